Background: an optimization exercise with open tools, aiming at small area, a short achievable clock period and few clock cycles. Do not read the settings as production practice.
Where RTL was checked, it was by simulation tests only, not by an equivalence proof against the original.
Order is by start time. A run may have started before the one above it ended, and the first run may already hold edits.
The series may have gaps, and a smaller design here may also do less where the tests do not look.
The RTL of run 3 was laid out without a check of its function.
No activity file was given, so power comes from the tool's default toggle rates.

==> design.v <==
package mips_pkg;
  localparam logic [5:0] OP_RTYPE = 6'h00, OP_LW = 6'h23, OP_SW = 6'h2B,
                         OP_BEQ = 6'h04, OP_J = 6'h02, OP_ADDI = 6'h08;
  localparam logic [5:0] FN_ADD = 6'h20, FN_SUB = 6'h22, FN_AND = 6'h24,
                         FN_OR = 6'h25, FN_SLT = 6'h2A;
  typedef enum logic [3:0] {
    FETCH, DECODE, MEMADR, MEMRD, MEMWB, MEMWR, REXEC, RWB, BEQEX, JEX
    , IEXEC, IWB
  } state_e;
  typedef enum logic [2:0] {ALU_ADD, ALU_SUB, ALU_AND, ALU_OR, ALU_SLT} alu_op_e;
  typedef struct packed {
    logic        req;
    logic        we;
    logic [31:0] addr;
    logic [31:0] wdata;
  } mem_req_t;
endpackage
module mips_regfile #(
  parameter  int NUM_REGS = 32,
  localparam int AW       = $clog2(NUM_REGS)
) (
  input  logic          clk,
  input  logic          we,
  input  logic [AW-1:0] waddr,
  input  logic [31:0]   wdata,
  input  logic [AW-1:0] raddr1,
  input  logic [AW-1:0] raddr2,
  output logic [31:0]   rdata1,
  output logic [31:0]   rdata2
);
  logic [NUM_REGS-1:0][31:0] regs;
  always_ff @(posedge clk)
    if (we && waddr != '0) regs[waddr] <= wdata;
  assign rdata1 = (raddr1 == '0) ? 32'h0 : regs[raddr1];
  assign rdata2 = (raddr2 == '0) ? 32'h0 : regs[raddr2];
endmodule
import mips_pkg::*;
module mips_multicycle #(
  parameter logic [31:0] RESET_PC = 32'h0000_0000,
  parameter int          NUM_REGS = 32
) (
  input  logic        clk,
  input  logic        rst,
  output logic        mem_req,
  output logic        mem_we,
  output logic [31:0] mem_addr,
  output logic [31:0] mem_wdata,
  input  logic [31:0] mem_rdata,
  input  logic        mem_ready,
  output logic [31:0] pc,
  output logic        illegal
);
  localparam int AW = $clog2(NUM_REGS);
  mips_pkg::state_e        state, state_nx, dec_nx;
  logic [31:0]   ir, a_q, b_q, alu_out, mdr;
  logic [31:0]   rd1, rd2, sext, rf_wdata, alu_res;
  logic          rf_we, fn_ok, dec_ok;
  logic [AW-1:0] rf_waddr;
  mips_pkg::alu_op_e       alu_op;
  mips_pkg::mem_req_t      mreq;
  assign sext = {{16{ir[15]}}, ir[15:0]};
  mips_regfile #(.NUM_REGS(NUM_REGS)) u_rf (
    .clk(clk), .we(rf_we), .waddr(rf_waddr), .wdata(rf_wdata),
    .raddr1(ir[21 +: AW]), .raddr2(ir[16 +: AW]), .rdata1(rd1), .rdata2(rd2)
  );
  always_comb begin
    alu_op = ALU_ADD;
    fn_ok  = 1'b1;
    unique case (ir[5:0])
      FN_ADD:  alu_op = ALU_ADD;
      FN_SUB:  alu_op = ALU_SUB;
      FN_AND:  alu_op = ALU_AND;
      FN_OR:   alu_op = ALU_OR;
      FN_SLT:  alu_op = ALU_SLT;
      default: fn_ok  = 1'b0;
    endcase
  end
  always_comb begin
    dec_nx = FETCH;
    dec_ok = 1'b1;
    unique case (ir[31:26])
      OP_LW, OP_SW: dec_nx = MEMADR;
      OP_RTYPE:     begin dec_nx = REXEC; dec_ok = fn_ok; end
      OP_BEQ:       dec_nx = BEQEX;
      OP_J:         dec_nx = JEX;
      OP_ADDI:      dec_nx = IEXEC;
      default:      dec_ok = 1'b0;
    endcase
    if (!dec_ok) dec_nx = FETCH;
  end
  always_comb begin
    unique case (alu_op)
      ALU_SUB: alu_res = a_q - b_q;
      ALU_AND: alu_res = a_q & b_q;
      ALU_OR:  alu_res = a_q | b_q;
      ALU_SLT: alu_res = {31'h0, $signed(a_q) < $signed(b_q)};
      default: alu_res = a_q + b_q;
    endcase
  end
  always_ff @(posedge clk or posedge rst)
    if (rst) state <= FETCH;
    else     state <= state_nx;
  always_comb begin
    state_nx = state;
    unique case (state)
      FETCH:   if (mem_ready) state_nx = DECODE;
      DECODE:  state_nx = dec_nx;
      MEMADR:  state_nx = (ir[31:26] == OP_LW) ? MEMRD : MEMWR;
      MEMRD:   if (mem_ready) state_nx = MEMWB;
      MEMWR:   if (mem_ready) state_nx = FETCH;
      REXEC:   state_nx = RWB;
      IEXEC:   state_nx = IWB;
      default: state_nx = FETCH;
    endcase
  end
  always_comb begin
    mreq     = '0;
    illegal  = 1'b0;
    rf_we    = 1'b0;
    rf_waddr = ir[16 +: AW];
    rf_wdata = mdr;
    unique case (state)
      FETCH:  begin mreq.req = 1'b1; mreq.addr = pc; end
      DECODE: illegal = !dec_ok;
      MEMRD:  begin mreq.req = 1'b1; mreq.addr = alu_out; end
      MEMWR:  begin mreq.req = 1'b1; mreq.we = 1'b1; mreq.addr = alu_out; mreq.wdata = b_q; end
      MEMWB:  rf_we = 1'b1;
      RWB:    begin rf_we = 1'b1; rf_waddr = ir[11 +: AW]; rf_wdata = alu_out; end
      IWB:    begin rf_we = 1'b1; rf_wdata = alu_out; end
      default: ;
    endcase
  end
  assign mem_req   = mreq.req & ~rst;
  assign mem_we    = mreq.we & ~rst;
  assign mem_addr  = mreq.addr;
  assign mem_wdata = mreq.wdata;
  always_ff @(posedge clk or posedge rst)
    if (rst) begin
      pc      <= RESET_PC;
      ir      <= '0;
      a_q     <= '0;
      b_q     <= '0;
      alu_out <= '0;
      mdr     <= '0;
    end else begin
      unique case (state)
        FETCH:  if (mem_ready) begin ir <= mem_rdata; pc <= pc + 32'd4; end
        DECODE: if (dec_ok) begin
                  a_q     <= rd1;
                  b_q     <= rd2;
                  alu_out <= pc + {sext[29:0], 2'b00};
                end
        MEMADR: alu_out <= a_q + sext;
        MEMRD:  if (mem_ready) mdr <= mem_rdata;
        REXEC:  alu_out <= alu_res;
        BEQEX:  if (a_q == b_q) pc <= alu_out;
        JEX:    pc <= {pc[31:28], ir[25:0], 2'b00};
        IEXEC:  alu_out <= a_q + sext;
        default: ;
      endcase
    end
endmodule
==> run.sh <==
#!/bin/bash
# synth_recipe.tcl (not shown) runs the flow's synth.tcl, then flattens the netlist and writes it again
# the make line also repeats each setting of config.mk as NAME=value (left out here)
make -C /OpenROAD-flow-scripts/flow DESIGN_CONFIG=/design/flow/config.mk WORK_HOME=/design/flow/orfs CLKGATE_MAP_FILE= SYNTH_SCRIPT=/design/flow/synth_recipe.tcl finish
==> config.mk <==
export PLATFORM = sky130hd
export DESIGN_NAME = mips_multicycle
export DESIGN_NICKNAME = mips_multicycle
export VERILOG_FILES = /design/flow/design.v
export SDC_FILE = /design/flow/constraint.sdc
export NUM_CORES = 4
export LEC_CHECK = 0
export CAP_MARGIN = 20
export CORE_MARGIN = 2
export CORE_UTILIZATION = 40
export SLEW_MARGIN = 20
==> constraint.sdc <==
create_clock -name core_clock -period 10.0 [get_ports {clk}]
set_input_delay 2.0000 -clock core_clock [delete_from_list [all_inputs] [get_ports {clk}]]
set_output_delay 2.0000 -clock core_clock [all_outputs]
set_load 0.01 [all_outputs]
==> results.sh, run 1 <==
export IMPL_status="complete, no violations"
export IMPL_antenna_found_initial=2
export IMPL_cts_made_buffers=137
export IMPL_ys_flop_type="edfxtp_1"
export IMPL_reg2reg_slack_ps=4320
export IMPL_synth_seq_cells=1220
export IMPL_wl_met3_um=22690
export IMPL_swShare_pct=40.16
export IMPL_grt_pass1_wl_um=360200
export IMPL_hold_class="register to register"
export IMPL_power_frac_clock_pct=24.2
export IMPL_powerDensity_nw_per_um2=260.8
export IMPL_fp_dieW_um=433.6
export IMPL_cts_setup_buffers=0
export IMPL_slew_violations=0
export IMPL_syn_nets=6558
export IMPL_seqPwrFrac_pct=31.4
export IMPL_dieArea_um2=188000
export IMPL_skew_ps=39.66
export IMPL_synth_edff_count=1024
export IMPL_r2r_end="u_rf.regs[389]$_DFFE_PP_"
export IMPL_critical_path_cell_chain="nand2b_2 > buf_4 > nor3_1 > clkdlybuf4s50_1"
export IMPL_tightest_slew_ps=1120
export IMPL_core_area_um2=183300
export IMPL_r2r_start="state[2]$_DFFE_PP0P_"
export IMPL_highest_layer="met5"
export IMPL_cp_required_ps=8000
export IMPL_start_kind="register"
export IMPL_syn_inst=6360
export IMPL_post_route_min_period_ps=5871
export IMPL_drt_wl_total_um=246300
export IMPL_area_growth_pct=12.19
export IMPL_yosys_warnings=2
export IMPL_crit_path_top_delay_cell="dfrtp_1"
export IMPL_leakagePower_nw=28.05
export IMPL_io_buffers=133
export IMPL_cts_root_buf="clkbuf_16"
export IMPL_crit_fanout=24
export IMPL_grt_total_usage_pct=25.89
export IMPL_rsz0062_at_grt="false"
export IMPL_min_to="mdr[23]$_DFFE_PP0P_"
export IMPL_row_count=157
export IMPL_p_switching_mw=8.675
export IMPL_vias_per_cell=6.299
export IMPL_yosys_cell_types_count=80
export IMPL_ctsHoldBuffers=0
export IMPL_grt_pass1_vias=52812
export IMPL_pre_cts_slack_ps=4444
export IMPL_internal_power_mw=12.93
export IMPL_finalWorstSetupSlack_ps=4129
export IMPL_drtAntennaViolNets=0
export IMPL_peakVddDrop_mv=0.1980
export IMPL_nets=6400
export IMPL_hold_viol=0
export IMPL_cts_num_sinks=1220
export IMPL_grt_ovfl_total=0
export IMPL_cts_htree_levels=4
export IMPL_grt_max_degree=189
export IMPL_worstSetupPathType="register to output port"
export IMPL_cts_tree="done"
export IMPL_seq_area_frac_synth_pct=48.29
export IMPL_initial_core_util_pct=40.28
export IMPL_arrival_ps=3870
export IMPL_setup_violations=0
export IMPL_syn_area_per_cell_um2=11.61
export IMPL_synth_area_um2=73830
export IMPL_drc=0
export IMPL_dpl_hpwl_um=152200
export IMPL_startpoint="state[2]$_DFFE_PP0P_"
export IMPL_die_y_um=433.6
export IMPL_hold_start="mdr[23]$_DFFE_PP0P_"
export IMPL_setup_worst_path_end_class="output port"
export IMPL_fin_crit_sh_pct=58.71
export IMPL_clkLatencyLatePin_ps=800
export IMPL_async_flop_share_pct=16.07
export IMPL_max_freq_mhz=170.3
export IMPL_relSlewSlack_pct=25.16
export IMPL_drive_above_1_share_pct=18.24
export IMPL_vias=55278
export IMPL_clk_path_buf_depth=3
export IMPL_gp_congestion=0.9746
export IMPL_cts_resized_gates=0
export IMPL_crit_path_max_incr_delay_ps=840
export IMPL_antennaDiodeCount=0
export IMPL_io_pins=134
export IMPL_power_share_combinational_pct=44.5
export IMPL_reg2reg_depth=10
export IMPL_whs_path_depth=1
export IMPL_wire_per_inst_um=28.07
export IMPL_utilization_pct=45.19
export IMPL_dr_wl_met2_um=115600
export IMPL_drtIter0Drc=7143
export IMPL_power_mw=21.60
export IMPL_drv_cap=0
export IMPL_clk_pin_slew_ps=70
export IMPL_wl_met1_um=99750
export IMPL_first_pass_iters=8
[layout make-up]
cell class,instances,area (µm²)
inverter,112,432.9
sequential,1220,35690
multi-input combinational,4456,36250
tap,2464,3083
fill,16673,100400
clock buffer,181,3794
timing repair buffer,275,2855
clock inverter,67,725.7
[routing by layer]
layer / up-vias / track usage (%)
met4: 4 / 8.871
met5: - / 0
met3: 450 / 4.312
li1: 24106 / -
met1: 27846 / 35.98
met2: 2872 / 41.17
[Yosys cell counts (all sizes together) (24+ instances only)]
master / instances / share of area, %
edfxtp: 1024 / 42
a31oi: 30 / 0.25
xor2: 30 / 0.36
inv: 112 / 0.57
mux2i: 114 / 1.5
nand2: 127 / 0.65
nand3: 42 / 0.28
o21ai: 164 / 1.1
ha: 159 / 2.7
a211oi: 26 / 0.26
dfrtp: 196 / 6.6
a22o: 29 / 0.34
xnor2: 46 / 0.55
nand2b: 24 / 0.20
o221ai: 24 / 0.28
a21o: 40 / 0.41
clkbuf: 500 / 2.5
o22ai: 86 / 0.73
nor3: 67 / 0.45
mux4: 630 / 19
buf: 72 / 0.38
mux2: 69 / 1.1
a21oi: 1192 / 8.1
nor2: 1242 / 6.3
[state kept, by name, indices dropped and copies added, names as in the netlist]
register and cells:
u_rf.regs 1024, a_q 32, alu_out 32, b_q 32, ir 32, mdr 32
pc 32, state 4
[stage by stage]
step	cells	hold WS, ps	area [µm²]	setup TNS [ps]
final	8775	533.5	82830	0
after detailed placement	8518	515.0	78060	0
after global placement	8508	509.8	77820	0
after global routing	8775	552.0	82830	0
after floorplan	6360	478.7	73890	-7256500
after CTS	8766	534.0	82580	0
[critical path, delay by kind of cell (launching register included)]
kind,cells,cell delay (ps)
buffers and inverters,2,1110
flip-flops,1,840
AND/OR/NAND/NOR,2,1110
[worst max-delay path by stage]
stage	endpoint	slack, ps	cells after the start
6_report	mem_wdata[1]	4130	4
5_1_grt	u_rf.regs[395]$_DFFE_PP_	4090	9
4_1_cts	mem_wdata[1]	4220	4
3_5_place_dp	u_rf.regs[395]$_DFFE_PP_	4440	10
3_3_place_gp	u_rf.regs[391]$_DFFE_PP_	4610	10
2_1_floorplan	u_rf.regs[0]$_DFFE_PP_	-7090	8
[kinds of logic after synthesis]
| kind of cell | share of synthesized area [%] |
|---|---|
| buffers and inverters | 3.498 |
| XOR/XNOR | 0.9016 |
| AND/OR/NAND/NOR | 9.070 |
| AO/OA/AOI/OAI | 13.62 |
| adder cells (fa/ha/maj) | 2.803 |
| flip-flops | 48.29 |
| multiplexers | 21.82 |
[power groups by stage]
stage	combinational (mW)	clock, mW	sequential, mW
after floorplan	6.60	0	6.41
after global routing	10.3	5.46	6.82
after CTS	9.48	5.29	6.76
after global placement	9.33	0	6.85
after detailed placement	9.45	0	6.86
final	9.61	5.22	6.78
[layout by cell type, fill, tap and decap left out, types with 124 or more instances in the layout]
cell type           n
nor2_1           1207
a21oi_1          1191
edfxtp_1         1024
mux4_2            630
dfrtp_1           185
o21ai_0           160
ha_1              157
clkbuf_16         147
clkdlybuf4s50_1   133
nand2_1           124
Testbench counts, summed over its fixed seeds: cycles 188,691.
==> run 2, diff against run 1 <==
==> design.v (replaced) <==
package mips_pkg;
  localparam logic [5:0] OP_RTYPE = 6'h00, OP_LW = 6'h23, OP_SW = 6'h2B,
                         OP_BEQ = 6'h04, OP_J = 6'h02, OP_ADDI = 6'h08;
  localparam logic [5:0] FN_ADD = 6'h20, FN_SUB = 6'h22, FN_AND = 6'h24,
                         FN_OR = 6'h25, FN_SLT = 6'h2A;
endpackage
module mips_regfile #(
  parameter  int NUM_REGS = 32,
  localparam int AW       = $clog2(NUM_REGS)
) (
  input  logic          clk,
  input  logic          we,
  input  logic [AW-1:0] waddr,
  input  logic [31:0]   wdata,
  input  logic [AW-1:0] raddr1,
  input  logic [AW-1:0] raddr2,
  output logic [31:0]   rdata1,
  output logic [31:0]   rdata2
);
  logic [NUM_REGS-1:0][31:0] regs;
  always_ff @(posedge clk)
    if (we && waddr != '0) regs[waddr] <= wdata;
  assign rdata1 = (raddr1 == '0) ? 32'h0 : regs[raddr1];
  assign rdata2 = (raddr2 == '0) ? 32'h0 : regs[raddr2];
endmodule
import mips_pkg::*;
module mips_multicycle #(
  parameter logic [31:0] RESET_PC = 32'h0000_0000,
  parameter int          NUM_REGS = 32
) (
  input  logic        clk,
  input  logic        rst,
  output logic        mem_req,
  output logic        mem_we,
  output logic [31:0] mem_addr,
  output logic [31:0] mem_wdata,
  input  logic [31:0] mem_rdata,
  input  logic        mem_ready,
  output logic [31:0] pc,
  output logic        illegal
);
  localparam int AW = $clog2(NUM_REGS);
  logic          xs;
  logic [25:0]   ir;
  logic          k_alu, k_addi, k_lw, k_sw, k_beq, k_j, k_ill;
  logic          f_sub, f_and, f_or, f_slt;
  logic [31:0]   a_q, b_q;
  logic [29:0]   p4;        
  logic [31:0]   sext, bop, res, rd1, rd2, fwd_a, fwd_b, daddr;
  logic [29:0]   nf, bt, fa;
  logic          eq, fetch_x, hs_f, rf_we, fw;
  logic [AW-1:0] rf_waddr;
  logic [31:0]   rf_wdata;
  logic [5:0]    d_op, d_fn;
  logic          d_alu, d_addi, d_lw, d_sw, d_beq, d_j;
  assign d_op = mem_rdata[31:26];
  assign d_fn = mem_rdata[5:0];
  always_comb begin
    d_alu  = d_op == OP_RTYPE && (d_fn == FN_ADD || d_fn == FN_SUB || d_fn == FN_AND ||
                                  d_fn == FN_OR  || d_fn == FN_SLT);
    d_addi = d_op == OP_ADDI;
    d_lw   = d_op == OP_LW;
    d_sw   = d_op == OP_SW;
    d_beq  = d_op == OP_BEQ;
    d_j    = d_op == OP_J;
  end
  assign sext = {{16{ir[15]}}, ir[15:0]};
  mips_regfile #(.NUM_REGS(NUM_REGS)) u_rf (
    .clk(clk), .we(rf_we), .waddr(rf_waddr), .wdata(rf_wdata),
    .raddr1(mem_rdata[21 +: AW]), .raddr2(mem_rdata[16 +: AW]), .rdata1(rd1), .rdata2(rd2)
  );
  assign bop = k_addi ? sext : b_q;
  always_comb begin
    if (f_sub)      res = a_q - b_q;
    else if (f_and) res = a_q & b_q;
    else if (f_or)  res = a_q | b_q;
    else if (f_slt) res = {31'h0, $signed(a_q) < $signed(b_q)};
    else            res = a_q + bop;
  end
  assign daddr = a_q + sext;
  assign eq    = a_q == b_q;
  assign bt    = p4 + {{14{ir[15]}}, ir[15:0]};
  assign nf    = k_j ? {p4[29:26], ir[25:0]} : (k_beq && eq) ? bt : p4;
  assign fetch_x = k_alu | k_addi | k_beq | k_j;
  assign fa      = xs ? nf : p4;
  assign hs_f    = mem_ready && (!xs || fetch_x);
  assign rf_waddr = k_alu ? ir[15:11] : ir[20:16];
  assign rf_wdata = k_lw ? mem_rdata : res;
  assign rf_we    = xs && (k_alu || k_addi || (k_lw && mem_ready));
  assign fw       = xs && (k_alu || k_addi) && rf_waddr != '0;
  assign fwd_a    = (fw && mem_rdata[21 +: AW] == rf_waddr) ? res : rd1;
  assign fwd_b    = (fw && mem_rdata[16 +: AW] == rf_waddr) ? res : rd2;
  assign mem_req   = !rst && (!xs || !k_ill);
  assign mem_we    = !rst && xs && k_sw;
  assign mem_addr  = (xs && (k_lw || k_sw)) ? daddr : {fa, 2'b00};
  assign mem_wdata = b_q;
  assign pc        = mem_addr;
  assign illegal   = xs && k_ill;
  always_ff @(posedge clk or posedge rst)
    if (rst) begin
      xs <= 1'b0;
      p4 <= RESET_PC[31:2];
    end else if (hs_f) begin
      xs <= 1'b1;
      p4 <= fa + 30'd1;
    end else if (xs && (k_ill || ((k_lw || k_sw) && mem_ready))) begin
      xs <= 1'b0;
    end
  always_ff @(posedge clk)
    if (hs_f) begin
      ir     <= mem_rdata[25:0];
      k_alu  <= d_alu;
      k_addi <= d_addi;
      k_lw   <= d_lw;
      k_sw   <= d_sw;
      k_beq  <= d_beq;
      k_j    <= d_j;
      k_ill  <= !(d_alu || d_addi || d_lw || d_sw || d_beq || d_j);
      f_sub  <= d_alu && d_fn == FN_SUB;
      f_and  <= d_alu && d_fn == FN_AND;
      f_or   <= d_alu && d_fn == FN_OR;
      f_slt  <= d_alu && d_fn == FN_SLT;
      a_q    <= fwd_a;
      b_q    <= fwd_b;
    end
endmodule
==> run 2 against run 1 <==
Still clean on timing, DRC and antenna. Area after synthesis is 0.39% lower. Flip-flop and latch count is 64 lower. Sequential power is 7.7% lower. Clock power is 3% lower. Sequential share of layout area is 0.58 points lower. Global-route usage is 0.42 points lower. Register-to-register slack worse by 320 ps.
==> results.sh, run 2 <==
export IMPL_peakVddDrop_mv=0.1413
export IMPL_worstSetupPathType="register to output port"
export IMPL_grt_pass1_vias=51411
export IMPL_reg2reg_depth=14
export IMPL_rsz0062_at_grt="false"
export IMPL_syn_inst=6311
export IMPL_syn_nets=6540
export IMPL_drtIter0Drc=6839
export IMPL_post_route_min_period_ps=7910
export IMPL_seq_area_frac_synth_pct=46.99
export IMPL_grt_max_degree=181
export IMPL_cts_tree="done"
export IMPL_die_y_um=432.8
export IMPL_fp_dieW_um=432.8
export IMPL_vias_per_cell=6.213
export IMPL_cts_setup_buffers=0
export IMPL_cts_resized_gates=0
export IMPL_utilization_pct=44.44
export IMPL_antenna_found_initial=6
export IMPL_setup_worst_path_end_class="output port"
export IMPL_slew_violations=0
export IMPL_top_register="u_rf.regs"
export IMPL_cts_htree_levels=4
export IMPL_synth_seq_cells=1156
export IMPL_io_buffers=133
export IMPL_synth_edff_count=1125
export IMPL_cts_num_sinks=1156
export IMPL_nets=6336
export IMPL_n_fill_cell=16689
export IMPL_async_flop_share_pct=2.682
export IMPL_mostFrequentLayoutCells="edfxtp_1, o21ai_0, nand2_1"
export IMPL_synthTopCellsByArea="edfxtp_1, mux4_2, o21ai_0"
export IMPL_initial_core_util_pct=40.21
export IMPL_r2r_end="u_rf.regs[317]$_DFFE_PP_"
export IMPL_dpl_hpwl_um=146100
export IMPL_yosys_warnings=2
export IMPL_vias=53933
export IMPL_tightest_slew_ps=1172
export IMPL_io_pins=134
export IMPL_min_to="p4[7]$_DFFE_PP0P_"
export IMPL_syn_area_per_cell_um2=11.65
export IMPL_relSlewSlack_pct=21.87
export IMPL_cts_made_buffers=135
export IMPL_clk_pin_slew_ps=60
export IMPL_crit_fanout=4
export IMPL_core_area_um2=182900
export IMPL_cts_root_buf="clkbuf_16"
export IMPL_fin_crit_sh_pct=79.10
export IMPL_drv_cap=0
export IMPL_arrival_ps=5910
export IMPL_reg_top3="u_rf.regs: 1024 flops, a_q: 32 flops, b_q: 32 flops"
export IMPL_first_pass_iters=7
export IMPL_final_cells=8681
export IMPL_synth_most_common_cell="edfxtp_1"
export IMPL_grt_pass1_wl_um=352300
export IMPL_layout_commonest_cell="edfxtp_1"
export IMPL_ys_flop_type="edfxtp_1"
export IMPL_synth_area_um2=73540
export IMPL_yosys_cell_types_count=88
export IMPL_largest_reg_flops=1024
export IMPL_grt_ovfl_total=0
export IMPL_ctsHoldBuffers=0
export IMPL_row_count=157
export IMPL_finalWorstSetupSlack_ps=2090
export IMPL_skew_ps=34.12
export IMPL_wire_per_inst_um=27.78
export IMPL_start_kind="register"
export IMPL_hold_viol=0
export IMPL_synth_top_area_share_pct=45.94
export IMPL_hold_start="p4[7]$_DFFE_PP0P_"
export IMPL_pre_cts_slack_ps=3093
export IMPL_leakagePower_nw=29.58
export IMPL_clkLatencyLatePin_ps=820
export IMPL_drive_above_1_share_pct=17.83
export IMPL_cp_required_ps=8000
export IMPL_drtAntennaViolNets=0
export IMPL_r2r_start="ir[15]$_DFFE_PP_"
export IMPL_placedCellCount=8433
export IMPL_reg2reg_slack_ps=4000
export IMPL_powerDensity_nw_per_um2=186.3
export IMPL_clk_path_buf_depth=3
export IMPL_drc=0
export IMPL_grt_total_usage_pct=25.47
export IMPL_hold_class="register to register"
export IMPL_power_mw=15.14
export IMPL_synth_largest_area_cell="edfxtp_1"
export IMPL_drt_wl_total_um=241200
export IMPL_area_growth_pct=10.53
export IMPL_max_freq_mhz=126.4
export IMPL_dieArea_um2=187300
export IMPL_setup_violations=0
export IMPL_status="complete, no violations"
export IMPL_whs_path_depth=2
export IMPL_gp_congestion=0.9576
export IMPL_synthTopCellsByCount="edfxtp_1, nand2_1, o21ai_0"
-- run 2: cell count changes after synthesis, moves of 25 or more --
cell	delta
a21oi_1	-1012
mux2i_1	-27
buf_4	+34
inv_1	+26
nor2_1	-992
dfrtp_1	-165
a31oi_1	+25
ha_1	+31
clkbuf_1	-39
nand2_1	+959
o21a_1	+29
edfxtp_1	+101
o21ai_0	+904
-- run 2: worst max path at each step --
stage | startpoint | slack [ps] | end | depth (start not counted)
CTS | ir[0]$_DFFE_PP_ | 2210 | mem_addr[22] | 13
detailed placement | ir[0]$_DFFE_PP_ | 3090 | mem_addr[22] | 13
global route | ir[0]$_DFFE_PP_ | 1950 | mem_addr[22] | 13
floorplan | mem_ready | -9220 | u_rf.regs[0]$_DFFE_PP_ | 2
finish | ir[0]$_DFFE_PP_ | 2090 | mem_addr[22] | 13
global placement | ir[0]$_DFFE_PP_ | 3000 | mem_addr[24] | 14
-- run 2: power breakdown --
part | switching [mW] | internal (mW) | total, mW
Sequential | 0.335 | 5.92 | 6.26
Clock | 2.17 | 2.89 | 5.06
Combinational | 2.31 | 1.52 | 3.83
Total | 4.81 | 10.3 | 15.1
-- run 2: kinds of logic (layout without fill, tap and decap cells) --
logic type,count (synthesis),after routing,share of synthesized area (%)
compound gates,1676,1676,12.87
simple gates,1655,1655,9.652
flops,1156,1156,46.99
mux,802,802,21.93
buf+inv,714,617,3.854
fa+ha+maj,194,194,3.342
xor+xnor,114,114,1.358
other cells,0,3,0
-- run 2: final cells by class --
cell class | instances | area (µm²) | share of cell area [%]
diodes | 3 | 7.507 | 0.009236
clock buffers | 166 | 3558 | 4.378
clock inverters | 78 | 843.3 | 1.038
inverters | 140 | 533.0 | 0.6558
multi-input cells | 4441 | 36470 | 44.87
flip-flops and latches | 1156 | 34560 | 42.52
well taps | 2464 | 3083 | 3.793
repair buffers | 233 | 2226 | 2.738
-- run 2: stage by stage --
step	hold slack [ps]	instance area (µm²)	TNS, ps
after floorplan	464.2	73560	-9442000
after CTS	506.8	81240	0
final	508.0	81280	0
after global routing	542.5	81280	0
after detailed placement	495.4	76840	0
after global placement	478.5	76830	0
-- run 2: metal layers --
| metal | vias to the layer above | GRT usage, % | wire length [µm] |
|---|---|---|---|
| li1 | 23797 | - | - |
| met1 | 27132 | 34.75 | 98010 |
| met2 | 2534 | 40.30 | 111600 |
| met3 | 468 | 4.294 | 20890 |
| met4 | 2 | 10.58 | 10650 |
| met5 | - | 0 | 13 |
-- run 2: critical path, cell delays in order (launching register included) --
cell and delay [ps]:
edfxtp_1 450, ha_1 270, fa_1 410, a21o_1 170, a21o_1 210, a2111oi_0 880
o211ai_1 230, a31oi_1 400, o21ai_0 290, or2_2 350, a21oi_1 260, xor2_1 120
o21ai_0 420, clkdlybuf4s50_1 630
Testbench counts for the RTL of run 2, summed over its fixed seeds: cycles 62,207.
==> run 3, diff against run 2 <==
==> design.v (replaced) <==
package mips_pkg;
  localparam logic [5:0] OP_RTYPE = 6'h00, OP_LW = 6'h23, OP_SW = 6'h2B,
                         OP_BEQ = 6'h04, OP_J = 6'h02, OP_ADDI = 6'h08;
  localparam logic [5:0] FN_ADD = 6'h20, FN_SUB = 6'h22, FN_AND = 6'h24,
                         FN_OR = 6'h25, FN_SLT = 6'h2A;
endpackage
module mips_regfile #(
  parameter  int NUM_REGS = 32,
  localparam int AW       = $clog2(NUM_REGS)
) (
  input  logic          clk,
  input  logic          we,
  input  logic [AW-1:0] waddr,
  input  logic [31:0]   wdata,
  input  logic [AW-1:0] raddr1,
  input  logic [AW-1:0] raddr2,
  output logic [31:0]   rdata1,
  output logic [31:0]   rdata2
);
  logic [NUM_REGS-1:1][31:0] regs;
  for (genvar k = 1; k < NUM_REGS; k++) begin : g_reg
    always_ff @(posedge clk)
      if (we && waddr == AW'(k)) regs[k] <= wdata;
  end
  always_comb begin
    rdata1 = '0;
    rdata2 = '0;
    for (int k = 1; k < NUM_REGS; k++) begin
      rdata1 = rdata1 | ({32{raddr1 == AW'(k)}} & regs[k]);
      rdata2 = rdata2 | ({32{raddr2 == AW'(k)}} & regs[k]);
    end
  end
endmodule
import mips_pkg::*;
module mips_multicycle #(
  parameter logic [31:0] RESET_PC = 32'h0000_0000,
  parameter int          NUM_REGS = 32
) (
  input  logic        clk,
  input  logic        rst,
  output logic        mem_req,
  output logic        mem_we,
  output logic [31:0] mem_addr,
  output logic [31:0] mem_wdata,
  input  logic [31:0] mem_rdata,
  input  logic        mem_ready,
  output logic [31:0] pc,
  output logic        illegal
);
  localparam int AW = $clog2(NUM_REGS);
  logic          xs;        
  logic          sel_d;     
  logic          sel_b;     
  logic [29:0]   nseq_q;    
  logic [29:0]   bt_q;      
  logic [31:0]   daddr_q;   
  logic          k_alu, k_addi, k_lw, k_sw, k_ill, k_wr;
  logic          f_sub, f_and, f_or, f_slt;
  logic [AW-1:0] wd_q;
  logic [15:0]   imm_q;
  logic [31:0]   a_q, b_q;
  logic [5:0]    d_op, d_fn;
  logic [AW-1:0] d_rs, d_rt, d_dst;
  logic          d_alu, d_addi, d_lw, d_sw, d_beq, d_j;
  assign d_op = mem_rdata[31:26];
  assign d_fn = mem_rdata[5:0];
  assign d_rs = mem_rdata[21 +: AW];
  assign d_rt = mem_rdata[16 +: AW];
  always_comb begin
    d_alu  = d_op == OP_RTYPE && (d_fn == FN_ADD || d_fn == FN_SUB || d_fn == FN_AND ||
                                  d_fn == FN_OR  || d_fn == FN_SLT);
    d_addi = d_op == OP_ADDI;
    d_lw   = d_op == OP_LW;
    d_sw   = d_op == OP_SW;
    d_beq  = d_op == OP_BEQ;
    d_j    = d_op == OP_J;
    d_dst  = d_alu ? mem_rdata[11 +: AW] : d_rt;
  end
  logic [31:0]   rd1, rd2, fwd_a, fwd_b, res, bop, rf_wdata;
  logic          rf_we, fw, hs_f;
  logic [29:0]   fa, fa1;
  mips_regfile #(.NUM_REGS(NUM_REGS)) u_rf (
    .clk(clk), .we(rf_we), .waddr(wd_q), .wdata(rf_wdata),
    .raddr1(d_rs), .raddr2(d_rt), .rdata1(rd1), .rdata2(rd2)
  );
  assign bop = k_addi ? {{16{imm_q[15]}}, imm_q} : b_q;
  always_comb begin
    if (f_sub)      res = a_q - b_q;
    else if (f_and) res = a_q & b_q;
    else if (f_or)  res = a_q | b_q;
    else if (f_slt) res = {31'h0, $signed(a_q) < $signed(b_q)};
    else            res = a_q + bop;
  end
  assign fw       = xs && k_wr;
  assign rf_we    = fw || (sel_d && k_lw && mem_ready);
  assign rf_wdata = k_lw ? mem_rdata : res;
  assign fwd_a    = (fw && d_rs == wd_q) ? res : rd1;
  assign fwd_b    = (fw && d_rt == wd_q) ? res : rd2;
  assign fa        = sel_b ? bt_q : nseq_q;
  assign fa1       = fa + 30'd1;
  assign hs_f      = mem_ready && !sel_d && !(xs && k_ill);
  assign mem_req   = !rst && !(xs && k_ill);
  assign mem_we    = !rst && sel_d && k_sw;
  assign mem_addr  = sel_d ? daddr_q : {fa, 2'b00};
  assign mem_wdata = b_q;
  assign pc        = mem_addr;
  assign illegal   = xs && k_ill;
  always_ff @(posedge clk or posedge rst)
    if (rst) begin
      xs     <= 1'b0;
      sel_d  <= 1'b0;
      sel_b  <= 1'b0;
      nseq_q <= RESET_PC[31:2];
    end else if (hs_f) begin
      xs     <= 1'b1;
      sel_d  <= d_lw || d_sw;
      sel_b  <= d_beq && fwd_a == fwd_b;
      nseq_q <= d_j ? {fa1[29:26], mem_rdata[25:0]} : fa1;
    end else if ((xs && k_ill) || (sel_d && mem_ready)) begin
      xs     <= 1'b0;
      sel_d  <= 1'b0;
    end
  always_ff @(posedge clk)
    if (hs_f) begin
      bt_q    <= fa1 + {{14{mem_rdata[15]}}, mem_rdata[15:0]};
      daddr_q <= fwd_a + {{16{mem_rdata[15]}}, mem_rdata[15:0]};
      k_alu   <= d_alu;
      k_addi  <= d_addi;
      k_lw    <= d_lw;
      k_sw    <= d_sw;
      k_ill   <= !(d_alu || d_addi || d_lw || d_sw || d_beq || d_j);
      k_wr    <= (d_alu || d_addi) && d_dst != '0;
      f_sub   <= d_alu && d_fn == FN_SUB;
      f_and   <= d_alu && d_fn == FN_AND;
      f_or    <= d_alu && d_fn == FN_OR;
      f_slt   <= d_alu && d_fn == FN_SLT;
      wd_q    <= d_dst;
      imm_q   <= mem_rdata[15:0];
      a_q     <= fwd_a;
      b_q     <= fwd_b;
    end
endmodule
--- a/config.mk
+++ b/config.mk
@@ -8,4 +8,5 @@
 export CAP_MARGIN = 20
 export CORE_MARGIN = 2
 export CORE_UTILIZATION = 40
+export SETUP_SLACK_MARGIN = 5
 export SLEW_MARGIN = 20
==> run 3 against run 2 <==
Non-clock buffer count increased by 341. Maximum frequency rose by 16%. Largest power group unchanged. Global-route usage increased by 14 points. Critical path type is now primary input to register. Final cell count decreased by 14%. Worst hold slack got worse by 30 ps. First-iteration DRC count rose by 71%. Synthesized cell count down 21%.
==> results.sh, run 3 <==
export IMPL_status="complete, no violations"
export IMPL_drtIter0Drc=11709
export IMPL_powerDensity_nw_per_um2=203.5
export IMPL_clk_pin_slew_ps=60
export IMPL_drc=0
export IMPL_pre_cts_slack_ps=1307
export IMPL_grt_ovfl_total=0
export IMPL_post_route_min_period_ps=6792
export IMPL_startpoint="mem_rdata[24]"
export IMPL_p_switching_mw=4.675
export IMPL_nets=5589
export IMPL_drtAntennaViolNets=0
export IMPL_synth_area_um2=60130
export IMPL_io_buffers=133
export IMPL_synth_edff_count=1148
export IMPL_leakagePower_nw=26.05
export IMPL_dieArea_um2=153400
export IMPL_finalSetupTns_ps=0
export IMPL_setup_violations=0
export IMPL_clkLatencyLatePin_ps=820
export IMPL_async_flop_share_pct=2.794
export IMPL_fin_crit_sh_pct=67.92
export IMPL_path_delay_family="compound AO/OA/AOI/OAI gates"
export IMPL_antenna_found_initial=11
export IMPL_finalWorstSetupSlack_ps=3208
export IMPL_critical_path_cell_chain="buf_12 > or3_1 > nor2_4 > buf_4 > a22oi_1 > nand3_1 > nor2_1 > nand3_1 > o21a_2 > ha_1 > o2111ai_2 > o211ai_1 > buf_4 > a31o_4 > o41ai_4 > buf_4 > o311ai_4 > a211o_1 > a21oi_2 > o21a_1 > o21bai_1 > a21oi_1 > xnor2_1"
export IMPL_internal_power_mw=10.26
export IMPL_synth_seq_cells=1181
export IMPL_row_count=142
export IMPL_ctsHoldBuffers=0
export IMPL_arrival_ps=7330
export IMPL_setup_worst_path_end_class="register"
export IMPL_r2r_end="daddr_q[29]$_DFFE_PP_"
export IMPL_grt_max_degree=65
export IMPL_initial_core_util_pct=40.19
export IMPL_dpl_hpwl_um=182600
export IMPL_power_share_combinational_pct=23.9
export IMPL_drv_cap=0
export IMPL_grt_pass1_wl_um=411500
export IMPL_timing_critical_path_mode_cell="buf_4"
export IMPL_start_kind="primary input"
export IMPL_yosys_cell_types_count=95
export IMPL_cp_required_ps=10540
export IMPL_largest_reg_flops=992
export IMPL_clk_path_buf_depth=3
export IMPL_grt_total_usage_pct=38.99
export IMPL_synthTopCellsByArea="edfxtp_1, a22oi_1, ha_1"
export IMPL_cts_tree="done"
export IMPL_reg2reg_depth=29
export IMPL_drt_wl_total_um=307900
export IMPL_crit_fanout=15
export IMPL_synth_largest_area_cell="edfxtp_1"
export IMPL_die_y_um=391.7
export IMPL_worstSetupPathType="primary input to register"
export IMPL_cts_made_buffers=134
export IMPL_cts_root_buf="clkbuf_16"
export IMPL_crit_path_max_incr_delay_ps=500
export IMPL_critPathBufInv=4
export IMPL_grt_pass1_vias=50355
export IMPL_swShare_pct=31.30
export IMPL_cts_htree_levels=4
export IMPL_skew_ps=38.02
export IMPL_max_freq_mhz=147.2
export IMPL_core_area_um2=149600
export IMPL_power_frac_clock_pct=34.7
export IMPL_min_to="nseq_q[18]$_DFFE_PP0P_"
export IMPL_crit_path_top_delay_cell="or3_1"
export IMPL_tightest_slew_ps=1164
export IMPL_slew_violations=0
export IMPL_vias=53788
export IMPL_seqPwrFrac_pct=41.4
export IMPL_synth_most_common_cell="edfxtp_1"
export IMPL_rsz0062_at_grt="true"
export IMPL_relSlewSlack_pct=20.75
export IMPL_synth_top_area_share_pct=57.34
export IMPL_gp_congestion=1.014
export IMPL_cts_num_sinks=1181
export IMPL_ys_flop_type="edfxtp_1"
export IMPL_whs_path_depth=2
export IMPL_reg2reg_slack_ps=3420
export IMPL_hold_start="nseq_q[18]$_DFFE_PP0P_"
export IMPL_fp_dieW_um=391.7
export IMPL_r2r_start="b_q[0]$_DFFE_PP_"
export IMPL_io_pins=134
export IMPL_synthTopCellsByCount="edfxtp_1, a22oi_1, nand2_1"
export IMPL_hold_viol=0
export IMPL_wire_per_inst_um=41.08
export IMPL_seq_area_frac_synth_pct=58.71
export IMPL_syn_nets=5197
export IMPL_syn_inst=4970
export IMPL_yosys_warnings=2
export IMPL_mostFrequentLayoutCells="edfxtp_1, a22oi_1, buf_4"
export IMPL_drive_above_1_share_pct=19.53
export IMPL_n_fill_cell=12924
export IMPL_layout_commonest_cell="edfxtp_1"
export IMPL_hold_class="register to register"
export IMPL_syn_area_per_cell_um2=12.10
export IMPL_top_register="u_rf.regs"
export IMPL_first_pass_iters=17
export IMPL_area_growth_pct=22.06
export IMPL_peakVddDrop_mv=0.2126
export IMPL_vias_per_cell=7.177
## run 3: changes by cell type after synthesis, sizes merged, moves of 80 or more
cell	previous run	this run
clkbuf	460	203
nand3	40	130
nand4	27	107
a22oi	12	773
mux4	640	0
o21ai	1073	167
and3	20	113
nand2	1086	336
## run 3: routing by layer
metal	track usage, %	part of all wire, %	vias to the layer above
met2	57.70	42	5492
met3	15.14	15	1627
met4	27.34	9.2	16
li1	-	-	20568
met5	0.1914	0.084	-
met1	46.50	34	26085
## run 3: cells by family (layout without fill, tap and decap cells)
kind of cell | count (synthesis) | after routing | synth area share (%)
other | 0 | 10 | 0
xor gates and xnor gates | 160 | 160 | 2.331
DFF | 1181 | 1181 | 58.71
muxes | 113 | 113 | 1.967
buffers and inverters | 484 | 980 | 3.415
AOI/OAI and AO/OA | 1535 | 1535 | 18.56
and+or+nand+nor | 1305 | 1308 | 10.98
adders and majority gates | 192 | 192 | 4.045
## run 3: worst reg2reg max path, delay by kind of cell (launching register included)
family	cells	cell delay (ps)
AOI/OAI and AO/OA	19	3780
buffers and inverters	3	570
xor gates and xnor gates	1	90
and+or+nand+nor	3	570
adders and majority gates	3	770
DFF	1	510
## run 3: how the worst max path moves through the flow
stage / slack [ps] / end / cells after the start
final: 3210 / daddr_q[29]$_DFFE_PP_ / 23
after global placement: 1300 / daddr_q[29]$_DFFE_PP_ / 21
after detailed placement: 1310 / daddr_q[29]$_DFFE_PP_ / 21
after global routing: 3290 / daddr_q[29]$_DFFE_PP_ / 23
after CTS: 3270 / daddr_q[29]$_DFFE_PP_ / 29
after floorplan: 3450 / daddr_q[30]$_DFFE_PP_ / 28
## run 3: layout make-up
cell class	count	area [µm²]	area share, %
diodes	10	25.02	0.03410
repair buffers	574	5260	7.167
well taps	2016	2522	3.437
clock buffers	155	3495	4.762
clock inverters	88	1052	1.434
inverters	163	620.6	0.8456
multi-input cells	3308	25110	34.22
flip-flops and latches	1181	35300	48.10
## run 3: through the flow
step | utilization (%) | cells | area (µm²) | hold WS (ps) | total power [mW]
floorplan | - | 4970 | 60510 | 442.2 | 8.127
global placement | 43.42 | 6995 | 64960 | 461.9 | 9.303
detailed placement | 43.45 | 6996 | 64990 | 470.0 | 9.342
CTS | 48.53 | 7448 | 72600 | 482.7 | 14.68
global route | 49.04 | 7486 | 73370 | 502.1 | 15.35
finish | 49.06 | 7495 | 73390 | 477.6 | 14.93
## run 3: what timing repair did
item / in CTS / in global routing
setup buffers: 207 / 35
cloned: 2 / 2
pin swaps: 129 / 87
endpoints found under the hold margin: 0 / 0
endpoints found under the setup margin: 451 / 148
resized for setup: 320 / 111
## run 3: power by group through the flow
stage	sequential, mW	combinational (mW)	clock [mW]
after CTS	6.17	3.31	5.20
after floorplan	6.22	1.90	0
after global placement	6.28	3.03	0
final	6.18	3.57	5.19
after detailed placement	6.28	3.07	0
after global routing	6.19	3.76	5.40
==> run 4, diff against run 3 <==
==> design.v (replaced) <==
package mips_pkg;
  localparam logic [5:0] OP_RTYPE = 6'h00, OP_LW = 6'h23, OP_SW = 6'h2B,
                         OP_BEQ = 6'h04, OP_J = 6'h02, OP_ADDI = 6'h08;
  localparam logic [5:0] FN_ADD = 6'h20, FN_SUB = 6'h22, FN_AND = 6'h24,
                         FN_OR = 6'h25, FN_SLT = 6'h2A;
endpackage
module mips_regfile #(
  parameter  int NUM_REGS = 32,
  localparam int AW       = $clog2(NUM_REGS)
) (
  input  logic          clk,
  input  logic          we,
  input  logic [AW-1:0] waddr,
  input  logic [31:0]   wdata,
  input  logic [AW-1:0] raddr1,
  input  logic [AW-1:0] raddr2,
  output logic [31:0]   rdata1,
  output logic [31:0]   rdata2
);
  localparam int NG = (NUM_REGS - 1) / 3;    
  logic [NUM_REGS-1:1][31:0] regs;
  logic [NUM_REGS-1:1]       sel1, sel2;
  logic [NG-1:0][31:0]       y1, y2;
  logic [31:0]               z1, z2;
  for (genvar k = 1; k < NUM_REGS; k++) begin : g_reg
    always_ff @(posedge clk)
      if (we && waddr == AW'(k)) regs[k] <= wdata;
  end
  mips_rf_dec #(.NUM_REGS(NUM_REGS)) u_dec1 (.addr(raddr1), .sel(sel1));
  mips_rf_dec #(.NUM_REGS(NUM_REGS)) u_dec2 (.addr(raddr2), .sel(sel2));
  for (genvar g = 0; g < NG; g++) begin : g_grp
    mips_rf_aoi3 u_aoi1 (
      .s0(sel1[3*g+1]), .s1(sel1[3*g+2]), .s2(sel1[3*g+3]),
      .d0(regs[3*g+1]), .d1(regs[3*g+2]), .d2(regs[3*g+3]), .y(y1[g])
    );
    mips_rf_aoi3 u_aoi2 (
      .s0(sel2[3*g+1]), .s1(sel2[3*g+2]), .s2(sel2[3*g+3]),
      .d0(regs[3*g+1]), .d1(regs[3*g+2]), .d2(regs[3*g+3]), .y(y2[g])
    );
  end
  always_comb begin
    z1 = '0;
    z2 = '0;
    for (int k = 3 * NG + 1; k < NUM_REGS; k++) begin
      z1 = z1 | ({32{sel1[k]}} & regs[k]);
      z2 = z2 | ({32{sel2[k]}} & regs[k]);
    end
  end
  always_comb begin
    rdata1 = z1;
    rdata2 = z2;
    for (int g = 0; g < NG; g++) begin
      rdata1 = rdata1 | ~y1[g];
      rdata2 = rdata2 | ~y2[g];
    end
  end
endmodule
module mips_rf_dec #(
  parameter  int NUM_REGS = 32,
  localparam int AW       = $clog2(NUM_REGS)
) (
  input  logic [AW-1:0]       addr,
  output logic [NUM_REGS-1:1] sel
);
  always_comb
    for (int k = 1; k < NUM_REGS; k++) sel[k] = addr == AW'(k);
endmodule
module mips_rf_aoi3 (
  input  logic        s0, s1, s2,
  input  logic [31:0] d0, d1, d2,
  output logic [31:0] y
);
  assign y = ~(({32{s0}} & d0) | ({32{s1}} & d1) | ({32{s2}} & d2));
endmodule
import mips_pkg::*;
module mips_multicycle #(
  parameter logic [31:0] RESET_PC = 32'h0000_0000,
  parameter int          NUM_REGS = 32
) (
  input  logic        clk,
  input  logic        rst,
  output logic        mem_req,
  output logic        mem_we,
  output logic [31:0] mem_addr,
  output logic [31:0] mem_wdata,
  input  logic [31:0] mem_rdata,
  input  logic        mem_ready,
  output logic [31:0] pc,
  output logic        illegal
);
  localparam int AW = $clog2(NUM_REGS);
  logic          run;       
  logic          xs;        
  logic          sel_d;     
  logic          k_fix;     
  logic [29:0]   nfa_q;     
  logic [31:0]   ds_q;
  logic [6:0]    dg_q;
  logic [31:0]   daddr;
  logic          k_addi, k_lw, k_sw, k_beq, k_ill, k_wr;
  logic          f_sub, f_and, f_or, f_slt;
  logic [AW-1:0] wd_q;
  logic [15:0]   imm_q;
  logic [31:0]   a_q, b_q;
  logic [5:0]    d_op, d_fn;
  logic [AW-1:0] d_rs, d_rt, d_dst;
  logic [15:0]   d_imm;
  logic          d_alu, d_addi, d_lw, d_sw, d_beq, d_j;
  assign d_op  = mem_rdata[31:26];
  assign d_fn  = mem_rdata[5:0];
  assign d_rs  = mem_rdata[21 +: AW];
  assign d_rt  = mem_rdata[16 +: AW];
  assign d_imm = mem_rdata[15:0];
  always_comb begin
    d_alu  = d_op == OP_RTYPE && (d_fn == FN_ADD || d_fn == FN_SUB || d_fn == FN_AND ||
                                  d_fn == FN_OR  || d_fn == FN_SLT);
    d_addi = d_op == OP_ADDI;
    d_lw   = d_op == OP_LW;
    d_sw   = d_op == OP_SW;
    d_beq  = d_op == OP_BEQ;
    d_j    = d_op == OP_J;
    d_dst  = d_alu ? mem_rdata[11 +: AW] : d_rt;
  end
  logic [31:0]   rd1, rd2, fwd_a, fwd_b, res, bop, sum, rf_wdata;
  logic          rf_we, fw, fix, hs_f, hz, hz_a, hz_b, lt;
  logic [15:0]   bimm;
  logic [29:0]   pc4, bt, nf_o;
  logic          tk;
  mips_regfile #(.NUM_REGS(NUM_REGS)) u_rf (
    .clk(clk), .we(rf_we), .waddr(wd_q), .wdata(rf_wdata),
    .raddr1(d_rs), .raddr2(d_rt), .rdata1(rd1), .rdata2(rd2)
  );
  assign bop = (k_addi || k_lw || k_sw) ? {{16{imm_q[15]}}, imm_q} :
               ((f_sub || f_slt) ? ~b_q : b_q);
  assign sum = a_q + bop + {31'h0, f_sub || f_slt};
  assign lt  = (a_q[31] != b_q[31]) ? a_q[31] : sum[31];
  always_comb begin
    if (f_and)      res = a_q & b_q;
    else if (f_or)  res = a_q | b_q;
    else if (f_slt) res = {31'h0, lt};
    else            res = sum;
  end
  assign fw       = xs && k_wr;
  assign rf_we    = fw || (sel_d && k_lw && mem_ready);
  assign rf_wdata = k_lw ? mem_rdata : res;
  assign hz_a     = fw && d_rs == wd_q;
  assign hz_b     = fw && d_rt == wd_q;
  assign fwd_a    = hz_a ? res : rd1;
  assign fwd_b    = hz_b ? res : rd2;
  assign hz       = ((d_lw || d_sw || d_beq) && hz_a) || (d_beq && hz_b);
  assign fix       = xs && k_fix;
  assign bimm      = fix ? imm_q : d_imm;
  assign pc4       = nfa_q + 30'd1;
  assign bt        = nfa_q + {{14{bimm[15]}}, bimm} + 30'd1;
  assign hs_f      = mem_ready && run && !sel_d && !(xs && (k_ill || k_fix));
  assign nf_o      = d_j ? {pc4[29:26], mem_rdata[25:0]} : (hz ? nfa_q : pc4);
  assign tk        = d_beq && !hz && rd1 == rd2;
  assign mem_req   = run && !(xs && (k_ill || k_fix));
  assign mem_we    = sel_d && k_sw;
  assign mem_addr  = sel_d ? daddr : {nfa_q, 2'b00};
  assign mem_wdata = b_q;
  assign pc        = mem_addr;
  assign illegal   = xs && k_ill;
  always_ff @(posedge clk or posedge rst)
    if (rst) begin
      run   <= 1'b0;
      xs    <= 1'b0;
      sel_d <= 1'b0;
      k_fix <= 1'b0;
      nfa_q <= RESET_PC[31:2];
    end else if (!run) begin
      run   <= 1'b1;
    end else if (hs_f) begin
      xs    <= 1'b1;
      sel_d <= (d_lw || d_sw) && !hz;
      k_fix <= hz;
      nfa_q <= tk ? bt : nf_o;
    end else if (fix) begin
      sel_d <= k_lw || k_sw;
      k_fix <= 1'b0;
      nfa_q <= (k_beq && a_q == b_q) ? bt : pc4;
    end else if ((xs && k_ill) || (sel_d && mem_ready)) begin
      xs    <= 1'b0;
      sel_d <= 1'b0;
    end
  logic [31:0] dimm, ds;
  logic [7:0]  dg, dc;
  assign dimm = {{16{d_imm[15]}}, d_imm};
  for (genvar b = 0; b < 8; b++) begin : g_ds
    assign {dg[b], ds[4*b +: 4]} = {1'b0, rd1[4*b +: 4]} + {1'b0, dimm[4*b +: 4]};
  end
  always_ff @(posedge clk)
    if (hs_f) begin
      ds_q <= ds;
      dg_q <= dg[6:0];
    end else if (fix) begin
      ds_q <= sum;
      dg_q <= '0;
    end
  assign dc[0] = 1'b0;
  for (genvar b = 0; b < 7; b++) begin : g_dc
    assign dc[b+1] = dg_q[b] | (&ds_q[4*b +: 4] & dc[b]);
  end
  for (genvar i = 0; i < 32; i++) begin : g_da
    if (i % 4 == 0) begin : g_lo
      assign daddr[i] = ds_q[i] ^ dc[i/4];
    end else begin : g_hi
      assign daddr[i] = ds_q[i] ^ (dc[i/4] & &ds_q[i-1 -: (i % 4)]);
    end
  end
  always_ff @(posedge clk)
    if (hs_f) begin
      k_addi  <= d_addi;
      k_lw    <= d_lw;
      k_sw    <= d_sw;
      k_beq   <= d_beq;
      k_ill   <= !(d_alu || d_addi || d_lw || d_sw || d_beq || d_j);
      k_wr    <= (d_alu || d_addi) && d_dst != '0;
      f_sub   <= d_alu && d_fn == FN_SUB;
      f_and   <= d_alu && d_fn == FN_AND;
      f_or    <= d_alu && d_fn == FN_OR;
      f_slt   <= d_alu && d_fn == FN_SLT;
      wd_q    <= d_dst;
      imm_q   <= d_imm;
      a_q     <= fwd_a;
      b_q     <= fwd_b;
    end
endmodule
--- a/config.mk
+++ b/config.mk
@@ -7,6 +7,8 @@
 export LEC_CHECK = 0
 export CAP_MARGIN = 20
 export CORE_MARGIN = 2
-export CORE_UTILIZATION = 40
+export CORE_UTILIZATION = 35
 export SETUP_SLACK_MARGIN = 5
 export SLEW_MARGIN = 20
+export SYNTH_HIERARCHICAL = 1
+export SYNTH_MINIMUM_KEEP_SIZE = 0
==> run 4 against run 3 <==
Wire length down 25%. Area after synthesis down 5.1%. Final cell count down 9.6%. Still clean. Via count down 15%. Non-clock buffer count down 86. Clock power down 7.9%. Critical path depth down 3. Flip-flop and latch count down 21. Maximum frequency up 19%. Worst hold slack worse by 1.2 ps. Utilization down 6.9 points. Critical endpoint is now nfa_q[22]$_DFFE_PP0P_.
==> results.sh, run 4 <==
export IMPL_cts_made_buffers=130
export IMPL_cts_tree="done"
export IMPL_relSlewSlack_pct=29.71
export IMPL_slew_violations=0
export IMPL_worstSetupPathType="primary input to register"
export IMPL_pre_cts_slack_ps=1578
export IMPL_clk_path_buf_depth=3
export IMPL_grt_ovfl_total=0
export IMPL_syn_inst=4180
export IMPL_crit_fanout=20
export IMPL_fin_crit_sh_pct=57.14
export IMPL_dieArea_um2=166400
export IMPL_start_kind="primary input"
export IMPL_yosys_warnings=9
export IMPL_top_usage_layer="met2"
export IMPL_use_met3_pct=9.613
export IMPL_grt_pass1_wl_um=320400
export IMPL_clkLatencyLatePin_ps=800
export IMPL_synthTopCellsByCount="edfxtp_1, a222oi_1, nand2_1"
export IMPL_vias_per_cell=6.769
export IMPL_cts_num_sinks=1160
export IMPL_core_area_um2=162400
export IMPL_path_delay_family="simple AND/OR/NAND/NOR gates"
export IMPL_hold_viol=0
export IMPL_die_y_um=407.9
export IMPL_drv_cap=0
export IMPL_peakVddDrop_mv=0.1541
export IMPL_cp_required_ps=10660
export IMPL_io_buffers=133
export IMPL_cts_root_buf="clkbuf_16"
export IMPL_vias=45867
export IMPL_first_pass_iters=14
export IMPL_largest_reg_flops=992
export IMPL_seq_area_frac_synth_pct=60.72
export IMPL_setup_violations=0
export IMPL_hold_class="register to register"
export IMPL_arrival_ps=6370
export IMPL_synth_most_common_cell="edfxtp_1"
export IMPL_area_growth_pct=20.05
export IMPL_status="complete, no violations"
export IMPL_initial_core_util_pct=35.15
export IMPL_mostFrequentLayoutCells="edfxtp_1, a222oi_1, nand2_1"
export IMPL_cts_htree_levels=4
export IMPL_drive_above_1_share_pct=19.99
export IMPL_yosys_cell_types_count=82
export IMPL_nets=4706
export IMPL_max_freq_mhz=175.0
export IMPL_syn_nets=4388
export IMPL_crit_path_top_delay_cell="a2111o_1"
export IMPL_layout_commonest_cell="edfxtp_1"
export IMPL_skew_ps=36.84
export IMPL_synth_top_area_share_pct=59.23
export IMPL_finalWorstSetupSlack_ps=4286
export IMPL_antenna_found_initial=16
export IMPL_use_met1_pct=33.45
export IMPL_drtIter0Drc=10942
export IMPL_wire_per_inst_um=33.97
export IMPL_finalSetupTns_ps=0
export IMPL_drt_wl_total_um=230200
export IMPL_critical_path_cell_chain="buf_2 > buf_8 > nand2b_4 > buf_4 > nor2_4 > buf_8 > a222oi_1 > nand4_1 > a2111o_1 > xnor2_4 > nand4_1 > nor2_2 > nand4_1 > nor4_4 > buf_4 > buf_8 > or2_4 > nor2_2 > a2111oi_2 > o21ai_1"
export IMPL_clk_pin_slew_ps=60
export IMPL_grt_total_usage_pct=26.44
export IMPL_regArea_um2=34670
export IMPL_powerDensity_nw_per_um2=183.4
export IMPL_drtAntennaViolNets=0
export IMPL_dpl_hpwl_um=143400
export IMPL_tightest_slew_ps=1053
export IMPL_ys_flop_type="edfxtp_1"
export IMPL_critPathBufInv=6
export IMPL_setup_worst_path_end_class="register"
export IMPL_crit_path_max_incr_delay_ps=550
export IMPL_grt_max_degree=78
export IMPL_synth_seq_cells=1160
export IMPL_gp_congestion=0.9842
export IMPL_fp_dieW_um=407.9
export IMPL_async_flop_share_pct=2.931
export IMPL_synth_area_um2=57090
export IMPL_top_register="u_rf.regs"
export IMPL_met2_usage_pct=39.44
export IMPL_n_fill_cell=14616
export IMPL_io_pins=134
export IMPL_row_count=148
export IMPL_multiInputGateArea_um2=21570
export IMPL_leakagePower_nw=23.68
export IMPL_rsz0062_at_grt="true"
export IMPL_synthTopCellsByArea="edfxtp_1, a222oi_1, ha_1"
export IMPL_synth_largest_area_cell="edfxtp_1"
export IMPL_grt_pass1_vias=43301
export IMPL_syn_area_per_cell_um2=13.66
export IMPL_synth_edff_count=1126
export IMPL_drc=0
export IMPL_post_route_min_period_ps=5714
## run 4: changes by cell type after synthesis, moves of 64 or more
cell	before	now
a2111o_1	0	64
nand2_1	336	271
a22oi_1	773	4
buf_6	2	120
a222oi_1	37	640
and3_1	112	14
nand3_1	130	37
clkbuf_1	198	86
## run 4: layout make-up
type / count / area share (%)
Inverter: 136 / 0.7522
Clock inverter: 75 / 1.019
Sequential cell: 1160 / 50.58
Multi-Input combinational cell: 2582 / 31.47
Clock buffer: 156 / 5.044
Tap cell: 2175 / 3.971
Antenna cell: 4 / 0.01461
Timing Repair Buffer: 488 / 7.140
## run 4: modules after synthesis (local to each module, per instance), excerpt
module	cells	copies in the design
mips_multicycle	1968	1
mips_rf_aoi3	41	20
## run 4: worst paths after layout
kind / start / end / slack (ps) / depth (start not counted)
worst min-delay path: nfa_q[29]$_DFFE_PP0P_ / nfa_q[29]$_DFFE_PP0P_ / 480 / 1
worst max register to register: k_lw$_DFFE_PP_ / u_rf.regs[863]$_DFFE_PP_ / 5010 / 16
min in group asynchronous: rst / nfa_q[9]$_DFFE_PP0P_ / 1670 / 3
worst min register to register: nfa_q[29]$_DFFE_PP0P_ / nfa_q[29]$_DFFE_PP0P_ / 480 / 1
max in group asynchronous: rst / sel_d$_DFFE_PP0P_ / 7860 / 3
worst max-delay path: mem_rdata[20] / nfa_q[22]$_DFFE_PP0P_ / 4290 / 20
## run 4: layer usage
metal	wire length (µm)	part of all wire, %
met3	34930	15
met2	98570	43
met4	14930	6.5
met5	316	0.14
met1	81420	35
## run 4: kinds of logic after synthesis
logic type               Yosys count  synth area share [%]
multiplexers                      92                 1.760
buffers and inverters            448                 4.870
AND/OR/NAND/NOR                  859                 7.345
flip-flops                      1160                 60.72
AO/OA/AOI/OAI                   1268                 18.61
other                              1              0.006569
XOR/XNOR                         179                 2.746
adder cells (fa/ha/maj)          173                 3.936
## run 4: timing repair
action / CTS / global route
setup buffers: 147 / 57
pin swaps: 164 / 118
hold buffers: 0 / 0
gates cloned: 20 / 4
resized for setup: 417 / 126
endpoints found under the setup margin: 892 / 481
## run 4: power by group
part           switching (mW)  internal (mW)
combinational            1.33          0.819
sequential              0.142           5.50
clock                    2.04           2.73
## run 4: through the flow
stage	power (mW)	std cells	area [µm²]	hold slack (ps)	util [%]
after CTS	12.44	6711	67560	471.0	41.60
final	12.57	6776	68530	476.4	42.20
after floorplan	6.845	4180	57130	447.4	-
after global routing	12.91	6773	68530	519.4	42.20
after global placement	7.582	6313	60620	469.7	37.33
after detailed placement	7.598	6313	60640	467.5	37.34
Testbench counts for the RTL of run 4, summed over its fixed seeds: cycles 62,263.
==> run 5, diff against run 4 <==
--- a/config.mk
+++ b/config.mk
@@ -7,7 +7,8 @@
 export LEC_CHECK = 0
 export CAP_MARGIN = 20
 export CORE_MARGIN = 2
-export CORE_UTILIZATION = 35
+export CORE_UTILIZATION = 40
+export PLACE_DENSITY = 0.45
 export SETUP_SLACK_MARGIN = 5
 export SLEW_MARGIN = 20
 export SYNTH_HIERARCHICAL = 1
==> run 5 against run 4 <==
Still clean. Combinational power up 3%. Die area down 12%. Maximum frequency down 0.39%. Global-route usage up 7.8 points. Largest cell class unchanged.
==> results.sh, run 5 <==
export IMPL_status="complete, no violations"
export IMPL_fin_area_um2=68470
export IMPL_p_switching_mw=3.659
export IMPL_gp_congestion=0.9550
export IMPL_drv_cap=0
export IMPL_clk_pin_slew_ps=60
export IMPL_dpl_hpwl_um=174000
export IMPL_cts_htree_levels=4
export IMPL_syn_area_per_cell_um2=13.66
export IMPL_cp_required_ps=10660
export IMPL_synth_seq_cells=1160
export IMPL_arrival_ps=6400
export IMPL_finalWorstSetupSlack_ps=4263
export IMPL_crit_fanout=9
export IMPL_clkLatencyLatePin_ps=810
export IMPL_syn_inst=4180
export IMPL_area_growth_pct=19.94
export IMPL_clk_path_buf_depth=3
export IMPL_wire_per_inst_um=39.44
export IMPL_start_kind="primary input"
export IMPL_initial_core_util_pct=40.32
export IMPL_internal_power_mw=9.092
export IMPL_cts_root_buf="clkbuf_16"
export IMPL_nets=4748
export IMPL_cts_num_sinks=1160
export IMPL_cts_tree="done"
export IMPL_die_y_um=381.8
export IMPL_async_flop_share_pct=2.931
export IMPL_hold_viol=0
export IMPL_core_area_um2=141600
export IMPL_finalSetupTns_ps=0
export IMPL_fp_dieW_um=381.8
export IMPL_grt_max_degree=64
export IMPL_io_buffers=133
export IMPL_leakagePower_nw=23.87
export IMPL_drtIter0Drc=9666
export IMPL_dieArea_um2=145800
export IMPL_syn_nets=4388
export IMPL_synth_most_common_cell="edfxtp_1"
export IMPL_drt_wl_total_um=257600
export IMPL_yosys_cell_types_count=82
export IMPL_synth_top_area_share_pct=59.23
export IMPL_max_freq_mhz=174.3
export IMPL_ys_flop_type="edfxtp_1"
export IMPL_grt_total_usage_pct=34.27
export IMPL_setup_worst_path_end_class="register"
export IMPL_rsz0062_at_grt="true"
export IMPL_antenna_found_initial=10
export IMPL_slew_violations=0
export IMPL_peakVddDrop_mv=0.1322
export IMPL_seqPwrFrac_pct=44.4
export IMPL_power_share_combinational_pct=17.3
export IMPL_cts_made_buffers=136
export IMPL_setup_violations=0
export IMPL_swShare_pct=28.69
export IMPL_synth_edff_count=1126
export IMPL_seq_area_frac_synth_pct=60.72
export IMPL_power_frac_clock_pct=38.3
export IMPL_hold_class="register to register"
export IMPL_grt_ovfl_total=0
export IMPL_holdWs_ps=549.1
export IMPL_worstSetupPathType="primary input to register"
export IMPL_synthTopCellsByCount="edfxtp_1, a222oi_1, nand2_1"
export IMPL_largest_reg_flops=992
export IMPL_ctsHoldBuffers=0
export IMPL_place_area_um2=60960
export IMPL_placedCellCount=6082
export IMPL_row_count=138
export IMPL_powerDensity_nw_per_um2=186.2
export IMPL_grt_pass1_wl_um=350200
export IMPL_top_register="u_rf.regs"
export IMPL_drtAntennaViolNets=0
export IMPL_io_pins=134
export IMPL_drive_above_1_share_pct=20.56
export IMPL_synth_area_um2=57090
export IMPL_tightest_slew_ps=1095
export IMPL_synth_largest_area_cell="edfxtp_1"
export IMPL_n_fill_cell=12408
export IMPL_relSlewSlack_pct=26.99
export IMPL_skew_ps=35.86
export IMPL_mostFrequentLayoutCells="edfxtp_1, a222oi_1, buf_4"
export IMPL_first_pass_iters=15
export IMPL_final_cells=6532
export IMPL_pre_cts_slack_ps=1635
export IMPL_vias=45382
export IMPL_grt_pass1_vias=42646
export IMPL_drc=0
export IMPL_fin_crit_sh_pct=57.37
export IMPL_yosys_warnings=9
export IMPL_layout_commonest_cell="edfxtp_1"
export IMPL_synthTopCellsByArea="edfxtp_1, a222oi_1, ha_1"
export IMPL_post_route_min_period_ps=5737
export IMPL_vias_per_cell=6.948
==> run 5: cell counts after synthesis <==
Identical to the previous run, type by type.
==> run 5: path summary, 6_finish.rpt <==
kind	from	endpoint	slack, ps	cells after the start
max	mem_rdata[17]	nfa_q[22]$_DFFE_PP0P_	4260	20
min	k_fix$_DFFE_PP0P_	k_fix$_DFFE_PP0P_	550	2
max reg2reg	f_slt$_DFFE_PP_	u_rf.regs[444]$_DFFE_PP_	5110	17
min reg2reg	k_fix$_DFFE_PP0P_	k_fix$_DFFE_PP0P_	550	2
max in group asynchronous	rst	sel_d$_DFFE_PP0P_	7920	3
min in group asynchronous	rst	nfa_q[15]$_DFFE_PP0P_	1650	3
==> run 5: through the flow <==
stage | power (mW) | util, %
after floorplan | 6.845 | -
after global placement | 7.739 | 43.03
after detailed placement | 7.725 | 43.05
after CTS | 12.70 | 47.89
after global routing | 13.12 | 48.36
final | 12.75 | 48.36
==> run 5: kinds of logic after synthesis <==
| group | share of synthesized area (%) |
|---|---|
| adder cells (fa/ha/maj) | 3.936 |
| buffers and inverters | 4.870 |
| multiplexers | 1.760 |
| XOR/XNOR | 2.746 |
| AO/OA/AOI/OAI | 18.61 |
| other | 0.006569 |
| AND/OR/NAND/NOR | 7.345 |
| flip-flops | 60.72 |
==> run 5: layout make-up <==
class	count	area, µm²	share of cell area, %
clock inverters	63	630.6	0.9210
well taps	1890	2365	3.454
inverters	136	515.5	0.7529
repair buffers	523	5082	7.423
diodes	3	7.507	0.01096
clock buffers	174	3640	5.316
flip-flops and latches	1160	34660	50.63
multi-input cells	2583	21570	31.50
==> run 5: timing repair <==
action	in CTS	in global routing
resized for setup	368	88
pin swaps	149	50
gates cloned	11	2
setup buffers	156	40
setup endpoints to repair	851	520
==> run 5: power by group through the flow <==
stage / clock network [mW] / logic [mW] / registers, mW
global route: 5.11 / 2.34 / 5.67
floorplan: 0 / 1.17 / 5.67
global placement: 0 / 1.98 / 5.76
detailed placement: 0 / 1.97 / 5.76
finish: 4.88 / 2.21 / 5.66
CTS: 4.93 / 2.11 / 5.66
==> run 5: critical path, stage by stage <==
cell	delay (ps)
buf_6	120
buf_12	130
nand3b_1	170
buf_4	160
nor2_4	50
buf_4	200
buf_4	190
a222oi_1	630
nand4_1	310
a2111o_1	440
xnor2_1	190
nand4_1	250
nor3_2	200
nand4_1	190
nor4_4	280
buf_6	220
or2_4	180
nor2_4	40
a2111oi_4	300
o21ai_1	110
==> run 5: routing by layer <==
metal	GRT usage, %	part of all wire, %	up-vias
met5	0	0.010	-
met4	12.80	4.2	4
met3	7.354	11	565
met2	54.03	46	3420
met1	46.39	39	22911
li1	-	-	18482
==> run 5: per-module statistics from Yosys, one instance, submodules excluded, a selection <==
module	cells	copies in the design	flip-flops and latches	cell area, µm²
mips_rf_aoi3	41	20	0	402.9
mips_multicycle	1968	1	168	16790
==> run 6, diff against run 5 <==
--- a/design.v
+++ b/design.v
@@ -97,7 +97,10 @@
   logic [31:0]   ds_q;
   logic [6:0]    dg_q;
   logic [31:0]   daddr;
-  logic          k_addi, k_lw, k_sw, k_beq, k_ill, k_wr;
+  logic [7:0]    eqn_q;     
+  logic          tk_x;      
+  logic [29:0]   fa;        
+  logic          k_addi, k_lw, k_sw, k_beq, k_ill, k_wr, k_imm, k_inv;
   logic          f_sub, f_and, f_or, f_slt;
   logic [AW-1:0] wd_q;
   logic [15:0]   imm_q;
@@ -123,16 +126,13 @@
   end
   logic [31:0]   rd1, rd2, fwd_a, fwd_b, res, bop, sum, rf_wdata;
   logic          rf_we, fw, fix, hs_f, hz, hz_a, hz_b, lt;
-  logic [15:0]   bimm;
-  logic [29:0]   pc4, bt, nf_o;
-  logic          tk;
+  logic [29:0]   pc4, bt;
   mips_regfile #(.NUM_REGS(NUM_REGS)) u_rf (
     .clk(clk), .we(rf_we), .waddr(wd_q), .wdata(rf_wdata),
     .raddr1(d_rs), .raddr2(d_rt), .rdata1(rd1), .rdata2(rd2)
   );
-  assign bop = (k_addi || k_lw || k_sw) ? {{16{imm_q[15]}}, imm_q} :
-               ((f_sub || f_slt) ? ~b_q : b_q);
-  assign sum = a_q + bop + {31'h0, f_sub || f_slt};
+  assign bop = k_imm ? {{16{imm_q[15]}}, imm_q} : (k_inv ? ~b_q : b_q);
+  assign sum = a_q + bop + {31'h0, k_inv};
   assign lt  = (a_q[31] != b_q[31]) ? a_q[31] : sum[31];
   always_comb begin
     if (f_and)      res = a_q & b_q;
@@ -149,15 +149,14 @@
   assign fwd_b    = hz_b ? res : rd2;
   assign hz       = ((d_lw || d_sw || d_beq) && hz_a) || (d_beq && hz_b);
   assign fix       = xs && k_fix;
-  assign bimm      = fix ? imm_q : d_imm;
-  assign pc4       = nfa_q + 30'd1;
-  assign bt        = nfa_q + {{14{bimm[15]}}, bimm} + 30'd1;
+  assign tk_x      = xs && k_beq && &eqn_q;
+  assign fa        = tk_x ? ds_q[31:2] : nfa_q;
+  assign pc4       = fa + 30'd1;
+  assign bt        = pc4 + {{14{d_imm[15]}}, d_imm};
   assign hs_f      = mem_ready && run && !sel_d && !(xs && (k_ill || k_fix));
-  assign nf_o      = d_j ? {pc4[29:26], mem_rdata[25:0]} : (hz ? nfa_q : pc4);
-  assign tk        = d_beq && !hz && rd1 == rd2;
   assign mem_req   = run && !(xs && (k_ill || k_fix));
   assign mem_we    = sel_d && k_sw;
-  assign mem_addr  = sel_d ? daddr : {nfa_q, 2'b00};
+  assign mem_addr  = (sel_d || tk_x) ? daddr : {nfa_q, 2'b00};
   assign mem_wdata = b_q;
   assign pc        = mem_addr;
   assign illegal   = xs && k_ill;
@@ -174,11 +173,10 @@
       xs    <= 1'b1;
       sel_d <= (d_lw || d_sw) && !hz;
       k_fix <= hz;
-      nfa_q <= tk ? bt : nf_o;
+      nfa_q <= d_j ? {pc4[29:26], mem_rdata[25:0]} : pc4;
     end else if (fix) begin
       sel_d <= k_lw || k_sw;
       k_fix <= 1'b0;
-      nfa_q <= (k_beq && a_q == b_q) ? bt : pc4;
     end else if ((xs && k_ill) || (sel_d && mem_ready)) begin
       xs    <= 1'b0;
       sel_d <= 1'b0;
@@ -189,18 +187,40 @@
   for (genvar b = 0; b < 8; b++) begin : g_ds
     assign {dg[b], ds[4*b +: 4]} = {1'b0, rd1[4*b +: 4]} + {1'b0, dimm[4*b +: 4]};
   end
+  logic [7:0] eqn;
+  for (genvar b = 0; b < 8; b++) begin : g_eq
+    assign eqn[b] = rd1[4*b +: 4] == rd2[4*b +: 4];
+  end
   always_ff @(posedge clk)
     if (hs_f) begin
-      ds_q <= ds;
-      dg_q <= dg[6:0];
+      ds_q  <= d_beq ? {bt, 2'b00} : ds;
+      dg_q  <= d_beq ? 7'h0 : dg[6:0];
+      eqn_q <= (d_beq && !hz) ? eqn : 8'h0;
     end else if (fix) begin
-      ds_q <= sum;
-      dg_q <= '0;
-    end
-  assign dc[0] = 1'b0;
-  for (genvar b = 0; b < 7; b++) begin : g_dc
-    assign dc[b+1] = dg_q[b] | (&ds_q[4*b +: 4] & dc[b]);
-  end
+      if (!k_beq) begin
+        ds_q <= sum;
+        dg_q <= '0;
+      end
+      eqn_q <= {8{a_q == b_q}};
+    end
+  logic [7:0] pg0, pp0, pg1, pp1, pg2, pp2, pg3;
+  always_comb begin
+    for (int b = 0; b < 8; b++) begin
+      pg0[b] = (b < 7) ? dg_q[b % 7] : 1'b0;
+      pp0[b] = &ds_q[4*b +: 4];
+    end
+    for (int b = 0; b < 8; b++) begin
+      pg1[b] = (b >= 1) ? pg0[b] | (pp0[b] & pg0[b-1]) : pg0[b];
+      pp1[b] = (b >= 1) ? pp0[b] & pp0[b-1] : pp0[b];
+    end
+    for (int b = 0; b < 8; b++) begin
+      pg2[b] = (b >= 2) ? pg1[b] | (pp1[b] & pg1[b-2]) : pg1[b];
+      pp2[b] = (b >= 2) ? pp1[b] & pp1[b-2] : pp1[b];
+    end
+    for (int b = 0; b < 8; b++)
+      pg3[b] = (b >= 4) ? pg2[b] | (pp2[b] & pg2[b-4]) : pg2[b];
+  end
+  assign dc = {pg3[6:0], 1'b0};
   for (genvar i = 0; i < 32; i++) begin : g_da
     if (i % 4 == 0) begin : g_lo
       assign daddr[i] = ds_q[i] ^ dc[i/4];
@@ -215,6 +235,8 @@
       k_sw    <= d_sw;
       k_beq   <= d_beq;
       k_ill   <= !(d_alu || d_addi || d_lw || d_sw || d_beq || d_j);
+      k_imm   <= d_addi || d_lw || d_sw;
+      k_inv   <= d_alu && (d_fn == FN_SUB || d_fn == FN_SLT);
       k_wr    <= (d_alu || d_addi) && d_dst != '0;
       f_sub   <= d_alu && d_fn == FN_SUB;
       f_and   <= d_alu && d_fn == FN_AND;
--- a/config.mk
+++ b/config.mk
@@ -8,6 +8,9 @@
 export CAP_MARGIN = 20
 export CORE_MARGIN = 2
 export CORE_UTILIZATION = 40
+export CTS_BUF_LIST = sky130_fd_sc_hd__clkbuf_16
+export CTS_CLUSTER_DIAMETER = 80
+export CTS_CLUSTER_SIZE = 22
 export PLACE_DENSITY = 0.45
 export SETUP_SLACK_MARGIN = 5
 export SLEW_MARGIN = 20
==> run 6 against run 5 <==
Non-clock buffer count fell by 67. Die area rose by 0.62%. Critical endpoint is now mem_addr[29]. Wire length fell by 6.7%. Utilization fell by 1.9 points. Clock power fell by 28%. Flip-flop and latch count rose by 8. Clock skew rose by 18 ps. Clock-buffer cell count fell by 91. Via count fell by 4.6%.
==> results.sh, run 6 <==
export IMPL_syn_inst=4241
export IMPL_row_count=139
export IMPL_dpl_hpwl_um=154300
export IMPL_drtIter0Drc=8138
export IMPL_synthTopCellsByArea="edfxtp_1, a222oi_1, ha_1"
export IMPL_drt_wl_total_um=240300
export IMPL_vias_per_cell=6.746
export IMPL_peakVddDrop_mv=0.1305
export IMPL_multiInputGateArea_um2=21640
export IMPL_cts_root_buf="clkbuf_16"
export IMPL_synth_top_area_share_pct=59.28
export IMPL_synth_area_um2=57440
export IMPL_leakagePower_nw=22.73
export IMPL_hold_class="register to register"
export IMPL_clk_path_buf_depth=3
export IMPL_wire_per_inst_um=37.43
export IMPL_drive_above_1_share_pct=17.63
export IMPL_powerDensity_nw_per_um2=177.0
export IMPL_mostFrequentLayoutCells="edfxtp_1, a222oi_1, nand2_1"
export IMPL_grt_max_degree=76
export IMPL_antenna_found_initial=7
export IMPL_grt_pass1_vias=41507
export IMPL_first_pass_iters=13
export IMPL_fin_crit_sh_pct=52.98
export IMPL_initial_core_util_pct=40.13
export IMPL_skew_ps=53.36
export IMPL_worstSetupPathType="register to output port"
export IMPL_relSlewSlack_pct=28.66
export IMPL_synthTopCellsByCount="edfxtp_1, a222oi_1, nand2_1"
export IMPL_ys_flop_type="edfxtp_1"
export IMPL_cts_made_buffers=80
export IMPL_post_route_min_period_ps=5298
export IMPL_synth_edff_count=1134
export IMPL_crit_fanout=3
export IMPL_cts_htree_levels=3
export IMPL_cp_required_ps=8000
export IMPL_rsz0062_at_grt="true"
export IMPL_clkLatencyLatePin_ps=740
export IMPL_syn_area_per_cell_um2=13.54
export IMPL_clk_pin_slew_ps=90
export IMPL_gp_congestion=0.9079
export IMPL_fp_dieW_um=383.0
export IMPL_setup_worst_path_end_class="output port"
export IMPL_synth_seq_cells=1168
export IMPL_tightest_slew_ps=1066
export IMPL_setup_violations=0
export IMPL_layout_commonest_cell="edfxtp_1"
export IMPL_drtAntennaViolNets=0
export IMPL_die_y_um=383.0
export IMPL_core_area_um2=143100
export IMPL_yosys_warnings=9
export IMPL_drc=0
export IMPL_dieArea_um2=146700
export IMPL_cts_tree="done"
export IMPL_largest_reg_flops=992
export IMPL_utilization_pct=46.42
export IMPL_grt_total_usage_pct=31.55
export IMPL_regArea_um2=34900
export IMPL_vias=43304
export IMPL_syn_nets=4455
export IMPL_io_buffers=133
export IMPL_yosys_cell_types_count=93
export IMPL_nets=4677
export IMPL_io_pins=134
export IMPL_start_kind="register"
export IMPL_status="complete, no violations"
export IMPL_holdWs_ps=521.1
export IMPL_reg2reg_slack_ps=4920
export IMPL_seq_area_frac_synth_pct=60.76
export IMPL_drv_cap=0
export IMPL_finalSetupTns_ps=0
export IMPL_async_flop_share_pct=2.911
export IMPL_slew_violations=0
export IMPL_max_freq_mhz=188.8
export IMPL_synth_most_common_cell="edfxtp_1"
export IMPL_hold_viol=0
export IMPL_arrival_ps=3300
export IMPL_top_register="u_rf.regs"
export IMPL_area_growth_pct=15.66
export IMPL_grt_pass1_wl_um=326700
export IMPL_grt_ovfl_total=0
export IMPL_cts_num_sinks=1168
export IMPL_synth_largest_area_cell="edfxtp_1"
export IMPL_n_fill_cell=12730
-- run 6: cell types whose count changed in the layout (fill, tap and decap cells not counted), moves of 24 or more --
cell,before,now
buf_12,49,25
buf_4,286,243
clkbuf_1,32,0
clkbuf_16,139,87
mux2_2,57,21
nand2_1,258,310
nor2_1,124,150
xor2_1,54,82
-- run 6: per-module statistics from Yosys (local to each module, per instance), a selection --
module           copies in the design  flops+latches  cells inside
mips_rf_aoi3                       20              0            41
mips_multicycle                     1            176          2029
-- run 6: cells by family (layout without fill, tap and decap cells) --
| family | Yosys count | count (layout) | synth area share [%] |
|---|---|---|---|
| and+or+nand+nor | 940 | 941 | 7.865 |
| DFF | 1168 | 1168 | 60.76 |
| buffers and inverters | 452 | 721 | 4.892 |
| AOI/OAI and AO/OA | 1235 | 1238 | 18.14 |
| muxes | 66 | 67 | 1.233 |
| adders and majority gates | 179 | 179 | 4.043 |
| other | 1 | 2 | 0.006528 |
| xor gates and xnor gates | 200 | 200 | 3.062 |
-- run 6: area by class of cell --
cell class / instances / area share (%)
Clock buffer: 83 / 3.126
Multi-Input combinational cell: 2626 / 32.57
Timing Repair Buffer: 456 / 6.697
Clock inverter: 51 / 0.7288
Inverter: 131 / 0.7477
Tap cell: 1903 / 3.584
Antenna cell: 1 / 0.003767
Sequential cell: 1168 / 52.54
-- run 6: stage by stage --
step	instance area [µm²]	cells	total power [mW]	setup slack, ps
after floorplan	57490	4241	7.125	5032
after global placement	60930	6112	8.061	3329
after detailed placement	60970	6114	8.057	3294
after CTS	65390	6364	11.66	4640
after global routing	66440	6418	12.16	4640
final	66440	6419	11.76	4702
-- run 6: path summary, 6_finish.rpt --
kind | from | to | cells past startpoint
min in group asynchronous | rst | nfa_q[8]$_DFFE_PP0P_ | 3
setup / recovery | ds_q[6]$_DFFE_PP_ | mem_addr[29] | 11
hold reg to reg | nfa_q[28]$_DFFE_PP0P_ | nfa_q[28]$_DFFE_PP0P_ | 2
setup reg to reg | xs$_DFFE_PP0P_ | ds_q[29]$_DFFE_PP_ | 22
hold / removal | nfa_q[28]$_DFFE_PP0P_ | nfa_q[28]$_DFFE_PP0P_ | 2
max in group asynchronous | rst | nfa_q[18]$_DFFE_PP0P_ | 3
-- run 6: where the power goes --
group          switching (mW)  total, mW  internal [mW]
Sequential              0.134       5.67           5.54
Clock                    1.86       3.49           1.64
Combinational            1.61       2.60          0.990
-- run 6: per-layer routing --
metal | part of all wire, % | track usage [%] | vias to the layer above
met4 | 4.4 | 12.21 | 6
met5 | 0.017 | 0 | -
li1 | - | - | 18236
met3 | 9.7 | 6.531 | 404
met2 | 47 | 51.22 | 2594
met1 | 39 | 41.43 | 22064
-- run 6: worst max-delay path: stages, from the launching register on --
cell and delay [ps]:
edfxtp_1 440, and4_4 230, a21oi_4 260, o31ai_4 100, buf_6 150, a31o_4 240
a31oi_4 240, o21bai_4 110, ha_4 180, xnor2_2 140, a21oi_4 300, buf_6 150
-- run 6: timing repair --
action / 4_1_cts / 5_1_grt
pin swaps: 102 / 104
hold buffers: 0 / 0
setup buffers: 107 / 47
gates cloned: 9 / 7
endpoints found under the setup margin: 510 / 266
gates resized for setup: 346 / 159
Testbench counts for the RTL of run 6, summed over its fixed seeds: cycles 62,263.
==> run 7, diff against run 6 <==
--- a/design.v
+++ b/design.v
@@ -152,7 +152,10 @@
   assign tk_x      = xs && k_beq && &eqn_q;
   assign fa        = tk_x ? ds_q[31:2] : nfa_q;
   assign pc4       = fa + 30'd1;
-  assign bt        = pc4 + {{14{d_imm[15]}}, d_imm};
+  logic [30:0] bt_n, bt_t;
+  assign bt_n      = {nfa_q, 1'b1} + {{14{d_imm[15]}}, d_imm, 1'b1};
+  assign bt_t      = {ds_q[31:2], 1'b1} + {{14{d_imm[15]}}, d_imm, 1'b1};
+  assign bt        = tk_x ? bt_t[30:1] : bt_n[30:1];
   assign hs_f      = mem_ready && run && !sel_d && !(xs && (k_ill || k_fix));
   assign mem_req   = run && !(xs && (k_ill || k_fix));
   assign mem_we    = sel_d && k_sw;
==> run 7 against run 6 <==
Utilization is 0.60 points lower. First-iteration DRC count is 2.4% lower. Combinational power is 17% lower. Clock skew is 12 ps higher. Final cell count is 1.2% higher. Via count is 0.27% higher. Non-clock buffer count is 63 lower. Synthesized cell count is 3.0% higher. Global-route usage is 2.2 points lower. Sequential power hardly changed. Cell area is 0.75% higher. Die area is 2.6% higher. Critical endpoint is now pc[31]. Highest routed layer unchanged.
==> results.sh, run 7 <==
export IMPL_cts_root_buf="clkbuf_16"
export IMPL_reg2reg_slack_ps=5230
export IMPL_drtAntennaViolNets=0
export IMPL_worstSetupPathType="register to output port"
export IMPL_slew_violations=0
export IMPL_tightest_slew_ps=1123
export IMPL_mostFrequentLayoutCells="edfxtp_1, a222oi_1, nand2_1"
export IMPL_startpoint="ds_q[5]$_DFFE_PP_"
export IMPL_synthTopCellsByCount="edfxtp_1, a222oi_1, nand2_1"
export IMPL_cts_num_sinks=1168
export IMPL_synth_top_area_share_pct=57.75
export IMPL_cts_made_buffers=80
export IMPL_first_pass_iters=14
export IMPL_cp_required_ps=8000
export IMPL_grt_ovfl_total=0
export IMPL_power_mw=11.35
export IMPL_grt_max_degree=60
export IMPL_vias_per_cell=6.685
export IMPL_synth_seq_cells=1168
export IMPL_ys_flop_type="edfxtp_1"
export IMPL_arrival_ps=3280
export IMPL_antenna_found_initial=4
export IMPL_syn_inst=4370
export IMPL_hold_start="nfa_q[25]$_DFFE_PP0P_"
export IMPL_leakagePower_nw=23.05
export IMPL_yosys_warnings=9
export IMPL_drive_above_1_share_pct=15.70
export IMPL_synth_edff_count=1134
export IMPL_clkLatencyLatePin_ps=730
export IMPL_max_freq_mhz=189.5
export IMPL_synth_largest_area_cell="edfxtp_1"
export IMPL_dpl_hpwl_um=145900
export IMPL_syn_area_per_cell_um2=13.49
export IMPL_place_area_um2=62200
export IMPL_powerDensity_nw_per_um2=169.6
export IMPL_vias=43420
export IMPL_nets=4764
export IMPL_reg2reg_depth=15
export IMPL_yosys_cell_types_count=87
export IMPL_fp_dieW_um=388.0
export IMPL_grt_pass1_wl_um=316600
export IMPL_skew_ps=65.04
export IMPL_setup_violations=0
export IMPL_cts_htree_levels=3
export IMPL_fin_area_um2=66940
export IMPL_drtIter0Drc=7943
export IMPL_top_usage_layer="met2"
export IMPL_fin_crit_sh_pct=52.78
export IMPL_io_buffers=133
export IMPL_use_met1_pct=38.05
export IMPL_min_to="nfa_q[25]$_DFFE_PP0P_"
export IMPL_start_kind="register"
export IMPL_seq_area_frac_synth_pct=59.19
export IMPL_r2r_end="u_rf.regs[348]$_DFFE_PP_"
export IMPL_grt_pass1_vias=42059
export IMPL_drv_cap=0
export IMPL_r2r_start="k_inv$_DFFE_PP_"
export IMPL_hold_class="register to register"
export IMPL_utilization_pct=45.82
export IMPL_layout_commonest_cell="edfxtp_1"
export IMPL_grt_total_usage_pct=29.33
export IMPL_status="complete, no violations"
export IMPL_row_count=140
export IMPL_initial_core_util_pct=40.36
export IMPL_syn_nets=4608
export IMPL_async_flop_share_pct=2.911
export IMPL_gp_congestion=0.9201
export IMPL_clk_pin_slew_ps=70
export IMPL_cts_tree="done"
export IMPL_top_register="u_rf.regs"
export IMPL_die_y_um=388.0
export IMPL_synthTopCellsByArea="edfxtp_1, a222oi_1, ha_1"
export IMPL_synth_area_um2=58970
export IMPL_relSlewSlack_pct=24.95
export IMPL_hold_viol=0
export IMPL_crit_fanout=3
export IMPL_post_route_min_period_ps=5278
export IMPL_drc=0
export IMPL_dieArea_um2=150500
export IMPL_drt_wl_total_um=230900
export IMPL_synth_most_common_cell="edfxtp_1"
export IMPL_rsz0062_at_grt="true"
export IMPL_whs_path_depth=2
export IMPL_core_area_um2=146100
export IMPL_setup_worst_path_end_class="output port"
export IMPL_io_pins=134
export IMPL_peakVddDrop_mv=0.1404
export IMPL_largest_reg_flops=992
export IMPL_clk_path_buf_depth=3
export IMPL_area_growth_pct=13.51
export IMPL_use_met3_pct=6.492
export IMPL_finalSetupTns_ps=0
export IMPL_met2_usage_pct=48.75
export IMPL_wire_per_inst_um=35.54
## run 7: worst max-delay path: stages, from the launching register on
cell and delay [ps]:
edfxtp_1 440, and3_4 210, a31o_4 170, a21oi_4 80, or3_4 370, a211oi_4 320, a21oi_2 140, buf_4 160
nor3b_4 200, xnor2_2 80, a21oi_2 230, buf_2 180
## run 7: cell families after synthesis
family / count (synthesis) / share of synthesized area [%]
AOI/OAI and AO/OA: 1310 / 18.72
muxes: 121 / 2.224
DFF: 1168 / 59.19
other: 1 / 0.006359
adders and majority gates: 203 / 4.460
xor gates and xnor gates: 215 / 3.193
and+or+nand+nor: 894 / 7.411
buffers and inverters: 458 / 4.795
## run 7: layout make-up
type                       count  area [µm²]
fill                       13161       79150
timing repair buffer         393        3961
inverter                     135       514.2
antenna                        6       15.01
clock inverter                46       524.3
multi-input combinational   2748       22570
sequential                  1168       34900
tap                         1917        2399
clock buffer                  82        2052
## run 7: metal layers
metal  part of all wire (%)  routed length (µm)
met1                     39               91060
met5                 0.0056                  13
met3                    9.7               22300
met4                    3.3                7575
met2                     48              109900
## run 7: repair_timing
action,4_1_cts,5_1_grt
endpoints found under the setup margin,574,427
resized for setup,251,148
setup buffers,73,32
hold buffers,0,0
pin swaps,49,78
gates cloned,6,9
## run 7: worst max-delay path by stage
stage / depth (start not counted) / end
after floorplan: 14 / u_rf.regs[115]$_DFFE_PP_
after global placement: 14 / ds_q[10]$_DFFE_PP_
after detailed placement: 13 / ds_q[31]$_DFFE_PP_
after CTS: 11 / pc[31]
after global routing: 11 / pc[31]
final: 11 / pc[31]
## run 7: through the flow
stage	hold slack (ps)	std cells	setup slack, ps
final	552.2	6495	4722
after floorplan	496.4	4370	5088
after detailed placement	537.7	6241	3288
after CTS	554.2	6448	4645
after global placement	532.7	6241	3322
after global routing	623.1	6489	4582
## run 7: modules after synthesis (local to each module, per instance), a selection
module	cell area, µm²	flops+latches
mips_multicycle	18680	176
mips_rf_aoi3	402.9	0
## run 7: power breakdown
part	leakage, nW	internal [mW]	switching (mW)
Clock	1.27	1.65	1.87
Combinational	11.1	0.822	1.34
Sequential	10.7	5.55	0.127
Testbench counts for the RTL of run 7, summed over its fixed seeds: cycles 62,263.
==> run 8, diff against run 7 <==
--- a/design.v
+++ b/design.v
@@ -96,6 +96,7 @@
   logic [29:0]   nfa_q;     
   logic [31:0]   ds_q;
   logic [6:0]    dg_q;
+  logic [6:0]    dp_q;      
   logic [31:0]   daddr;
   logic [7:0]    eqn_q;     
   logic          tk_x;      
@@ -198,6 +199,7 @@
     if (hs_f) begin
       ds_q  <= d_beq ? {bt, 2'b00} : ds;
       dg_q  <= d_beq ? 7'h0 : dg[6:0];
+      for (int b = 0; b < 7; b++) dp_q[b] <= &ds[4*b +: 4];
       eqn_q <= (d_beq && !hz) ? eqn : 8'h0;
     end else if (fix) begin
       if (!k_beq) begin
@@ -210,7 +212,7 @@
   always_comb begin
     for (int b = 0; b < 8; b++) begin
       pg0[b] = (b < 7) ? dg_q[b % 7] : 1'b0;
-      pp0[b] = &ds_q[4*b +: 4];
+      pp0[b] = (b < 7) ? dp_q[b % 7] : 1'b0;
     end
     for (int b = 0; b < 8; b++) begin
       pg1[b] = (b >= 1) ? pg0[b] | (pp0[b] & pg0[b-1]) : pg0[b];
==> run 8 against run 7 <==
Area after synthesis is 0.34% higher. Global-route usage is 1.1 points higher. Synthesized cell count is 0.37% higher. Flip-flop and latch count is 6 higher. Largest power group unchanged. Final cell count is 1.7% higher. Clock power is 2% lower. Cell area is 2.2% higher. Critical endpoint is now pc[28]. Clock skew is 11 ps lower.
==> results.sh, run 8 <==
export IMPL_fin_crit_sh_pct=51.36
export IMPL_gp_congestion=0.8975
export IMPL_seq_area_frac_synth_pct=59.29
export IMPL_cts_htree_levels=3
export IMPL_initial_core_util_pct=40.17
export IMPL_max_freq_mhz=194.7
export IMPL_hold_class="register to register"
export IMPL_status="complete, no violations"
export IMPL_synth_top_area_share_pct=57.85
export IMPL_cts_tree="done"
export IMPL_antenna_found_initial=5
export IMPL_power_frac_clock_pct=30.1
export IMPL_slew_violations=0
export IMPL_cts_num_sinks=1174
export IMPL_use_met3_pct=6.400
export IMPL_setup_worst_path_end_class="output port"
export IMPL_nets=4869
export IMPL_syn_inst=4386
export IMPL_core_area_um2=147300
export IMPL_largest_reg_flops=992
export IMPL_drtAntennaViolNets=0
export IMPL_powerDensity_nw_per_um2=168.1
export IMPL_grt_pass1_vias=42776
export IMPL_io_pins=134
export IMPL_leakagePower_nw=23.69
export IMPL_top_usage_layer="met2"
export IMPL_holdWs_ps=569.0
export IMPL_peakVddDrop_mv=0.1264
export IMPL_row_count=141
export IMPL_skew_ps=54.40
export IMPL_internal_power_mw=8.106
export IMPL_area_growth_pct=15.61
export IMPL_seqPwrFrac_pct=49.8
export IMPL_synth_most_common_cell="edfxtp_1"
export IMPL_cts_made_buffers=80
export IMPL_p_switching_mw=3.396
export IMPL_ctsHoldBuffers=0
export IMPL_top_register="u_rf.regs"
export IMPL_relSlewSlack_pct=28.17
export IMPL_start_kind="register"
export IMPL_dieArea_um2=151000
export IMPL_syn_area_per_cell_um2=13.49
export IMPL_synth_seq_cells=1174
export IMPL_met2_usage_pct=49.93
export IMPL_wire_per_inst_um=36.49
export IMPL_grt_total_usage_pct=30.40
export IMPL_crit_fanout=3
export IMPL_clk_pin_slew_ps=70
export IMPL_synth_edff_count=1140
export IMPL_clkLatencyLatePin_ps=720
export IMPL_layout_commonest_cell="edfxtp_1"
export IMPL_setup_violations=0
export IMPL_ys_flop_type="edfxtp_1"
export IMPL_final_cells=6608
export IMPL_synth_largest_area_cell="edfxtp_1"
export IMPL_grt_pass1_wl_um=327100
export IMPL_dpl_hpwl_um=150500
export IMPL_power_share_combinational_pct=20.2
export IMPL_placedCellCount=6284
export IMPL_clk_path_buf_depth=3
export IMPL_use_met1_pct=39.62
export IMPL_drt_wl_total_um=241100
export IMPL_worstSetupPathType="register to output port"
export IMPL_drv_cap=0
export IMPL_synthTopCellsByArea="edfxtp_1, a222oi_1, ha_1"
export IMPL_drc=0
export IMPL_cts_root_buf="clkbuf_16"
export IMPL_hold_viol=0
export IMPL_finalSetupTns_ps=0
export IMPL_vias=44956
export IMPL_mostFrequentLayoutCells="edfxtp_1, a222oi_1, nand2_1"
export IMPL_die_y_um=388.6
export IMPL_io_buffers=133
export IMPL_syn_nets=4624
export IMPL_rsz0062_at_grt="true"
export IMPL_drive_above_1_share_pct=17.79
export IMPL_fp_dieW_um=388.6
export IMPL_drtIter0Drc=8778
export IMPL_synthTopCellsByCount="edfxtp_1, a222oi_1, nand2_1"
export IMPL_vias_per_cell=6.803
export IMPL_grt_max_degree=57
export IMPL_first_pass_iters=12
export IMPL_synth_area_um2=59170
export IMPL_arrival_ps=3140
export IMPL_post_route_min_period_ps=5136
export IMPL_tightest_slew_ps=1074
export IMPL_yosys_warnings=9
export IMPL_swShare_pct=29.52
export IMPL_async_flop_share_pct=2.896
export IMPL_cp_required_ps=8000
export IMPL_grt_ovfl_total=0
export IMPL_n_fill_cell=13094
export IMPL_yosys_cell_types_count=88
[run 8: cell count changes in the layout (fill, tap and decap cells not counted), sizes merged, moves of 7 or more]
cell           change
nand2             +12
a21o               -9
clkdlybuf4s50     -25
mux2               +8
o31ai              -7
dlygate4sd2       +28
buf               +81
nor2              +20
[run 8: cells by family (layout without fill, tap and decap cells)]
group | Yosys count | in the layout | share of synthesized area, %
buffers and inverters | 446 | 734 | 4.713
muxes | 131 | 132 | 2.408
xor gates and xnor gates | 212 | 212 | 3.138
and+or+nand+nor | 931 | 932 | 7.750
DFF | 1174 | 1174 | 59.29
adders and majority gates | 203 | 203 | 4.445
AOI/OAI and AO/OA | 1288 | 1289 | 18.25
other | 1 | 2 | 0.006338
[run 8: routing by layer]
| metal | vias to the layer above | part of all wire, % |
|---|---|---|
| met5 | - | 0 |
| met4 | 0 | 3.9 |
| met3 | 436 | 9.7 |
| met2 | 2699 | 47 |
| met1 | 22881 | 39 |
| li1 | 18940 | - |
[run 8: Yosys stat by module, one instance, submodules excluded, excerpt]
module | flops+latches | cell area (µm²) | copies in the design
mips_multicycle | 182 | 18880 | 1
mips_rf_aoi3 | 0 | 402.9 | 20
[run 8: worst paths after layout]
| path | start | slack (ps) | end | cells past startpoint |
|---|---|---|---|---|
| worst min-delay path | k_fix$_DFFE_PP0P_ | 570 | k_fix$_DFFE_PP0P_ | 1 |
| worst min register to register | k_fix$_DFFE_PP0P_ | 570 | k_fix$_DFFE_PP0P_ | 1 |
| worst max register to register | k_inv$_DFFE_PP_ | 5210 | u_rf.regs[350]$_DFFE_PP_ | 15 |
| max in group asynchronous | rst | 7780 | xs$_DFFE_PP0P_ | 3 |
| min in group asynchronous | rst | 1740 | nfa_q[1]$_DFFE_PP0P_ | 3 |
| worst max-delay path | dg_q[0]$_SDFFCE_PP0P_ | 4860 | pc[28] | 10 |
[run 8: power by group through the flow]
stage | clock network [mW] | registers [mW] | logic [mW]
global placement | 0 | 5.83 | 2.12
detailed placement | 0 | 5.83 | 2.12
CTS | 3.53 | 5.72 | 2.19
global route | 3.68 | 5.74 | 2.50
finish | 3.46 | 5.72 | 2.32
floorplan | 0 | 5.78 | 1.36
[run 8: area by class of cell]
class                           instances  area, µm²  area share, %
Multi-Input combinational cell       2769      22830          33.37
Tap cell                             1930       2415          3.530
Clock inverter                         47      474.2         0.6932
Timing Repair Buffer                  476       5079          7.424
Inverter                              130      495.5         0.7243
Clock buffer                           81       2027          2.963
Antenna cell                            1      2.502       0.003658
Sequential cell                      1174      35080          51.29
[run 8: worst max-delay path: stages (launching register included)]
cell      delay, ps
edfxtp_1        450
a21o_4          250
a21o_4          220
a21o_4          220
a21o_4          210
a21o_4          230
a21oi_4         180
inv_2            80
ha_4            200
mux2_4          270
buf_6           120
[run 8: metrics by stage]
step                      cell area (µm²)  setup slack (ps)  utilization (%)  power [mW]
after global routing                68400              4781            46.44       11.92
after detailed placement            62520              3369            42.44       7.951
after CTS                           66960              4778            45.46       11.44
after global placement              62480              3195            42.41       7.951
after floorplan                     59180              5055                -       7.136
final                               68410              4864            46.44       11.50
[run 8: what timing repair did]
item                                    in CTS  in global routing
resized for setup                          330                175
pin swaps                                  106                119
setup buffers                               96                 75
endpoints found under the setup margin     694                525
cloned                                      12                 12
Testbench counts for the RTL of run 8, summed over its fixed seeds: cycles 62,263.
==> run 9, diff against run 8 <==
--- a/config.mk
+++ b/config.mk
@@ -7,11 +7,11 @@
 export LEC_CHECK = 0
 export CAP_MARGIN = 20
 export CORE_MARGIN = 2
-export CORE_UTILIZATION = 40
+export CORE_UTILIZATION = 45
 export CTS_BUF_LIST = sky130_fd_sc_hd__clkbuf_16
 export CTS_CLUSTER_DIAMETER = 80
 export CTS_CLUSTER_SIZE = 22
-export PLACE_DENSITY = 0.45
+export PLACE_DENSITY = 0.5
 export SETUP_SLACK_MARGIN = 5
 export SLEW_MARGIN = 20
 export SYNTH_HIERARCHICAL = 1
==> run 9 against run 8 <==
Still clean on timing, DRC and antenna. Utilization is 4.7 points higher. Register-to-register slack lost 70 ps. Non-clock buffer count down 72. Sequential power about the same. Via count fell by 0.92%. Area after synthesis is the same. Critical path depth rose by 1. Die area shrank 11%. Flip-flop and latch count unchanged. First-iteration DRC count grew 3.0%. Global-route usage is 1.7 points higher. Final cell count down 3.8%.
==> results.sh, run 9 <==
export IMPL_peakVddDrop_mv=0.1687
export IMPL_setup_worst_path_end_class="register"
export IMPL_fin_crit_sh_pct=50.68
export IMPL_status="complete, no violations"
export IMPL_drive_above_1_share_pct=15.62
export IMPL_cp_required_ps=10560
export IMPL_core_area_um2=131000
export IMPL_internal_power_mw=8.031
export IMPL_drtAntennaViolNets=0
export IMPL_synth_top_area_share_pct=57.85
export IMPL_dieArea_um2=134400
export IMPL_antenna_found_initial=7
export IMPL_placedCellCount=6096
export IMPL_startpoint="mem_rdata[20]"
export IMPL_nets=4799
export IMPL_skew_ps=57.31
export IMPL_holdWs_ps=589.5
export IMPL_area_growth_pct=13.11
export IMPL_grt_ovfl_total=0
export IMPL_critical_path_cell_chain="clkdlybuf4s15_2 > nand2b_4 > buf_12 > nor2_4 > buf_6 > a222oi_1 > nand4_1 > a2111o_1 > xnor2_1 > nand4_1 > o21ai_1"
export IMPL_relSlewSlack_pct=31.05
export IMPL_powerDensity_nw_per_um2=169.6
export IMPL_swShare_pct=29.24
export IMPL_wire_per_inst_um=35.31
export IMPL_slew_violations=0
export IMPL_drt_wl_total_um=224600
export IMPL_arrival_ps=5630
export IMPL_r2r_start="k_inv$_DFFE_PP_"
export IMPL_synth_seq_cells=1174
export IMPL_cts_made_buffers=77
export IMPL_syn_area_per_cell_um2=13.49
export IMPL_power_share_combinational_pct=19.5
export IMPL_syn_inst=4386
export IMPL_clkLatencyLatePin_ps=720
export IMPL_synth_most_common_cell="edfxtp_1"
export IMPL_max_freq_mhz=197.3
export IMPL_grt_pass1_wl_um=311300
export IMPL_leakagePower_nw=23.05
export IMPL_seq_area_frac_synth_pct=59.29
export IMPL_mostFrequentLayoutCells="edfxtp_1, a222oi_1, nand2_1"
export IMPL_rsz0062_at_grt="true"
export IMPL_vias=44541
export IMPL_cts_root_buf="clkbuf_16"
export IMPL_grt_pass1_vias=42278
export IMPL_setup_violations=0
export IMPL_syn_nets=4624
export IMPL_gp_congestion=0.8923
export IMPL_synth_largest_area_cell="edfxtp_1"
export IMPL_yosys_cell_types_count=88
export IMPL_cts_htree_levels=3
export IMPL_power_mw=11.35
export IMPL_start_kind="primary input"
export IMPL_cts_tree="done"
export IMPL_top_register="u_rf.regs"
export IMPL_cts_num_sinks=1174
export IMPL_clk_pin_slew_ps=80
export IMPL_hold_class="register to register"
export IMPL_power_frac_clock_pct=30.1
export IMPL_die_y_um=366.6
export IMPL_crit_path_max_incr_delay_ps=640
export IMPL_vias_per_cell=7.003
export IMPL_ys_flop_type="edfxtp_1"
export IMPL_yosys_warnings=9
export IMPL_initial_core_util_pct=45.18
export IMPL_tightest_slew_ps=1005
export IMPL_io_buffers=133
export IMPL_synth_area_um2=59170
export IMPL_timing_critical_path_mode_cell="nand4_1"
export IMPL_grt_total_usage_pct=32.10
export IMPL_hold_start="nfa_q[12]$_DFFE_PP0P_"
export IMPL_fp_dieW_um=366.6
export IMPL_first_pass_iters=15
export IMPL_worstSetupPathType="primary input to register"
export IMPL_final_cells=6360
export IMPL_crit_fanout=32
export IMPL_drtIter0Drc=9042
export IMPL_synthTopCellsByArea="edfxtp_1, a222oi_1, ha_1"
export IMPL_seqPwrFrac_pct=50.4
export IMPL_hold_viol=0
export IMPL_largest_reg_flops=992
export IMPL_async_flop_share_pct=2.896
export IMPL_dpl_hpwl_um=142500
export IMPL_drc=0
export IMPL_io_pins=134
export IMPL_clk_path_buf_depth=3
export IMPL_synth_edff_count=1140
export IMPL_row_count=133
export IMPL_post_route_min_period_ps=5068
export IMPL_p_switching_mw=3.319
export IMPL_synthTopCellsByCount="edfxtp_1, a222oi_1, nand2_1"
export IMPL_drv_cap=0
export IMPL_finalSetupTns_ps=0
export IMPL_crit_path_top_delay_cell="a2111o_1"
export IMPL_layout_commonest_cell="edfxtp_1"
export IMPL_grt_max_degree=95
## run 9: cell counts after synthesis
Identical to the previous run, type by type.
## run 9: cell families after synthesis
family | Yosys count | share of synthesized area (%)
compound gates | 1288 | 18.25
xor+xnor | 212 | 3.138
fa+ha+maj | 203 | 4.445
buf+inv | 446 | 4.713
flops | 1174 | 59.29
mux | 131 | 2.408
other cells | 1 | 0.006338
simple gates | 931 | 7.750
## run 9: worst max-delay path: cells and delay by family
family          cells  cell delay, ps
compound gates      3            1340
simple gates        4            1200
buf+inv             3             850
xor+xnor            1             180
## run 9: per-module statistics from Yosys (local to each module, per instance), a selection
| module | area [µm²] | flops+latches |
|---|---|---|
| mips_multicycle | 18880 | 182 |
| mips_rf_aoi3 | 402.9 | 0 |
## run 9: power by group through the flow
stage                     Clock [mW]  Sequential (mW)  Combinational [mW]
after floorplan                    0             5.78                1.36
after global placement             0             5.83                2.06
after detailed placement           0             5.83                2.06
after CTS                       3.46             5.72                2.13
after global routing            3.63             5.73                2.39
final                           3.41             5.72                2.22
## run 9: metrics by stage
stage | area, µm² | setup WS (ps) | utilization (%)
after global placement | 62180 | 3283 | 47.48
after global routing | 66920 | 4830 | 51.10
after floorplan | 59180 | 5055 | -
final | 66930 | 4932 | 51.10
after CTS | 66030 | 4832 | 50.42
after detailed placement | 62220 | 3255 | 47.51
## run 9: area by class of cell
class	count	area, µm²
antenna	3	7.507
clock buffer	77	1927
clock inverter	43	551.8
fill	11275	64040
inverter	130	500.5
multi-input combinational	2774	22710
sequential	1174	35080
tap	1755	2196
timing repair buffer	404	3951
## run 9: final timing paths
kind / slack, ps / cells after the start / to
max: 4930 / 11 / eqn_q[6]$_DFFE_PN_
max reg2reg: 5140 / 15 / u_rf.regs[926]$_DFFE_PP_
min in group asynchronous: 1730 / 3 / nfa_q[0]$_DFFE_PP0P_
min: 590 / 2 / nfa_q[12]$_DFFE_PP0P_
max in group asynchronous: 7810 / 3 / xs$_DFFE_PP0P_
min reg2reg: 590 / 2 / nfa_q[12]$_DFFE_PP0P_
## run 9: metal layers
metal  vias up  GRT usage (%)  part of all wire (%)
li1      18821              -                     -
met1     22399          42.39                    38
met2      2852          52.24                    47
met3       465          7.085                    11
met4         4          10.96                   3.6
met5         -         0.6766                 0.061
## run 9: repair_timing
action | in CTS | in global routing
endpoints found under the setup margin | 739 | 331
gates resized for setup | 275 | 100
hold buffers | 0 | 0
setup buffers | 70 | 52
gates cloned | 14 | 5
pin swaps | 67 | 58
==> run 10, diff against run 9 <==
--- a/design.v
+++ b/design.v
@@ -186,7 +186,7 @@
       sel_d <= 1'b0;
     end
   logic [31:0] dimm, ds;
-  logic [7:0]  dg, dc;
+  logic [7:0]  dg;
   assign dimm = {{16{d_imm[15]}}, d_imm};
   for (genvar b = 0; b < 8; b++) begin : g_ds
     assign {dg[b], ds[4*b +: 4]} = {1'b0, rd1[4*b +: 4]} + {1'b0, dimm[4*b +: 4]};
@@ -208,31 +208,7 @@
       end
       eqn_q <= {8{a_q == b_q}};
     end
-  logic [7:0] pg0, pp0, pg1, pp1, pg2, pp2, pg3;
-  always_comb begin
-    for (int b = 0; b < 8; b++) begin
-      pg0[b] = (b < 7) ? dg_q[b % 7] : 1'b0;
-      pp0[b] = (b < 7) ? dp_q[b % 7] : 1'b0;
-    end
-    for (int b = 0; b < 8; b++) begin
-      pg1[b] = (b >= 1) ? pg0[b] | (pp0[b] & pg0[b-1]) : pg0[b];
-      pp1[b] = (b >= 1) ? pp0[b] & pp0[b-1] : pp0[b];
-    end
-    for (int b = 0; b < 8; b++) begin
-      pg2[b] = (b >= 2) ? pg1[b] | (pp1[b] & pg1[b-2]) : pg1[b];
-      pp2[b] = (b >= 2) ? pp1[b] & pp1[b-2] : pp1[b];
-    end
-    for (int b = 0; b < 8; b++)
-      pg3[b] = (b >= 4) ? pg2[b] | (pp2[b] & pg2[b-4]) : pg2[b];
-  end
-  assign dc = {pg3[6:0], 1'b0};
-  for (genvar i = 0; i < 32; i++) begin : g_da
-    if (i % 4 == 0) begin : g_lo
-      assign daddr[i] = ds_q[i] ^ dc[i/4];
-    end else begin : g_hi
-      assign daddr[i] = ds_q[i] ^ (dc[i/4] & &ds_q[i-1 -: (i % 4)]);
-    end
-  end
+  mips_agen u_agen (.ds(ds_q), .dg(dg_q), .dp(dp_q), .sum(daddr));
   always_ff @(posedge clk)
     if (hs_f) begin
       k_addi  <= d_addi;
@@ -253,3 +229,32 @@
       b_q     <= fwd_b;
     end
 endmodule
+module mips_agen (
+  input  logic [31:0] ds,
+  input  logic [6:0]  dg,
+  input  logic [6:0]  dp,
+  output logic [31:0] sum
+);
+  logic [6:0] g1, p1, g2, p2, g3;
+  logic [7:0] c;
+  always_comb begin
+    for (int b = 0; b < 7; b++) begin
+      g1[b] = (b >= 1) ? dg[b] | (dp[b] & dg[b-1]) : dg[b];
+      p1[b] = (b >= 1) ? dp[b] & dp[b-1] : dp[b];
+    end
+    for (int b = 0; b < 7; b++) begin
+      g2[b] = (b >= 2) ? g1[b] | (p1[b] & g1[b-2]) : g1[b];
+      p2[b] = (b >= 2) ? p1[b] & p1[b-2] : p1[b];
+    end
+    for (int b = 0; b < 7; b++)
+      g3[b] = (b >= 4) ? g2[b] | (p2[b] & g2[b-4]) : g2[b];
+  end
+  assign c = {g3, 1'b0};
+  for (genvar i = 0; i < 32; i++) begin : g_s
+    if (i % 4 == 0) begin : g_lo
+      assign sum[i] = ds[i] ^ c[i/4];
+    end else begin : g_hi
+      assign sum[i] = ds[i] ^ (c[i/4] & &ds[i-1 -: (i % 4)]);
+    end
+  end
+endmodule
--- a/config.mk
+++ b/config.mk
@@ -7,11 +7,11 @@
 export LEC_CHECK = 0
 export CAP_MARGIN = 20
 export CORE_MARGIN = 2
-export CORE_UTILIZATION = 45
+export CORE_UTILIZATION = 40
 export CTS_BUF_LIST = sky130_fd_sc_hd__clkbuf_16
 export CTS_CLUSTER_DIAMETER = 80
 export CTS_CLUSTER_SIZE = 22
-export PLACE_DENSITY = 0.5
+export PLACE_DENSITY = 0.45
 export SETUP_SLACK_MARGIN = 5
 export SLEW_MARGIN = 20
 export SYNTH_HIERARCHICAL = 1
==> run 10 against run 9 <==
Register-to-register slack worse by 90 ps. First-iteration DRC count shrank 3.3%. Critical path depth rose by 1. Wire length increased by 8.6%. Utilization is 5.0 points lower. Maximum frequency shrank 1.3%. Global-route usage fell by 1.0 points. Total power grew 2.3%. Synthesized cell count rose by 1.4%. Critical path type unchanged. Clock power increased by 7.3%. Critical endpoint is now eqn_q[0]$_DFFE_PN_.
==> results.sh, run 10 <==
export IMPL_relSlewSlack_pct=30.01
export IMPL_cts_htree_levels=3
export IMPL_power_mw=11.61
export IMPL_antenna_found_initial=13
export IMPL_cts_tree="done"
export IMPL_layout_commonest_cell="edfxtp_1"
export IMPL_cp_required_ps=10580
export IMPL_io_buffers=133
export IMPL_drtIter0Drc=8740
export IMPL_dpl_hpwl_um=156900
export IMPL_synth_area_um2=59470
export IMPL_grt_total_usage_pct=31.10
export IMPL_finalSetupTns_ps=0
export IMPL_initial_core_util_pct=40.27
export IMPL_gp_congestion=0.9180
export IMPL_final_cells=6619
export IMPL_cts_num_sinks=1174
export IMPL_leakagePower_nw=23.67
export IMPL_hold_viol=0
export IMPL_nets=4869
export IMPL_top_register="u_rf.regs"
export IMPL_fp_dieW_um=389.6
export IMPL_first_pass_iters=14
export IMPL_largest_reg_flops=992
export IMPL_die_y_um=389.6
export IMPL_peakVddDrop_mv=0.1241
export IMPL_mostFrequentLayoutCells="edfxtp_1, a222oi_1, nand2_1"
export IMPL_drt_wl_total_um=243900
export IMPL_core_area_um2=147700
export IMPL_crit_fanout=32
export IMPL_yosys_warnings=10
export IMPL_area_growth_pct=14.37
export IMPL_slew_violations=0
export IMPL_syn_inst=4447
export IMPL_drv_cap=0
export IMPL_io_pins=134
export IMPL_vias_per_cell=6.831
export IMPL_grt_max_degree=56
export IMPL_holdWs_ps=585.0
export IMPL_clkLatencyLatePin_ps=740
export IMPL_hold_class="register to register"
export IMPL_setup_worst_path_end_class="register"
export IMPL_drc=0
export IMPL_cts_root_buf="clkbuf_16"
export IMPL_clk_path_buf_depth=3
export IMPL_tightest_slew_ps=1046
export IMPL_arrival_ps=5710
export IMPL_worstSetupPathType="primary input to register"
export IMPL_syn_area_per_cell_um2=13.37
export IMPL_max_freq_mhz=194.8
export IMPL_drive_above_1_share_pct=15.65
export IMPL_grt_pass1_wl_um=336200
export IMPL_clk_pin_slew_ps=100
export IMPL_vias=45214
export IMPL_status="complete, no violations"
export IMPL_cts_made_buffers=84
export IMPL_powerDensity_nw_per_um2=170.7
export IMPL_grt_pass1_vias=43239
export IMPL_ctsHoldBuffers=0
export IMPL_fin_crit_sh_pct=51.34
export IMPL_start_kind="primary input"
export IMPL_skew_ps=50.13
export IMPL_drtAntennaViolNets=0
export IMPL_grt_ovfl_total=0
export IMPL_post_route_min_period_ps=5134
export IMPL_row_count=141
export IMPL_syn_nets=4685
export IMPL_dieArea_um2=151800
export IMPL_rsz0062_at_grt="true"
export IMPL_wire_per_inst_um=36.85
export IMPL_setup_violations=0
export IMPL_placedCellCount=6324
run 10: what timing repair did:
item	4_1_cts	5_1_grt
pin swaps	71	63
setup buffers	98	40
endpoints found under the setup margin	573	173
gates cloned	11	1
gates resized for setup	226	108
run 10: path summary, 6_finish.rpt:
| path | startpoint | to | slack (ps) | depth (start not counted) |
|---|---|---|---|---|
| hold / removal | nfa_q[10]$_DFFE_PP0P_ | nfa_q[10]$_DFFE_PP0P_ | 590 | 2 |
| hold reg to reg | nfa_q[10]$_DFFE_PP0P_ | nfa_q[10]$_DFFE_PP0P_ | 590 | 2 |
| setup / recovery | mem_rdata[19] | eqn_q[0]$_DFFE_PN_ | 4870 | 12 |
| setup reg to reg | k_inv$_DFFE_PP_ | u_rf.regs[182]$_DFFE_PP_ | 5050 | 14 |
| max in group asynchronous | rst | nfa_q[24]$_DFFE_PP0P_ | 7850 | 3 |
| min in group asynchronous | rst | nfa_q[0]$_DFFE_PP0P_ | 1710 | 3 |
run 10: per-layer routing:
layer | routed length, µm | vias up | part of all wire (%) | global-route usage [%]
li1 | - | 19056 | - | -
met1 | 96260 | 22990 | 39 | 40.77
met2 | 114500 | 2717 | 47 | 50.81
met3 | 23940 | 443 | 9.8 | 7.015
met4 | 9140 | 8 | 3.7 | 10.54
met5 | 50 | - | 0.021 | 0.1914
run 10: final cells by class:
class | count | area [µm²]
tap | 1930 | 2415
sequential | 1174 | 35080
fill | 13267 | 79640
timing repair buffer | 427 | 4408
clock buffer | 86 | 2152
multi-input combinational | 2812 | 22830
inverter | 132 | 504.2
antenna | 5 | 12.51
clock inverter | 53 | 613.1
run 10: per-stage QoR:
stage / cell area [µm²] / utilization, % / setup slack [ps]
2_1_floorplan: 59490 / - / 5010
5_1_grt: 68010 / 46.06 / 4832
3_3_place_gp: 62710 / 42.47 / 3103
6_report: 68020 / 46.06 / 4866
3_5_place_dp: 62740 / 42.49 / 3035
4_1_cts: 67260 / 45.55 / 4863
run 10: critical path: stages:
cell             delay, ps
clkdlybuf4s50_1        490
buf_8                  190
or2_4                  190
buf_4                  150
nor2_4                  50
buf_8                  200
a222oi_1               680
nand4_1                600
a2111o_1               560
xnor2_1                180
nand4_1                200
o21ai_1                170
run 10: power breakdown:
group,internal (mW),switching (mW),total (mW)
clock network,1.70,1.97,3.66
logic,0.855,1.38,2.23
registers,5.57,0.140,5.71
total,8.12,3.49,11.6
Testbench counts for the RTL of run 10, summed over its fixed seeds: cycles 62,263.
==> run 11, diff against run 10 <==
--- a/config.mk
+++ b/config.mk
@@ -7,11 +7,11 @@
 export LEC_CHECK = 0
 export CAP_MARGIN = 20
 export CORE_MARGIN = 2
-export CORE_UTILIZATION = 40
+export CORE_UTILIZATION = 45
 export CTS_BUF_LIST = sky130_fd_sc_hd__clkbuf_16
 export CTS_CLUSTER_DIAMETER = 80
 export CTS_CLUSTER_SIZE = 22
-export PLACE_DENSITY = 0.45
+export PLACE_DENSITY = 0.5
 export SETUP_SLACK_MARGIN = 5
 export SLEW_MARGIN = 20
 export SYNTH_HIERARCHICAL = 1
==> run 11 against run 10 <==
Combinational power about the same. Via count down 1.5%. Clock-buffer cell count down 4. Flip-flop and latch count unchanged. Cell area down 0.29%. Area after synthesis unchanged. Worst setup slack better by 52 ps. Critical endpoint is now eqn_q[5]$_DFFE_PN_.
==> results.sh, run 11 <==
export IMPL_status="complete, no violations"
export IMPL_top_register="u_rf.regs"
export IMPL_cts_made_buffers=79
export IMPL_syn_nets=4685
export IMPL_drive_above_1_share_pct=15.77
export IMPL_cts_tree="done"
export IMPL_worstSetupPathType="primary input to register"
export IMPL_peakVddDrop_mv=0.1466
export IMPL_ctsHoldBuffers=0
export IMPL_die_y_um=367.5
export IMPL_skew_ps=64.58
export IMPL_drv_cap=0
export IMPL_dpl_hpwl_um=144100
export IMPL_drtIter0Drc=8251
export IMPL_arrival_ps=5650
export IMPL_row_count=133
export IMPL_n_fill_cell=11079
export IMPL_io_buffers=133
export IMPL_final_cells=6441
export IMPL_clk_pin_slew_ps=90
export IMPL_clk_path_buf_depth=3
export IMPL_cts_num_sinks=1174
export IMPL_placedCellCount=6149
export IMPL_multiInputGateArea_um2=22920
export IMPL_io_pins=134
export IMPL_antenna_found_initial=4
export IMPL_tightest_slew_ps=1051
export IMPL_setup_violations=0
export IMPL_setup_worst_path_end_class="register"
export IMPL_finalWorstSetupSlack_ps=4918
export IMPL_syn_inst=4447
export IMPL_critPathBufInv=5
export IMPL_area_growth_pct=14.04
export IMPL_drtAntennaViolNets=0
export IMPL_largest_reg_flops=992
export IMPL_hold_viol=0
export IMPL_core_area_um2=131300
export IMPL_dieArea_um2=135100
export IMPL_rsz0062_at_grt="true"
export IMPL_max_freq_mhz=196.8
export IMPL_clkLatencyLatePin_ps=730
export IMPL_cp_required_ps=10570
export IMPL_finalSetupTns_ps=0
export IMPL_layout_commonest_cell="edfxtp_1"
export IMPL_grt_total_usage_pct=32.59
export IMPL_path_delay_family="compound AO/OA/AOI/OAI gates"
export IMPL_initial_core_util_pct=45.29
export IMPL_yosys_warnings=10
export IMPL_fp_dieW_um=367.5
export IMPL_cts_htree_levels=3
export IMPL_syn_area_per_cell_um2=13.37
export IMPL_leakagePower_nw=23.44
export IMPL_crit_path_top_delay_cell="a222oi_1"
export IMPL_synth_area_um2=59470
export IMPL_grt_pass1_vias=42964
export IMPL_vias_per_cell=6.916
export IMPL_powerDensity_nw_per_um2=168.6
export IMPL_hold_class="register to register"
export IMPL_vias=44545
export IMPL_pre_cts_slack_ps=3062
export IMPL_grt_ovfl_total=0
export IMPL_critical_path_cell_chain="clkdlybuf4s50_1 > buf_12 > or2_4 > buf_4 > buf_4 > nor2_2 > buf_4 > a222oi_1 > nand2_1 > a2111o_1 > xnor2_1 > nand4_1 > o21ai_1"
export IMPL_grt_pass1_wl_um=316400
export IMPL_start_kind="primary input"
export IMPL_nets=4874
export IMPL_fin_crit_sh_pct=50.82
export IMPL_regArea_um2=35080
export IMPL_mostFrequentLayoutCells="edfxtp_1, a222oi_1, nand2_1"
export IMPL_wire_per_inst_um=35.29
export IMPL_drt_wl_total_um=227300
export IMPL_post_route_min_period_ps=5082
export IMPL_cts_root_buf="clkbuf_16"
export IMPL_timing_critical_path_mode_cell="buf_4"
export IMPL_crit_fanout=32
export IMPL_drc=0
export IMPL_slew_violations=0
export IMPL_first_pass_iters=14
export IMPL_grt_max_degree=53
export IMPL_relSlewSlack_pct=29.96
export IMPL_gp_congestion=0.9711
export IMPL_crit_path_max_incr_delay_ps=650
run 11: worst paths after layout:
kind / depth (start not counted) / startpoint / slack (ps) / end
max in group asynchronous: 3 / rst / 7830 / nfa_q[23]$_DFFE_PP0P_
setup / recovery: 13 / mem_rdata[19] / 4920 / eqn_q[5]$_DFFE_PN_
hold reg to reg: 1 / k_fix$_DFFE_PP0P_ / 580 / k_fix$_DFFE_PP0P_
setup reg to reg: 16 / k_imm$_DFFE_PP_ / 5230 / u_rf.regs[480]$_DFFE_PP_
hold / removal: 1 / k_fix$_DFFE_PP0P_ / 580 / k_fix$_DFFE_PP0P_
min in group asynchronous: 3 / rst / 1740 / nfa_q[1]$_DFFE_PP0P_
run 11: cell type report:
class | count | share of cell area [%]
antenna | 1 | 0.003690
tap | 1755 | 3.238
clock buffer | 82 | 3.026
clock inverter | 48 | 0.7712
sequential | 1174 | 51.73
multi-input combinational | 2817 | 33.80
timing repair buffer | 432 | 6.682
inverter | 132 | 0.7435
run 11: routing by layer:
| layer | GRT usage, % | part of all wire [%] | up-vias |
|---|---|---|---|
| met2 | 53.52 | 47 | 2618 |
| met1 | 41.89 | 38 | 22394 |
| met3 | 7.229 | 11 | 458 |
| met4 | 12.95 | 4.3 | 6 |
| met5 | 0 | 0.016 | - |
| li1 | - | - | 19069 |
run 11: per-stage QoR:
step / instance area (µm²) / utilization, % / hold WS (ps) / power [mW]
after floorplan: 59490 / - / 508.0 / 7.116
after detailed placement: 62530 / 47.62 / 562.0 / 7.875
after CTS: 66860 / 50.92 / 577.0 / 11.39
after global routing: 67820 / 51.65 / 618.7 / 11.85
after global placement: 62490 / 47.59 / 559.9 / 7.871
final: 67820 / 51.65 / 578.9 / 11.44
run 11: power by group:
group          internal (mW)  switching [mW]
Clock                   1.65            1.84
Sequential              5.57           0.136
Combinational          0.888            1.36
Total                   8.10            3.33
run 11: what timing repair did:
item / 4_1_cts / 5_1_grt
pin swaps: 59 / 85
endpoints found under the setup margin: 373 / 442
setup buffers: 91 / 52
gates resized for setup: 200 / 132
cloned: 15 / 1

-- afterwards: timing with drivers on the ports --
No port has a modelled driver above. Below, the same layouts with a new extraction and two added sets of constraints. Step 1: set_driving_cell puts a clkbuf_16 on clk and a buf_2 on each other input, an assumption about the parent block. Step 2 times the ports against the registers' clock, not the clock port: input delays grow and output delays shrink by t, the midpoint of the rising clock arrivals with the driver on. Slacks: no drivers / after step 1 / after step 2; pairs: no drivers / after step 1.
run	shift t [ns]	setup WS [ns]	worst setup path at the end	worst slew at a driven data input, ns
run 1	0.875	4.129 / 4.039 / 4.316	register to register	0.07
run 2	0.889	2.090 / 2.001 / 2.890	register to output	0.18
run 3	0.885	3.208 / 3.241 / 2.356	input to register	0.09
run 4	0.869	4.286 / 4.327 / 3.457	input to register	0.06
run 5	0.867	4.263 / 4.259 / 3.393	input to register	0.09
run 6	0.795	4.702 / 4.620 / 4.122	input to register	0.05
run 7	0.777	4.722 / 4.641 / 4.209	input to register	0.09
run 8	0.779	4.864 / 4.775 / 4.157	input to register	0.11
run 9	0.774	4.932 / 4.861 / 4.182	input to register	0.07
run 10	0.793	4.866 / 4.892 / 4.111	input to register	0.06
run 11	0.774	4.918 / 4.953 / 4.179	input to register	0.08
After both steps every run listed still meets setup and hold. For run 5, which loses most, drivers alone change the setup slack by -0.004 ns; drivers and shift together by -0.870 ns.
